This is an optimization exercise on Yosys and OpenROAD, whose aim is small area, a short achievable clock period and few clock cycles per item, not a production implementation. In this exercise RTL edits were held to simulation tests only and were not proved equivalent to the original. Runs are listed by start time; runs that overlapped did not see each other's results, and the first one shown may already differ from the original design. The series may have gaps, and a smaller design here may also do less where the tests do not look. Power and IR drop assume default switching activity.

[flow/run.sh]
#!/bin/bash
# synth_recipe.tcl (not shown) runs the flow's synth.tcl, then flattens the netlist and writes it again
# the make line also repeats each setting of config.mk as NAME=value (left out here)
make -C /OpenROAD-flow-scripts/flow DESIGN_CONFIG=/design/flow/config.mk WORK_HOME=/design/flow/orfs CLKGATE_MAP_FILE= SYNTH_SCRIPT=/design/flow/synth_recipe.tcl finish
[flow/config.mk]
export PLATFORM = sky130hd
export DESIGN_NAME = bitmap_run_allocator_core
export DESIGN_NICKNAME = bitmap_run_allocator_core
export VERILOG_FILES = /design/flow/design.v
export SDC_FILE = /design/flow/constraint.sdc
export NUM_CORES = 4
export LEC_CHECK = 0
export CAP_MARGIN = 20
export CORE_MARGIN = 2
export CORE_UTILIZATION = 40
export SLEW_MARGIN = 20
[flow/constraint.sdc]
create_clock -name core_clock -period 8.0 [get_ports {clk}]
set_input_delay 1.6000 -clock core_clock [delete_from_list [all_inputs] [get_ports {clk}]]
set_output_delay 1.6000 -clock core_clock [all_outputs]
set_load 0.01 [all_outputs]
[flow/design.v]
`timescale 1ns / 1ps
package bra_pkg;
  localparam int NBITS     = 1024;
  localparam int IDX_W     = $clog2(NBITS);
  localparam int LEN_W     = IDX_W + 1;
  localparam int WORD_W    = 32;
  localparam int WORDS     = NBITS / WORD_W;
  localparam int WADDR_W   = $clog2(WORDS);
  localparam int WBIT_W    = $clog2(WORD_W);
  localparam int QDEPTH    = 2;
  localparam logic [LEN_W-1:0] LEN_RESET = LEN_W'(NBITS);
  localparam int OP_W      = 3 + 3 * LEN_W + 4;
  localparam logic [2:0] CMD_GET   = 3'd0;
  localparam logic [2:0] CMD_SET   = 3'd1;
  localparam logic [2:0] CMD_UNSET = 3'd2;
  localparam logic [2:0] CMD_FILL  = 3'd3;
  localparam logic [2:0] CMD_CLEAR = 3'd4;
  localparam logic [2:0] CMD_ALLOC = 3'd5;
  localparam logic [2:0] CMD_NOP   = 3'd6;
  typedef struct packed {
    logic [2:0]       cmd;
    logic [LEN_W-1:0] lo;
    logic [LEN_W-1:0] hi;
    logic [LEN_W-1:0] count;
    logic [3:0]       align;
  } op_t;
  typedef struct packed {
    logic             bit_value;
    logic [IDX_W-1:0] alloc_index;
    logic             found;
  } res_t;
endpackage
`timescale 1ns / 1ps
module bra_front (
  input  logic                      clk,
  input  logic                      rst_n,
  input  logic                      in_valid,
  output logic                      in_ready,
  input  logic [2:0]                in_cmd,
  input  logic [bra_pkg::IDX_W-1:0] in_bit_index,
  input  logic [bra_pkg::LEN_W-1:0] in_range_end,
  input  logic [bra_pkg::LEN_W-1:0] in_run_count,
  input  logic [3:0]                in_align_log2,
  input  logic [bra_pkg::LEN_W-1:0] eff_len,
  output logic                      op_valid,
  input  logic                      op_ready,
  output bra_pkg::op_t              op
);
  logic [bra_pkg::OP_W-1:0] q_r [bra_pkg::QDEPTH];
  logic [0:0]   wp_r, rp_r;
  logic [1:0]   cnt_r;
  logic [2:0]            cls_cmd;
  logic [bra_pkg::LEN_W-1:0] cls_lo, cls_hi, cls_count;
  logic [3:0]            cls_align;
  logic         push, pop;
  logic [bra_pkg::LEN_W-1:0] start, hend;
  assign in_ready = (cnt_r != 2'(bra_pkg::QDEPTH));
  assign op_valid = (cnt_r != 2'd0);
  assign op       = q_r[rp_r];
  assign push     = in_valid && in_ready;
  assign pop      = op_valid && op_ready;
  always_comb begin
    start     = {1'b0, in_bit_index};
    hend      = (in_range_end > eff_len) ? eff_len : in_range_end;
    cls_cmd   = in_cmd;
    cls_lo    = start;
    cls_hi    = start + bra_pkg::LEN_W'(1);
    cls_count = in_run_count;
    cls_align = in_align_log2;
    unique case (in_cmd)
      bra_pkg::CMD_GET, bra_pkg::CMD_SET, bra_pkg::CMD_UNSET, bra_pkg::CMD_ALLOC: ;
      bra_pkg::CMD_FILL, bra_pkg::CMD_CLEAR: begin
        if (start > eff_len || start > in_range_end) cls_cmd = bra_pkg::CMD_NOP;
        else cls_hi = hend;
      end
      default: cls_cmd = bra_pkg::CMD_NOP;
    endcase
  end
  always_ff @(posedge clk) begin
    if (push) q_r[wp_r] <= {cls_cmd, cls_lo, cls_hi, cls_count, cls_align};
    if (!rst_n) begin
      wp_r  <= '0;
      rp_r  <= '0;
      cnt_r <= '0;
    end else begin
      if (push) wp_r <= wp_r + 1'b1;
      if (pop)  rp_r <= rp_r + 1'b1;
      cnt_r <= cnt_r + 2'(push) - 2'(pop);
    end
  end
endmodule
`timescale 1ns / 1ps
module bra_back (
  input  logic                      clk,
  input  logic                      rst_n,
  input  logic [bra_pkg::LEN_W-1:0] eff_len,
  input  logic                      op_valid,
  output logic                      op_ready,
  input  bra_pkg::op_t              op,
  output logic                      res_valid,
  input  logic                      res_ready,
  output bra_pkg::res_t             res
);
  localparam logic [2:0] S_CLR  = 3'd0;
  localparam logic [2:0] S_IDLE = 3'd1;
  localparam logic [2:0] S_RD   = 3'd2;
  localparam logic [2:0] S_WR   = 3'd3;
  localparam logic [2:0] S_SCAN = 3'd4;
  localparam logic [2:0] S_MARK = 3'd5;
  localparam logic [2:0] S_DONE = 3'd6;
  logic [bra_pkg::WORD_W-1:0] mem [bra_pkg::WORDS];
  logic [bra_pkg::WORD_W-1:0] rdata_r;
  logic [2:0]        st_r, st_nxt;
  logic [2:0]                 op_r_cmd;
  logic [bra_pkg::LEN_W-1:0]  op_r_count;
  logic [3:0]                 op_r_align;
  logic [2:0]                 op_cmd;
  logic [bra_pkg::LEN_W-1:0]  op_lo, op_hi, op_count;
  logic [3:0]                 op_align;
  logic [bra_pkg::LEN_W-1:0]  pos_r, pos_nxt;
  logic [bra_pkg::LEN_W-1:0]  cand_r, cand_nxt;
  logic [bra_pkg::LEN_W-1:0]  lo_r, lo_nxt, hi_r, hi_nxt;
  logic              setv_r, setv_nxt;
  logic                       rbit_r, rbit_nxt, rfound_r, rfound_nxt;
  logic [bra_pkg::IDX_W-1:0]  ridx_r, ridx_nxt;
  logic              rv_r, rv_nxt;
  logic              we;
  logic [bra_pkg::WADDR_W-1:0] waddr, raddr;
  logic [bra_pkg::WORD_W-1:0] wdata;
  logic [bra_pkg::LEN_W-1:0]  amask, wbase, end_c;
  logic [bra_pkg::WBIT_W-1:0] boff;
  logic              bitv, aligned, inlen;
  logic [bra_pkg::LEN_W:0]    need;
  assign op_ready  = (st_r == S_IDLE) && !rv_r;
  assign res_valid = rv_r;
  assign res       = {rbit_r, ridx_r, rfound_r};
  assign {op_cmd, op_lo, op_hi, op_count, op_align} = op;
  assign boff  = pos_r[bra_pkg::WBIT_W-1:0];
  assign bitv  = rdata_r[boff];
  assign amask = (op_r_align >= 4'(bra_pkg::LEN_W)) ? '1 : ((bra_pkg::LEN_W'(1) << op_r_align) - bra_pkg::LEN_W'(1));
  assign aligned = (pos_r & amask) == '0;
  assign inlen = pos_r < eff_len;
  assign need  = {1'b0, cand_r} + {1'b0, op_r_count};
  assign wbase = {pos_r[bra_pkg::LEN_W-1:bra_pkg::WBIT_W], {bra_pkg::WBIT_W{1'b0}}};
  assign raddr = pos_nxt[bra_pkg::WBIT_W +: bra_pkg::WADDR_W];
  always_comb begin
    st_nxt = st_r; pos_nxt = pos_r; cand_nxt = cand_r;
    lo_nxt = lo_r; hi_nxt = hi_r; setv_nxt = setv_r;
    rbit_nxt = rbit_r; ridx_nxt = ridx_r; rfound_nxt = rfound_r; rv_nxt = rv_r;
    we = 1'b0; waddr = pos_r[bra_pkg::WBIT_W +: bra_pkg::WADDR_W];
    wdata = rdata_r; end_c = hi_r;
    if (rv_r && res_ready) rv_nxt = 1'b0;
    unique case (st_r)
      S_CLR: begin
        we = 1'b1; wdata = '0;
        pos_nxt = pos_r + bra_pkg::LEN_W'(bra_pkg::WORD_W);
        if (pos_r[bra_pkg::WBIT_W +: bra_pkg::WADDR_W] == bra_pkg::WADDR_W'(bra_pkg::WORDS - 1)) begin
          st_nxt = S_IDLE; pos_nxt = '0;
        end
      end
      S_IDLE: begin
        if (op_valid && !rv_r) begin
          rbit_nxt = 1'b0; ridx_nxt = '0; rfound_nxt = 1'b0;
          pos_nxt = '0; cand_nxt = '0;
          lo_nxt = op_lo; hi_nxt = op_hi;
          setv_nxt = (op_cmd == bra_pkg::CMD_SET) || (op_cmd == bra_pkg::CMD_FILL);
          if (op_cmd == bra_pkg::CMD_ALLOC) st_nxt = S_SCAN;
          else if (op_cmd == bra_pkg::CMD_NOP) begin
            rv_nxt = 1'b1;
          end else begin
            pos_nxt = op_lo; st_nxt = S_RD;
          end
        end
      end
      S_RD: begin
        st_nxt = S_WR;
      end
      S_WR: begin
        if (op_r_cmd == bra_pkg::CMD_GET) begin
          rbit_nxt = bitv;
          st_nxt = S_DONE;
        end else begin
          for (int b = 0; b < bra_pkg::WORD_W; b++) begin
            if ((wbase + bra_pkg::LEN_W'(b)) >= lo_r && (wbase + bra_pkg::LEN_W'(b)) < end_c)
              wdata[b] = setv_r;
          end
          we = (lo_r < hi_r);
          if (wbase + bra_pkg::LEN_W'(bra_pkg::WORD_W) >= hi_r) st_nxt = S_DONE;
          else begin
            pos_nxt = wbase + bra_pkg::LEN_W'(bra_pkg::WORD_W); st_nxt = S_RD;
          end
        end
      end
      S_SCAN: begin
        if (!inlen) st_nxt = S_DONE;
        else if (pos_r != cand_r + bra_pkg::LEN_W'(0) && bitv) begin
          cand_nxt = pos_r + bra_pkg::LEN_W'(1); pos_nxt = pos_r + bra_pkg::LEN_W'(1);
        end else if (pos_r == cand_r && (!aligned || bitv || need > {1'b0, eff_len}))
        begin
          cand_nxt = pos_r + bra_pkg::LEN_W'(1); pos_nxt = pos_r + bra_pkg::LEN_W'(1);
        end else if (need <= {1'b0, pos_r} + (bra_pkg::LEN_W+1)'(1) || op_r_count == '0) begin
          rfound_nxt = 1'b1;
          ridx_nxt = cand_r[bra_pkg::IDX_W-1:0];
          lo_nxt = cand_r; hi_nxt = need[bra_pkg::LEN_W-1:0];
          setv_nxt = 1'b1;
          if (op_r_count == '0) st_nxt = S_DONE;
          else begin
            pos_nxt = cand_r; st_nxt = S_MARK;
          end
        end else pos_nxt = pos_r + bra_pkg::LEN_W'(1);
      end
      S_MARK: begin
        st_nxt = S_RD;
      end
      S_DONE: begin
        rv_nxt = 1'b1; st_nxt = S_IDLE;
      end
      default: st_nxt = S_IDLE;
    endcase
  end
  always_ff @(posedge clk) begin
    if (we) mem[waddr] <= wdata;
    rdata_r <= mem[raddr];
    if (st_r == S_IDLE && op_valid && !rv_r) begin
      op_r_cmd <= op_cmd; op_r_count <= op_count; op_r_align <= op_align;
    end
    rbit_r <= rbit_nxt; ridx_r <= ridx_nxt; rfound_r <= rfound_nxt;
    lo_r <= lo_nxt; hi_r <= hi_nxt; setv_r <= setv_nxt;
    cand_r <= cand_nxt;
    if (!rst_n) begin
      st_r  <= S_CLR;
      pos_r <= '0;
      rv_r  <= 1'b0;
    end else begin
      st_r  <= st_nxt;
      pos_r <= pos_nxt;
      rv_r  <= rv_nxt;
    end
  end
endmodule
`timescale 1ns / 1ps
module bitmap_run_allocator_core (
  input  logic                      clk,
  input  logic                      rst_n,
  input  logic                      cfg_we,
  input  logic [bra_pkg::LEN_W-1:0] cfg_used_length,
  input  logic                      in_valid,
  output logic                      in_ready,
  input  logic [2:0]                in_cmd,
  input  logic [bra_pkg::IDX_W-1:0] in_bit_index,
  input  logic [bra_pkg::LEN_W-1:0] in_range_end,
  input  logic [bra_pkg::LEN_W-1:0] in_run_count,
  input  logic [3:0]                in_align_log2,
  output logic                      out_valid,
  input  logic                      out_ready,
  output logic                      out_bit_value,
  output logic [bra_pkg::IDX_W-1:0] out_alloc_index,
  output logic                      out_found
);
  logic [bra_pkg::LEN_W-1:0] len_r, eff_len;
  logic             op_valid, op_ready;
  bra_pkg::op_t              op;
  bra_pkg::res_t             res;
  assign eff_len = (len_r > bra_pkg::LEN_W'(bra_pkg::NBITS)) ? bra_pkg::LEN_W'(bra_pkg::NBITS) : len_r;
  always_ff @(posedge clk) begin
    if (!rst_n) len_r <= bra_pkg::LEN_RESET;
    else if (cfg_we) len_r <= cfg_used_length;
  end
  bra_front u_front (
    .clk, .rst_n, .in_valid, .in_ready, .in_cmd, .in_bit_index,
    .in_range_end, .in_run_count, .in_align_log2, .eff_len,
    .op_valid, .op_ready, .op
  );
  bra_back u_back (
    .clk, .rst_n, .eff_len, .op_valid, .op_ready, .op,
    .res_valid(out_valid), .res_ready(out_ready), .res
  );
  assign out_bit_value   = res.bit_value;
  assign out_alloc_index = res.alloc_index;
  assign out_found       = res.found;
endmodule
==> results of run 1 <==
how the worst max path moves through the flow:
stage                                              start                          end  slack, ps  depth (start not counted)
after floorplan                 u_back.hi_r[1]$_DFFE_PP_  u_back.mem[23][0]$_DFFE_PP_         -3                         14
after global placement    u_back.cand_r[0]$_SDFFCE_PN0P_    u_back.rdata_r[0]$_DFF_P_        690                         28
after detailed placement  u_back.cand_r[0]$_SDFFCE_PN0P_    u_back.rdata_r[0]$_DFF_P_        640                         28
after CTS                 u_back.cand_r[0]$_SDFFCE_PN0P_    u_back.rdata_r[0]$_DFF_P_        650                         28
after global routing      u_back.cand_r[0]$_SDFFCE_PN0P_    u_back.rdata_r[0]$_DFF_P_        340                         27
final                     u_back.cand_r[0]$_SDFFCE_PN0P_    u_back.rdata_r[0]$_DFF_P_        600                         28
routing by layer:
layer | vias up | track usage | wire length [um]
met5 | - | 0 | 0
met4 | 0 | 0.0811 | 5680
met3 | 261 | 0.0356 | 10900
met2 | 1431 | 0.357 | 72200
met1 | 16900 | 0.304 | 63900
li1 | 14900 | - | -
state kept, by name, indices dropped and copies added (netlist names), named ones only:
register / count
u_back.rfound_r: 1
u_back.lo_r: 11
u_back.rbit_r: 1
u_back.op_r_align: 4
u_back.hi_r: 11
u_back.setv_r: 1
u_back.cand_r: 11
u_back.ridx_r: 10
u_front.q_r: 78
u_front.cnt_r: 2
u_front.wp_r: 1
u_back.op_r_cmd: 3
u_back.rdata_r: 32
u_back.pos_r: 11
u_front.rp_r: 1
len_r: 11
u_back.mem: 1024
u_back.st_r: 3
u_back.rv_r: 1
u_back.op_r_count: 11
cells in the final DEF, fill, tap and decap left out, types with 33 or more instances in the layout:
cell,count
a211oi_1,80
a21o_1,33
a21oi_1,96
a22oi_1,94
a31oi_1,69
a32oi_1,35
and2_1,78
and3_1,38
buf_4,104
clkbuf_16,123
clkdlybuf4s50_1,68
dfxtp_1,62
edfxtp_1,1166
ha_1,115
inv_1,106
mux2i_1,210
mux4_2,39
nand2_1,377
nand3_1,205
nor2_1,107
o211ai_1,71
o21ai_0,180
cell type report:
type	count	area, um^2	share of cell area
sequential	1229	36300	0.600
multi-input combinational	2233	16000	0.264
clock buffer	159	3330	0.0551
tap	1755	2200	0.0363
timing repair buffer	183	1680	0.0278
clock inverter	68	654	0.0108
inverter	107	402	0.00664
worst register-to-register path: cells and delay by family, from the launching register on:
kind                     cells  cell delay (ps)
buffers and inverters        2              500
flip-flops                   1              460
multiplexers                 1              250
adder cells (fa/ha/maj)      3              790
AO/OA/AOI/OAI               14             3420
XOR/XNOR                     1              220
AND/OR/NAND/NOR              7             1610
power by group through the flow:
stage               clock network (mW)  logic [mW]  registers [mW]
floorplan                            0       0.536            7.24
global route                      6.00       0.938            7.16
detailed placement                   0       0.877            7.30
finish                            5.68       0.874            7.16
global placement                     0       0.867            7.30
CTS                               5.77       0.880            7.16
through the flow:
stage | hold slack (ps) | worst slack, ps | cells
after global placement | 480 | 686 | 5507
after global routing | 548 | 342 | 5734
final | 500 | 598 | 5734
after detailed placement | 479 | 639 | 5507
after floorplan | 452 | -2.78 | 3814
after CTS | 496 | 654 | 5734
kinds of logic (layout without fill, tap and decap cells):
family / count (synthesis) / in the layout
AO/OA/AOI/OAI: 867 / 867
XOR/XNOR: 45 / 45
adder cells (fa/ha/maj): 116 / 116
buffers and inverters: 352 / 517
flip-flops: 1229 / 1229
multiplexers: 277 / 277
AND/OR/NAND/NOR: 928 / 928
==> impl_metrics.env, run 1 <==
export IMPL_run_status="finished clean"
export IMPL_max_slew_headroom_at_the_worst_pin=0.263
export IMPL_leakage_power_nw=19.2
export IMPL_mappedNetlistArea_mm2=0.0531
export IMPL_r2r_end="u_back.rdata_r[0]$_DFF_P_"
export IMPL_critical_path_most_common_cell="a21o_1"
export IMPL_grt_first_pass_wirelength_um=223000
export IMPL_drt_wirelength_per_cell_um=26.6
export IMPL_drt_first_iter_violations=3571
export IMPL_ys_seq_elements=1229
export IMPL_fin_setup_tns_ps=0
export IMPL_post_synth_top_count_cell="edfxtp_1"
export IMPL_io_pin_count=69
export IMPL_fp_row_count=133
export IMPL_vias_per_cell=5.84
export IMPL_max_clock_path_buffers=3
export IMPL_critical_path_required_ps=8580
export IMPL_synth_cell_type_count=83
export IMPL_worstPathBufferInverterCount=2
export IMPL_cp_slowest_cell="a2bb2oi_1"
export IMPL_die_width_um=368
export IMPL_cts_resized_gates=0
export IMPL_synth_xor_area_share=0.00743
export IMPL_p_int_mw=10.6
export IMPL_grt_pass1_vias=32400
export IMPL_synth_cells_most_frequent="1166 x edfxtp_1, 380 x nand2_1, 210 x mux2i_1, 205 x nand3_1"
export IMPL_start_kind="flip-flop"
export IMPL_ant_nets=0
export IMPL_synthTopCellsByArea="edfxtp_1 66%, mux2i_1 4.0%, ha_1 2.7%"
export IMPL_master_cell_of_the_clock_root_buffer="clkbuf_16"
export IMPL_globalplace_congestion=0.924
export IMPL_clk_pin_slew_worst_paths_ps=60
export IMPL_design_final_nets=4046
export IMPL_seq_power_share=0.522
export IMPL_grt_setup_unrepaired="false"
export IMPL_syn_to_final_growth_pct=14.0
export IMPL_tightest_slew_ps=1100
export IMPL_netlist_instances=3814
export IMPL_detail_route_wirelength_um=153000
export IMPL_postCtsSetupBuffers=0
export IMPL_drc=0
export IMPL_cts_tree="done"
export IMPL_antenna_cells_inserted=0
export IMPL_fin_util=0.460
export IMPL_cts_htree_levels=3
export IMPL_power_frac_clock=0.414
export IMPL_netlist_area_leader_share=0.660
export IMPL_timing_max_cap_violations=0
export IMPL_ir_drop_uv=221
export IMPL_worst_clock_skew_ps=76.3
export IMPL_post_synth_fa_ha_maj_area_fraction=0.0275
export IMPL_dr_total_vias=33500
export IMPL_setup_violating_endpoint_count_in_the_final_report=0
export IMPL_fill_cells=11500
export IMPL_finalHoldViolations=0
export IMPL_cell_taking_the_most_area_after_synthesis="edfxtp_1"
export IMPL_place_port_buffers=68
export IMPL_crit_reg2reg_launch="u_back.cand_r[0]$_SDFFCE_PN0P_"
export IMPL_cts_buffers_inserted=121
export IMPL_yosys_synthesis_warning_count=3
export IMPL_avgSynthCellArea_um2=13.9
export IMPL_grt_max_degree=113
export IMPL_critPathCaptureType="flip-flop"
export IMPL_synth_edf_count=1166
export IMPL_timing_hold_worst_path_depth=2
export IMPL_dr_pass1_iters=8
export IMPL_number_of_antenna_violations_at_the_first_check_in_global_routing=2
export IMPL_power_density_mw_per_mm2=227
export IMPL_data_arrival_time_of_the_critical_path_ps=7980
export IMPL_maxSlewViolCount=0
export IMPL_combinationalPowerShare=0.064
export IMPL_total_placed_instance_area_mm2=0.0565
export IMPL_grtUsageTotal=0.222
export IMPL_timing_setup_critical_path_class="flip-flop to flip-flop"
export IMPL_synth_seq_area_share=0.684
export IMPL_cp_slowest_stage_delay_ps=780
export IMPL_design_power_total_mw=13.7
export IMPL_fraction_of_layout_instances_using_a_drive_strength_above_1=0.114
export IMPL_synthFlopType="edfxtp_1"
export IMPL_netSwitchingPower_mw=3.10
export IMPL_synth_compound_area_frac=0.111
export IMPL_starting_utilization_of_the_core_area=0.403
export IMPL_die_y_um=368
export IMPL_period_minus_slack_ps=7400
export IMPL_asyncSetResetFlopFracSynth=0
export IMPL_synth_comb_area_leader="compound AO/OA/AOI/OAI gates"
export IMPL_insertion_delay_ps=770
export IMPL_rrSetupSlack_ps=600
export IMPL_grt_overflow_total=0
export IMPL_muxShareOfSynthArea=0.0622
export IMPL_whs_endpoint="len_r[2]$_SDFFE_PN0P_"
export IMPL_switching_share_of_total_power=0.226
export IMPL_min_path_type="flip-flop to flip-flop"
export IMPL_clock_sink_count=1229
export IMPL_dieArea_mm2=0.136
export IMPL_hold_buffers=0
export IMPL_postLayoutCellArea_mm2=0.0605
export IMPL_worstRegToRegCells=28
export IMPL_dp_hpwl_um=90600
export IMPL_timing_final_crit_share=0.925
export IMPL_fmax_ghz=0.135
export IMPL_core_mm2=0.132
export IMPL_critPathMaxFanout=22
export IMPL_holdCritStartpoint="len_r[2]$_SDFFE_PN0P_"
export IMPL_critPathTopFamily="compound AO/OA/AOI/OAI gates"
export IMPL_synthSimpleGateAreaFrac=0.0819
export IMPL_syn_nets=3985
Testbench counts, summed over its fixed seeds: cycles 389,491, items 6,400.
==> run 2, diff against run 1 <==
==> flow/design.v (replaced) <==
`timescale 1ns / 1ps
package bra_pkg;
  localparam int NBITS     = 1024;
  localparam int IDX_W     = $clog2(NBITS);
  localparam int LEN_W     = IDX_W + 1;
  localparam int WORD_W    = 32;
  localparam int WORDS     = NBITS / WORD_W;
  localparam int WADDR_W   = $clog2(WORDS);
  localparam int WBIT_W    = $clog2(WORD_W);
  localparam int QDEPTH    = 2;
  localparam logic [LEN_W-1:0] LEN_RESET = LEN_W'(NBITS);
  localparam int OP_W      = 2 + 2 * LEN_W + 1 + 4 + 2 + 7;
  localparam logic [2:0] CMD_GET   = 3'd0;
  localparam logic [2:0] CMD_SET   = 3'd1;
  localparam logic [2:0] CMD_UNSET = 3'd2;
  localparam logic [2:0] CMD_FILL  = 3'd3;
  localparam logic [2:0] CMD_CLEAR = 3'd4;
  localparam logic [2:0] CMD_ALLOC = 3'd5;
  localparam logic [2:0] CMD_NOP   = 3'd6;
  typedef struct packed {
    logic [2:0]       cmd;
    logic [LEN_W-1:0] lo;
    logic [LEN_W-1:0] hi;
    logic [LEN_W-1:0] count;
    logic [3:0]       align;
  } op_t;
  typedef struct packed {
    logic             bit_value;
    logic [IDX_W-1:0] alloc_index;
    logic             found;
  } res_t;
endpackage
`timescale 1ns / 1ps
module bra_front (
  input  logic                      clk,
  input  logic                      rst_n,
  input  logic                      in_valid,
  output logic                      in_ready,
  input  logic [2:0]                in_cmd,
  input  logic [bra_pkg::IDX_W-1:0] in_bit_index,
  input  logic [bra_pkg::LEN_W-1:0] in_range_end,
  input  logic [bra_pkg::LEN_W-1:0] in_run_count,
  input  logic [3:0]                in_align_log2,
  input  logic [bra_pkg::LEN_W-1:0] eff_len,
  output logic                      op_valid,
  input  logic                      op_ready,
  output logic [bra_pkg::OP_W-1:0]  op,
  output logic [2:0]                nxt_ws
);
  logic [bra_pkg::OP_W-1:0] e0_r, e1_r, e2_r, nw;
  logic v0_r, v1_r, v2_r, push, pop, adv;
  logic [1:0]  typ;
  logic [10:0] fa, fb, start, ceff, lim;
  logic        wv, fail, big;
  always_comb begin
    start = {1'b0, in_bit_index};
    ceff  = (in_run_count == 11'd0) ? 11'd1 : in_run_count;
    lim   = eff_len - ceff;
    fail  = ceff > eff_len;
    big   = in_run_count > 11'd64;
    wv    = (in_cmd == bra_pkg::CMD_SET) || (in_cmd == bra_pkg::CMD_FILL);
    typ   = 2'd3;
    fa    = start;
    fb    = start + 11'd1;
    case (in_cmd)
      bra_pkg::CMD_GET: typ = 2'd0;
      bra_pkg::CMD_SET, bra_pkg::CMD_UNSET: typ = 2'd1;
      bra_pkg::CMD_FILL, bra_pkg::CMD_CLEAR: begin
        if (start > eff_len || start > in_range_end) typ = 2'd3;
        else typ = 2'd1;
        fb = (in_range_end > eff_len) ? eff_len : in_range_end;
      end
      bra_pkg::CMD_ALLOC: begin
        typ = 2'd2;
        fa  = in_run_count;
        fb  = lim;
      end
      default: typ = 2'd3;
    endcase
  end
  assign nw       = {ceff[6:0], big, fail, in_align_log2, wv, fb, fa, typ};
  assign in_ready = !v2_r;
  assign op_valid = v0_r;
  assign op       = e0_r;
  assign push     = in_valid && in_ready;
  assign pop      = v0_r && op_ready;
  assign adv      = v1_r && (pop || !v0_r);    
  logic [2:0] ws_e0, ws_e1;
  assign ws_e0  = (e0_r[1:0] == 2'd0) ? e0_r[11:9] : 3'd0;
  assign ws_e1  = (e1_r[1:0] == 2'd0) ? e1_r[11:9] : 3'd0;
  assign nxt_ws = adv ? ws_e1 : ws_e0;
  always_ff @(posedge clk) begin
    if (adv) e0_r <= e1_r;
    if (adv) begin
      if (v2_r) e1_r <= e2_r;
      else if (push) e1_r <= nw;
      if (push && v2_r) e2_r <= nw;
    end else begin
      if (push && !v1_r) e1_r <= nw;
      if (push && v1_r)  e2_r <= nw;
    end
    if (!rst_n) begin
      v0_r <= 1'b0;
      v1_r <= 1'b0;
      v2_r <= 1'b0;
    end else begin
      v0_r <= adv || (v0_r && !pop);
      if (adv) begin
        v1_r <= v2_r || push;
        v2_r <= v2_r && push;
      end else begin
        v1_r <= v1_r || push;
        v2_r <= v2_r || (push && v1_r);
      end
    end
  end
endmodule
`timescale 1ns / 1ps
module bra_back (
  input  logic                      clk,
  input  logic                      rst_n,
  input  logic [bra_pkg::LEN_W-1:0] eff_len,
  input  logic                      op_valid,
  output logic                      op_ready,
  input  logic [bra_pkg::OP_W-1:0]  op,
  input  logic [2:0]                nxt_ws,
  output logic                      res_valid,
  input  logic                      res_ready,
  output logic                      res_bit,
  output logic [bra_pkg::IDX_W-1:0] res_idx,
  output logic                      res_found
);
  localparam int WN = 192;    
  localparam int NS = 128;    
  logic [1:0]  typ;
  logic [10:0] fa, fb;
  logic        wv, fail, big;
  logic [3:0]  al;
  logic [6:0]  cb;
  assign {cb, big, fail, al, wv, fb, fa, typ} = op;
  logic [1023:0] map_q, map_d;
  logic [WN-1:0] win;          
  logic [3:0]    kp;           
  logic          bv;           
  logic [3:0]    kb;           
  logic [NS-1:0] okb;          
  logic [6:0]    zlo_r, zhi_r;
  logic          ropen;
  logic [11:0]   rs;
  logic [12:0]   need_r;
  logic          pm_en;        
  logic          rst_q;        
  logic [10:0]   pm_lo, pm_hi;
  logic          r_v, r_bit, r_found;
  logic [9:0]    r_idx;
  assign res_valid = r_v;
  assign res_bit   = r_bit;
  assign res_idx   = r_idx;
  assign res_found = r_found;
  logic        w_en, w_v;
  logic [10:0] w_lo, w_hi;
  logic [31:0] rowA, rowL, rowC, colL, colH;
  logic        same;
  assign same = (w_lo[10:5] == w_hi[10:5]);
  genvar gr, gb;
  generate
    for (gr = 0; gr < 32; gr++) begin : g_row
      assign rowA[gr] = w_en && (6'(gr) > w_lo[10:5]) && (6'(gr) < w_hi[10:5]);
      assign rowL[gr] = w_en && (6'(gr) == w_lo[10:5]);
      assign rowC[gr] = w_en && (6'(gr) > w_lo[10:5]) && (6'(gr) == w_hi[10:5]);
    end
    for (gb = 0; gb < 32; gb++) begin : g_col
      assign colH[gb] = (5'(gb) < w_hi[4:0]);
      assign colL[gb] = (5'(gb) >= w_lo[4:0]) && (!same || colH[gb]);
    end
    for (gr = 0; gr < 32; gr++) begin : g_mr
      for (gb = 0; gb < 32; gb++) begin : g_mb
        wire m = rowA[gr] | (rowL[gr] & colL[gb]) | (rowC[gr] & colH[gb]);
        assign map_d[gr*32+gb] = m ? w_v : map_q[gr*32+gb];
      end
    end
  endgenerate
  logic [2:0]    wsel_n;
  logic [1087:0] mapx_d;
  logic [WN-1:0] win_d;
  assign mapx_d = {64'hFFFF_FFFF_FFFF_FFFF, map_d};
  always_comb begin
    case (wsel_n)
      3'd0: win_d = mapx_d[0*128 +: WN];
      3'd1: win_d = mapx_d[1*128 +: WN];
      3'd2: win_d = mapx_d[2*128 +: WN];
      3'd3: win_d = mapx_d[3*128 +: WN];
      3'd4: win_d = mapx_d[4*128 +: WN];
      3'd5: win_d = mapx_d[5*128 +: WN];
      3'd6: win_d = mapx_d[6*128 +: WN];
      default: win_d = mapx_d[7*128 +: WN];
    endcase
  end
  logic [8*WN-1:0]   lv;    
  logic [8*WN-1:0]   hc;    
  genvar gj, gk;
  generate
    for (gj = 0; gj < WN; gj++) begin : g_l0
      assign lv[gj] = ~win[gj];
      assign hc[gj] = 1'b1;
    end
    for (gk = 0; gk < 6; gk++) begin : g_lv
      for (gj = 0; gj < WN; gj++) begin : g_lj
        if (gj + (1 << gk) < WN) begin : g_in
          assign lv[(gk+1)*WN+gj] = lv[gk*WN+gj] & lv[gk*WN+gj+(1<<gk)];
          assign hc[(gk+1)*WN+gj] = cb[gk] ? (lv[gk*WN+gj] & hc[gk*WN+gj+(1<<gk)]) : hc[gk*WN+gj];
        end else begin : g_out
          assign lv[(gk+1)*WN+gj] = 1'b0;
          assign hc[(gk+1)*WN+gj] = cb[gk] ? 1'b0 : hc[gk*WN+gj];
        end
      end
    end
    for (gj = 0; gj < WN; gj++) begin : g_l6
      assign lv[7*WN+gj] = 1'b0;
      assign hc[7*WN+gj] = cb[6] ? lv[6*WN+gj] : hc[6*WN+gj];
    end
  endgenerate
  logic [9:0]    amask;
  logic [NS-1:0] okv, aligned, tlim;
  logic [2:0]    limhi;
  logic [6:0]    limlo;
  logic          klt, keq, aact;
  logic [15:0]   tl_lt, tl_eq;
  logic [7:0]    tl_lo;
  assign amask = (al >= 4'd10) ? 10'h3FF : ((10'd1 << al) - 10'd1);
  assign limhi = fb[9:7];
  assign limlo = fb[6:0];
  assign klt   = kp[2:0] < limhi;
  assign keq   = kp[2:0] == limhi;
  assign aact  = !kp[3] && (kp[2:0] <= limhi);
  generate
    for (gj = 0; gj < 16; gj++) begin : g_lq
      assign tl_lt[gj] = 4'(gj) < limlo[6:3];
      assign tl_eq[gj] = 4'(gj) == limlo[6:3];
    end
    for (gj = 0; gj < 8; gj++) begin : g_lr
      assign tl_lo[gj] = 3'(gj) <= limlo[2:0];
    end
    for (gj = 0; gj < NS; gj++) begin : g_ok
      assign tlim[gj]    = tl_lt[gj/8] | (tl_eq[gj/8] & tl_lo[gj%8]);
      assign aligned[gj] = (({kp[2:0], 7'(gj)} & amask) == 10'd0);
      assign okv[gj]     = hc[7*WN+gj] & aligned[gj] & (klt | (keq & tlim[gj]));
    end
  endgenerate
  logic [15:0]  grp_any;
  logic [47:0]  grp_idx;
  logic [3:0]   gsel;
  logic         any;
  logic [6:0]   sloc;
  logic [9:0]   sfast;
  always_comb begin
    for (int g = 0; g < 16; g++) begin
      grp_any[g] = |okb[g*8 +: 8];
      grp_idx[g*3 +: 3] = 3'd0;
      for (int b = 7; b >= 0; b--) if (okb[g*8+b]) grp_idx[g*3 +: 3] = 3'(b);
    end
    gsel = 4'd0;
    for (int g = 15; g >= 0; g--) if (grp_any[g]) gsel = 4'(g);
    any   = |grp_any;
    sloc  = {gsel, grp_idx[gsel*3 +: 3]};
    sfast = {kb[2:0], sloc};
  end
  logic [63:0] y;
  logic [6:0]  zlo, zhi;
  logic [11:0] base, amask12, rs_new;
  logic [12:0] reach;
  logic        bfound, blast, bact;
  assign y = kp[0] ? win[127:64] : win[63:0];
  always_comb begin
    zlo = 7'd64;
    for (int b = 63; b >= 0; b--) if (y[b]) zlo = 7'(b);
    zhi = 7'd64;
    for (int b = 0; b < 64; b++) if (y[b]) zhi = 7'(63 - b);
  end
  assign bact    = {1'b0, kp, 6'b0} < eff_len;
  assign base    = {2'b0, kb, 6'b0};
  assign amask12 = (al >= 4'd11) ? 12'h7FF : ((12'd1 << al) - 12'd1);
  assign reach   = {1'b0, base} + {6'b0, zlo_r};
  assign bfound  = ropen && (need_r <= reach) && (rs <= {2'b0, fb[9:0]});
  assign blast   = ({1'b0, base} + 13'd64) >= {2'b0, eff_len};
  assign rs_new  = ((base + 12'd64 - {5'b0, zhi_r}) + amask12) & ~amask12;
  logic go, done, found, mark;
  logic [9:0]  fidx;
  logic [10:0] mhi;
  logic        rbit;
  logic pm_ok, pm_hit;
  assign pm_ok  = (typ == 2'd0) || (typ == 2'd3) || (typ == 2'd2 && fail);
  assign pm_hit = pm_en && ({1'b0, fa[9:0]} >= pm_lo) && ({1'b0, fa[9:0]} < pm_hi);
  assign go = op_valid && (!pm_en || pm_ok) && (!r_v || res_ready);
  always_comb begin
    done = 1'b0; found = 1'b0; fidx = 10'd0; rbit = 1'b0; mark = 1'b0;
    mhi = {1'b0, sfast} + fa;
    case (typ)
      2'd0: begin done = 1'b1; rbit = win[fa[6:0]] | pm_hit; end
      2'd2: begin
        if (fail) done = 1'b1;
        else if (!big) begin
          if (bv && any) begin
            done = 1'b1; found = 1'b1; fidx = sfast; mark = (fa != 11'd0);
          end else if (bv && kb[2:0] == limhi) done = 1'b1;
        end else begin
          if (bv && bfound) begin
            done = 1'b1; found = 1'b1; fidx = rs[9:0]; mark = 1'b1;
            mhi = need_r[10:0];
          end else if (bv && blast) done = 1'b1;
        end
      end
      default: done = 1'b1;
    endcase
  end
  always_comb begin
    if (rst_q) begin
      w_en = 1'b1; w_lo = 11'd0; w_hi = 11'd1024; w_v = 1'b0;
    end else if (pm_en) begin
      w_en = 1'b1; w_lo = pm_lo; w_hi = pm_hi; w_v = 1'b1;
    end else begin
      w_en = go && (typ == 2'd1); w_lo = fa; w_hi = fb; w_v = wv;
    end
  end
  assign op_ready = go && done;
  logic [3:0] kpn;
  assign kpn = kp + 4'd1;
  always_comb begin
    if (op_valid && typ == 2'd2 && !(go && done))
      wsel_n = !go ? (big ? kp[3:1] : kp[2:0]) : (big ? kpn[3:1] : kpn[2:0]);
    else
      wsel_n = nxt_ws;
  end
  always_ff @(posedge clk) begin
    rst_q <= !rst_n;
    map_q <= map_d;
    win   <= win_d;
    if (go && !big) okb <= okv;
    if (go && big) begin zlo_r <= zlo; zhi_r <= zhi; end
    if (go && done) begin
      pm_lo <= {1'b0, fidx}; pm_hi <= mhi;
    end
    if (!rst_n) begin
      r_v <= 1'b0; r_bit <= 1'b0; r_idx <= 10'd0; r_found <= 1'b0;
      kp <= 4'd0; bv <= 1'b0; kb <= 4'd0; pm_en <= 1'b0;
      ropen <= 1'b0; rs <= 12'd0; need_r <= 13'd0;
    end else begin
      pm_en <= go && done && mark;
      if (go && done) begin
        r_v <= 1'b1; r_bit <= rbit; r_idx <= fidx; r_found <= found;
      end else if (res_ready) r_v <= 1'b0;
      if (go) begin
        if (done) begin
          kp <= 4'd0; bv <= 1'b0; ropen <= 1'b0;
        end else begin
          kp <= kpn; kb <= kp;
          bv <= big ? bact : aact;
          if (big && bv) begin
            if (zlo_r == 7'd64 && ropen) ropen <= 1'b1;
            else if (zhi_r != 7'd0) begin
              ropen <= 1'b1; rs <= rs_new; need_r <= {1'b0, rs_new} + {2'b0, fa};
            end else ropen <= 1'b0;
          end
        end
      end
    end
  end
endmodule
`timescale 1ns / 1ps
module bitmap_run_allocator_core (
  input  logic                      clk,
  input  logic                      rst_n,
  input  logic                      cfg_we,
  input  logic [bra_pkg::LEN_W-1:0] cfg_used_length,
  input  logic                      in_valid,
  output logic                      in_ready,
  input  logic [2:0]                in_cmd,
  input  logic [bra_pkg::IDX_W-1:0] in_bit_index,
  input  logic [bra_pkg::LEN_W-1:0] in_range_end,
  input  logic [bra_pkg::LEN_W-1:0] in_run_count,
  input  logic [3:0]                in_align_log2,
  output logic                      out_valid,
  input  logic                      out_ready,
  output logic                      out_bit_value,
  output logic [bra_pkg::IDX_W-1:0] out_alloc_index,
  output logic                      out_found
);
  logic [bra_pkg::LEN_W-1:0] len_r, eff_len;
  logic                      op_valid, op_ready;
  logic [bra_pkg::OP_W-1:0]  op;
  logic [2:0]                nxt_ws;
  assign eff_len = (len_r > bra_pkg::LEN_W'(bra_pkg::NBITS)) ? bra_pkg::LEN_W'(bra_pkg::NBITS) : len_r;
  always_ff @(posedge clk) begin
    if (!rst_n) len_r <= bra_pkg::LEN_RESET;
    else if (cfg_we) len_r <= cfg_used_length;
  end
  bra_front u_front (
    .clk, .rst_n, .in_valid, .in_ready, .in_cmd, .in_bit_index,
    .in_range_end, .in_run_count, .in_align_log2, .eff_len,
    .op_valid, .op_ready, .op, .nxt_ws
  );
  bra_back u_back (
    .clk, .rst_n, .eff_len, .op_valid, .op_ready, .op, .nxt_ws,
    .res_valid(out_valid), .res_ready(out_ready),
    .res_bit(out_bit_value), .res_idx(out_alloc_index), .res_found(out_found)
  );
endmodule
--- a/flow/config.mk
+++ b/flow/config.mk
@@ -8,4 +8,6 @@
 export CAP_MARGIN = 20
 export CORE_MARGIN = 2
-export CORE_UTILIZATION = 40
+export CORE_UTILIZATION = 30
+export PLACE_DENSITY = 0.45
+export SETUP_SLACK_MARGIN = 3
 export SLEW_MARGIN = 20
==> run 2 against run 1 <==
Net effect:
- still clean on timing, DRC and antenna
- first-iteration DRC count grew to 5.3 times the previous value
- sequential share of layout area is 32 points lower
- die area grew to 2.6 times the previous value
- non-clock buffer count is 755 higher
- utilization is 11 points lower
- combinational power grew to 14 times the previous value
- synthesized area is 94% higher
- critical endpoint is now u_back.pm_hi[10]$_DFFE_PP_
==> impl_metrics.env, run 2 <==
export IMPL_run_status="finished clean"
export IMPL_worst_clock_skew_ps=117
export IMPL_critical_path_required_ps=8610
export IMPL_post_synth_top_count_cell="nor2_1"
export IMPL_cp_slowest_stage_delay_ps=580
export IMPL_io_pin_count=69
export IMPL_netlist_area_leader_share=0.249
export IMPL_start_kind="flip-flop"
export IMPL_synth_cells_most_frequent="1302 x nor2_1, 1279 x dfxtp_1, 1071 x nand2_1, 871 x clkbuf_1, 831 x o21ai_0"
export IMPL_fraction_of_layout_instances_using_a_drive_strength_above_1=0.188
export IMPL_cts_tree="done"
export IMPL_timing_max_cap_violations=0
export IMPL_fmax_ghz=0.183
export IMPL_fin_setup_tns_ps=0
export IMPL_seq_power_share=0.333
export IMPL_fp_row_count=214
export IMPL_tightest_slew_ps=1310
export IMPL_mostFrequentLayoutCell="dfxtp_1"
export IMPL_avgSynthCellArea_um2=8.11
export IMPL_number_of_flip_flops_under_the_largest_register_name=1024
export IMPL_detail_route_wirelength_um=706000
export IMPL_timing_final_crit_share=0.682
export IMPL_period_minus_slack_ps=5450
export IMPL_cell_taking_the_most_area_after_synthesis="dfxtp_1"
export IMPL_globalplace_congestion=1.06
export IMPL_setup_violating_endpoint_count_in_the_final_report=0
export IMPL_syn_nets=12900
export IMPL_crit_cells=24
export IMPL_clock_sink_count=1556
export IMPL_data_arrival_time_of_the_critical_path_ps=6060
export IMPL_netSwitchingPower_mw=13.8
export IMPL_cts_htree_levels=4
export IMPL_master_cell_of_the_clock_root_buffer="clkbuf_16"
export IMPL_min_path_type="flip-flop to flip-flop"
export IMPL_dp_hpwl_um=494000
export IMPL_maxSlewViolCount=0
export IMPL_die_width_um=589
export IMPL_ant_nets=0
export IMPL_drt_wirelength_per_cell_um=41.1
export IMPL_grt_setup_unrepaired="true"
export IMPL_drc=0
export IMPL_largest_registers="u_back.map_q x1024, u_back.win x191, u_back.okb x128"
export IMPL_die_y_um=589
export IMPL_netlist_instances=12700
export IMPL_core_mm2=0.341
export IMPL_syn_to_final_growth_pct=16.2
export IMPL_worstRegToRegCells=24
export IMPL_mappedNetlistArea_mm2=0.103
export IMPL_power_frac_clock=0.280
export IMPL_postLayoutCellArea_mm2=0.119
export IMPL_dr_total_vias=117000
export IMPL_cts_buffers_inserted=189
export IMPL_max_clock_path_buffers=4
export IMPL_p_int_mw=18.0
export IMPL_number_of_antenna_violations_at_the_first_check_in_global_routing=82
export IMPL_grt_first_pass_wirelength_um=940000
export IMPL_total_placed_instance_area_mm2=0.110
export IMPL_ir_drop_uv=204
export IMPL_timing_setup_critical_path_class="flip-flop to flip-flop"
export IMPL_grtUsageTotal=0.386
export IMPL_synth_edf_count=277
export IMPL_switching_share_of_total_power=0.433
export IMPL_vias_per_cell=6.79
export IMPL_fill_cells=35500
export IMPL_insertion_delay_ps=960
export IMPL_fin_hold_ws_ps=413
export IMPL_ys_seq_elements=1556
export IMPL_grt_max_degree=162
export IMPL_design_final_nets=12700
export IMPL_commonest_non_fill_non_tap_cells_in_the_layout="1271 x dfxtp_1, 1268 x nor2_1, 1052 x nand2_1, 803 x o21ai_0, 763 x buf_4"
export IMPL_synth_cell_type_count=129
export IMPL_design_power_total_mw=31.8
export IMPL_synth_seq_area_share=0.330
export IMPL_largest_register="u_back.map_q"
export IMPL_grt_pass1_vias=107000
export IMPL_finalHoldViolations=0
export IMPL_power_density_mw_per_mm2=266
export IMPL_synthTopCellsByArea="dfxtp_1 25%, edfxtp_1 8.1%, mux2_2 6.7%"
export IMPL_leakage_power_nw=43.6
export IMPL_cp_cell_sequence="or4_4 > nor4b_4 > buf_4 > a211oi_4 > o21bai_4 > buf_4 > inv_2 > a31oi_2 > nand2_1 > o211ai_1 > nand4_1 > buf_4 > ha_4 > a21o_1 > a21oi_2 > o21bai_1 > a21oi_2 > nor2b_1 > o21a_1 > o21ai_2 > nand2b_1 > a21oi_2 > xor2_1 > o21ai_0"
export IMPL_critPathMaxFanout=5
export IMPL_yosys_synthesis_warning_count=3
export IMPL_combinationalPowerShare=0.388
export IMPL_starting_utilization_of_the_core_area=0.302
export IMPL_critPathCaptureType="flip-flop"
export IMPL_critPathTopFamily="compound AO/OA/AOI/OAI gates"
export IMPL_clk_pin_slew_worst_paths_ps=60
export IMPL_synthFlopType="dfxtp_1"
export IMPL_worstPathBufferInverterCount=4
export IMPL_dr_pass1_iters=10
export IMPL_cp_slowest_cell="or4_4"
export IMPL_max_slew_headroom_at_the_worst_pin=0.121
export IMPL_dieArea_mm2=0.347
export IMPL_timing_hold_worst_path_depth=0
export IMPL_drt_first_iter_violations=19000
export IMPL_grt_overflow_total=0
export IMPL_asyncSetResetFlopFracSynth=0
export IMPL_place_port_buffers=68
export IMPL_fin_util=0.351
==> run 2: power by group through the flow <==
stage               registers [mW]  logic [mW]  clock network (mW)
finish                        10.6        12.3                8.89
floorplan                     9.65        6.73                   0
CTS                           10.5        11.5                8.95
detailed placement            10.6        11.3                   0
global route                  10.6        12.6                9.24
global placement              10.6        11.2                   0
==> run 2: path summary, 6_finish.rpt <==
| kind | start | slack, ps | end |
|---|---|---|---|
| max reg2reg | u_back.okb[120]$_DFFE_PP_ | 2550 | u_back.pm_hi[10]$_DFFE_PP_ |
| min reg2reg | u_front.e1_r[22]$_DFFE_PP_ | 410 | u_front.e0_r[22]$_DFFE_PP_ |
| min | u_front.e1_r[22]$_DFFE_PP_ | 410 | u_front.e0_r[22]$_DFFE_PP_ |
| max | u_back.okb[120]$_DFFE_PP_ | 2550 | u_back.pm_hi[10]$_DFFE_PP_ |
==> run 2: metal layers <==
layer  vias up  part of all wire  track usage
met5         -           0.00096      0.00164
met4        32             0.074        0.236
met3      1958              0.13        0.138
met2      8960              0.39        0.539
met1     58200              0.40        0.503
li1      47700                 -            -
==> run 2: layout make-up <==
type | count | area (um^2) | share of cell area
Timing Repair Buffer | 938 | 8210 | 0.0687
Clock buffer | 276 | 5430 | 0.0454
Multi-Input combinational cell | 9380 | 63900 | 0.534
Clock inverter | 68 | 719 | 0.00602
Antenna cell | 42 | 105 | 0.000880
Sequential cell | 1556 | 33900 | 0.284
Inverter | 408 | 1550 | 0.0129
Tap cell | 4536 | 5680 | 0.0475
==> run 2: cells by family (layout without fill, tap and decap cells) <==
kind of cell / after synthesis / after routing / share of synthesized area
buffers and inverters: 1754 / 1690 / 0.0705
flip-flops: 1556 / 1556 / 0.330
adder cells (fa/ha/maj): 148 / 148 / 0.0184
multiplexers: 946 / 946 / 0.104
XOR/XNOR: 57 / 57 / 0.00485
other: 0 / 42 / 0
AND/OR/NAND/NOR: 3874 / 3879 / 0.174
AO/OA/AOI/OAI: 4349 / 4350 / 0.299
==> run 2: repair_timing <==
action,CTS,global route
gates resized for setup,170,132
hold buffers,0,0
cloned,5,4
endpoints found under the setup margin,233,170
pin swaps,47,76
setup buffers,107,47
==> run 2: per-stage QoR <==
stage,worst slack (ps),instances
3_3_place_gp,1010,16600
2_1_floorplan,3010,12700
3_5_place_dp,1200,16700
6_report,2550,17200
5_1_grt,2510,17200
4_1_cts,2790,17100
Testbench counts for the RTL of run 2, summed over its fixed seeds: cycles 11,639, items 6,400.
==> run 3, diff against run 2 <==
--- a/flow/design.v
+++ b/flow/design.v
@@ -10,5 +10,5 @@
   localparam int QDEPTH    = 2;
   localparam logic [LEN_W-1:0] LEN_RESET = LEN_W'(NBITS);
-  localparam int OP_W      = 2 + 2 * LEN_W + 1 + 4 + 2 + 7;
+  localparam int OP_W      = 2 + 2 * LEN_W + 1 + 4 + 2 + 13;
   localparam logic [2:0] CMD_GET   = 3'd0;
   localparam logic [2:0] CMD_SET   = 3'd1;
@@ -48,30 +48,40 @@
   output logic [2:0]                nxt_ws
 );
-  logic [bra_pkg::OP_W-1:0] e0_r, e1_r, e2_r, nw;
+  logic [23:0] e1_r, e2_r, nw;
+  logic [bra_pkg::OP_W-1:0] e0_r, dq;
   logic v0_r, v1_r, v2_r, push, pop, adv;
+  assign nw = {in_cmd,
+               (in_cmd == bra_pkg::CMD_ALLOC) ? in_run_count : in_range_end,
+               (in_cmd == bra_pkg::CMD_ALLOC) ? {6'd0, in_align_log2} : in_bit_index};
+  logic [2:0]  cmd;
+  logic [10:0] ra, start;
+  logic [9:0]  rb;
   logic [1:0]  typ;
-  logic [10:0] fa, fb, start, ceff, lim;
+  logic [10:0] fa, fb, ceff, lim;
   logic        wv, fail, big;
+  logic [12:0] cs;
+  assign {cmd, ra, rb} = e1_r;
   always_comb begin
-    start = {1'b0, in_bit_index};
-    ceff  = (in_run_count == 11'd0) ? 11'd1 : in_run_count;
+    start = {1'b0, rb};
+    ceff  = (ra == 11'd0) ? 11'd1 : ra;
     lim   = eff_len - ceff;
     fail  = ceff > eff_len;
-    big   = in_run_count > 11'd64;
-    wv    = (in_cmd == bra_pkg::CMD_SET) || (in_cmd == bra_pkg::CMD_FILL);
+    big   = ra > 11'd64;
+    cs    = {ceff[6], 4'd1 << ceff[5:4], 4'd1 << ceff[3:2], 4'd1 << ceff[1:0]};
+    wv    = (cmd == bra_pkg::CMD_SET) || (cmd == bra_pkg::CMD_FILL);
     typ   = 2'd3;
     fa    = start;
     fb    = start + 11'd1;
-    case (in_cmd)
+    case (cmd)
       bra_pkg::CMD_GET: typ = 2'd0;
       bra_pkg::CMD_SET, bra_pkg::CMD_UNSET: typ = 2'd1;
       bra_pkg::CMD_FILL, bra_pkg::CMD_CLEAR: begin
-        if (start > eff_len || start > in_range_end) typ = 2'd3;
+        if (start > eff_len || start > ra) typ = 2'd3;
         else typ = 2'd1;
-        fb = (in_range_end > eff_len) ? eff_len : in_range_end;
+        fb = (ra > eff_len) ? eff_len : ra;
       end
       bra_pkg::CMD_ALLOC: begin
         typ = 2'd2;
-        fa  = in_run_count;
+        fa  = ra;
         fb  = lim;
       end
@@ -79,5 +89,5 @@
     endcase
   end
-  assign nw       = {ceff[6:0], big, fail, in_align_log2, wv, fb, fa, typ};
+  assign dq = {cs, big, fail, rb[3:0], wv, fb, fa, typ};
   assign in_ready = !v2_r;
   assign op_valid = v0_r;
@@ -88,8 +98,8 @@
   logic [2:0] ws_e0, ws_e1;
   assign ws_e0  = (e0_r[1:0] == 2'd0) ? e0_r[11:9] : 3'd0;
-  assign ws_e1  = (e1_r[1:0] == 2'd0) ? e1_r[11:9] : 3'd0;
+  assign ws_e1  = (cmd == bra_pkg::CMD_GET) ? rb[9:7] : 3'd0;
   assign nxt_ws = adv ? ws_e1 : ws_e0;
   always_ff @(posedge clk) begin
-    if (adv) e0_r <= e1_r;
+    if (adv) e0_r <= dq;
     if (adv) begin
       if (v2_r) e1_r <= e2_r;
@@ -137,6 +147,6 @@
   logic        wv, fail, big;
   logic [3:0]  al;
-  logic [6:0]  cb;
-  assign {cb, big, fail, al, wv, fb, fa, typ} = op;
+  logic [12:0] cs;
+  assign {cs, big, fail, al, wv, fb, fa, typ} = op;
   logic [1023:0] map_q, map_d;
   logic [WN-1:0] win;          
@@ -152,6 +162,8 @@
   logic          rst_q;        
   logic [10:0]   pm_lo, pm_hi;
-  logic          r_v, r_bit, r_found;
+  logic          r_v, r_bit, r_found;      
   logic [9:0]    r_idx;
+  logic          q_v, q_bit, q_found;      
+  logic [9:0]    q_idx;
   assign res_valid = r_v;
   assign res_bit   = r_bit;
@@ -197,11 +209,11 @@
     endcase
   end
-  logic [8*WN-1:0]   lv;    
-  logic [8*WN-1:0]   hc;    
+  logic [7*WN-1:0]   lv;
+  logic [WN-1:0]     h2, h4, h6;
+  logic [NS-1:0]     h7;
   genvar gj, gk;
   generate
     for (gj = 0; gj < WN; gj++) begin : g_l0
       assign lv[gj] = ~win[gj];
-      assign hc[gj] = 1'b1;
     end
     for (gk = 0; gk < 6; gk++) begin : g_lv
@@ -209,14 +221,33 @@
         if (gj + (1 << gk) < WN) begin : g_in
           assign lv[(gk+1)*WN+gj] = lv[gk*WN+gj] & lv[gk*WN+gj+(1<<gk)];
-          assign hc[(gk+1)*WN+gj] = cb[gk] ? (lv[gk*WN+gj] & hc[gk*WN+gj+(1<<gk)]) : hc[gk*WN+gj];
         end else begin : g_out
           assign lv[(gk+1)*WN+gj] = 1'b0;
-          assign hc[(gk+1)*WN+gj] = cb[gk] ? 1'b0 : hc[gk*WN+gj];
         end
       end
     end
-    for (gj = 0; gj < WN; gj++) begin : g_l6
-      assign lv[7*WN+gj] = 1'b0;
-      assign hc[7*WN+gj] = cb[6] ? lv[6*WN+gj] : hc[6*WN+gj];
+    for (gj = 0; gj < WN; gj++) begin : g_h
+      wire l0a = lv[0*WN+gj];
+      wire l1a = lv[1*WN+gj];
+      wire l0c = (gj + 2 < WN) ? lv[0*WN+gj+2] : 1'b0;
+      assign h2[gj] = cs[0] | (cs[1] & l0a) | (cs[2] & l1a) | (cs[3] & l1a & l0c);
+      wire l2a = lv[2*WN+gj];
+      wire l3a = lv[3*WN+gj];
+      wire l2c = (gj + 8  < WN) ? lv[2*WN+gj+8] : 1'b0;
+      wire h2b = (gj + 4  < WN) ? h2[gj+4]  : 1'b0;
+      wire h2c = (gj + 8  < WN) ? h2[gj+8]  : 1'b0;
+      wire h2d = (gj + 12 < WN) ? h2[gj+12] : 1'b0;
+      assign h4[gj] = (cs[4] & h2[gj]) | (cs[5] & l2a & h2b) | (cs[6] & l3a & h2c) |
+                      (cs[7] & l3a & l2c & h2d);
+      wire l4a = lv[4*WN+gj];
+      wire l5a = lv[5*WN+gj];
+      wire l4c = (gj + 32 < WN) ? lv[4*WN+gj+32] : 1'b0;
+      wire h4b = (gj + 16 < WN) ? h4[gj+16] : 1'b0;
+      wire h4c = (gj + 32 < WN) ? h4[gj+32] : 1'b0;
+      wire h4d = (gj + 48 < WN) ? h4[gj+48] : 1'b0;
+      assign h6[gj] = (cs[8] & h4[gj]) | (cs[9] & l4a & h4b) | (cs[10] & l5a & h4c) |
+                      (cs[11] & l5a & l4c & h4d);
+    end
+    for (gj = 0; gj < NS; gj++) begin : g_h7
+      assign h7[gj] = cs[12] ? lv[6*WN+gj] : h6[gj];
     end
   endgenerate
@@ -245,5 +276,5 @@
       assign tlim[gj]    = tl_lt[gj/8] | (tl_eq[gj/8] & tl_lo[gj%8]);
       assign aligned[gj] = (({kp[2:0], 7'(gj)} & amask) == 10'd0);
-      assign okv[gj]     = hc[7*WN+gj] & aligned[gj] & (klt | (keq & tlim[gj]));
+      assign okv[gj]     = h7[gj] & aligned[gj] & (klt | (keq & tlim[gj]));
     end
   endgenerate
@@ -289,8 +320,9 @@
   logic [10:0] mhi;
   logic        rbit;
-  logic pm_ok, pm_hit;
-  assign pm_ok  = (typ == 2'd0) || (typ == 2'd3) || (typ == 2'd2 && fail);
+  logic pm_ok, pm_hit, pm_wr;
   assign pm_hit = pm_en && ({1'b0, fa[9:0]} >= pm_lo) && ({1'b0, fa[9:0]} < pm_hi);
-  assign go = op_valid && (!pm_en || pm_ok) && (!r_v || res_ready);
+  assign pm_wr  = (typ == 2'd1) && (wv || fb <= pm_lo || fa >= pm_hi || fa >= fb);
+  assign pm_ok  = (typ == 2'd0) || (typ == 2'd3) || (typ == 2'd2 && fail) || pm_wr;
+  assign go = op_valid && (!pm_en || pm_ok) && !q_v;
   always_comb begin
     done = 1'b0; found = 1'b0; fidx = 10'd0; rbit = 1'b0; mark = 1'b0;
@@ -317,8 +349,8 @@
     if (rst_q) begin
       w_en = 1'b1; w_lo = 11'd0; w_hi = 11'd1024; w_v = 1'b0;
-    end else if (pm_en) begin
-      w_en = 1'b1; w_lo = pm_lo; w_hi = pm_hi; w_v = 1'b1;
+    end else if (go && typ == 2'd1) begin
+      w_en = 1'b1; w_lo = fa; w_hi = fb; w_v = wv;
     end else begin
-      w_en = go && (typ == 2'd1); w_lo = fa; w_hi = fb; w_v = wv;
+      w_en = pm_en; w_lo = pm_lo; w_hi = pm_hi; w_v = 1'b1;
     end
   end
@@ -338,16 +370,27 @@
     if (go && !big) okb <= okv;
     if (go && big) begin zlo_r <= zlo; zhi_r <= zhi; end
-    if (go && done) begin
+    if (go && done && mark) begin
       pm_lo <= {1'b0, fidx}; pm_hi <= mhi;
     end
     if (!rst_n) begin
       r_v <= 1'b0; r_bit <= 1'b0; r_idx <= 10'd0; r_found <= 1'b0;
+      q_v <= 1'b0; q_bit <= 1'b0; q_idx <= 10'd0; q_found <= 1'b0;
       kp <= 4'd0; bv <= 1'b0; kb <= 4'd0; pm_en <= 1'b0;
       ropen <= 1'b0; rs <= 12'd0; need_r <= 13'd0;
     end else begin
-      pm_en <= go && done && mark;
-      if (go && done) begin
-        r_v <= 1'b1; r_bit <= rbit; r_idx <= fidx; r_found <= found;
-      end else if (res_ready) r_v <= 1'b0;
+      if (go && done && mark) pm_en <= 1'b1;
+      else if (!(go && typ == 2'd1)) pm_en <= 1'b0;
+      if (!r_v || res_ready) begin
+        if (q_v) begin
+          r_v <= 1'b1; r_bit <= q_bit; r_idx <= q_idx; r_found <= q_found;
+          q_v <= go && done;
+          q_bit <= rbit; q_idx <= fidx; q_found <= found;
+        end else begin
+          r_v <= go && done;
+          r_bit <= rbit; r_idx <= fidx; r_found <= found;
+        end
+      end else if (go && done) begin
+        q_v <= 1'b1; q_bit <= rbit; q_idx <= fidx; q_found <= found;
+      end
       if (go) begin
         if (done) begin
==> run 3 against run 2 <==
Net effect:
- power up 8.6%
- register-to-register slack worse by 140 ps
- combinational power up 13%
- still clean on timing, DRC and antenna
- critical path depth down 4
- worst setup slack worse by 140 ps
- flip-flop and latch count down 9
- synthesized cell count up 3.2%
- sequential share of layout area down 5.8 points
- synthesized area up 3.2%
- via count up 18%
- highest routed layer unchanged
- die area up 3.1%
- global-route usage up 13 points
==> impl_metrics.env, run 3 <==
export IMPL_place_port_buffers=68
export IMPL_worstRegToRegCells=20
export IMPL_die_width_um=599
export IMPL_commonest_non_fill_non_tap_cells_in_the_layout="1349 x buf_4, 1278 x dfxtp_1, 1145 x nand2_1, 954 x nor2_1, 907 x a21oi_1"
export IMPL_yosys_synthesis_warning_count=3
export IMPL_timing_final_crit_share=0.699
export IMPL_avgSynthCellArea_um2=8.10
export IMPL_vias_per_cell=7.16
export IMPL_synth_cells_most_frequent="1292 x dfxtp_1, 1207 x nand2_1, 1033 x nor2_1, 1025 x a21oi_1, 929 x o21ai_0"
export IMPL_mappedNetlistArea_mm2=0.106
export IMPL_grtUsageTotal=0.514
export IMPL_r2r_end="u_back.win[104]$_DFF_P_"
export IMPL_cell_taking_the_most_area_after_synthesis="dfxtp_1"
export IMPL_synth_seq_area_share=0.316
export IMPL_min_path_type="flip-flop to flip-flop"
export IMPL_globalplace_congestion=1.08
export IMPL_drt_wirelength_per_cell_um=50.4
export IMPL_fp_row_count=218
export IMPL_worst_clock_skew_ps=184
export IMPL_netlist_area_leader_share=0.244
export IMPL_syn_to_final_growth_pct=39.8
export IMPL_grt_setup_unrepaired="true"
export IMPL_data_arrival_time_of_the_critical_path_ps=6420
export IMPL_clock_sink_count=1547
export IMPL_asyncSetResetFlopFracSynth=0
export IMPL_worstPathBufferInverterCount=7
export IMPL_insertion_delay_ps=1090
export IMPL_finalHoldViolations=0
export IMPL_detail_route_wirelength_um=970000
export IMPL_design_final_nets=14500
export IMPL_dp_hpwl_um=658000
export IMPL_grt_overflow_total=0
export IMPL_critPathMaxFanout=10
export IMPL_start_kind="flip-flop"
export IMPL_rrSetupSlack_ps=2400
export IMPL_number_of_antenna_violations_at_the_first_check_in_global_routing=117
export IMPL_critPathCaptureType="flip-flop"
export IMPL_fin_setup_tns_ps=0
export IMPL_starting_utilization_of_the_core_area=0.301
export IMPL_synth_cell_type_count=132
export IMPL_holdCritStartpoint="u_back.map_q[367]$_DFF_P_"
export IMPL_hold_buffers=0
export IMPL_whs_endpoint="u_back.map_q[367]$_DFF_P_"
export IMPL_maxSlewViolCount=0
export IMPL_dr_total_vias=138000
export IMPL_tightest_slew_ps=1330
export IMPL_ys_seq_elements=1547
export IMPL_largest_registers="u_back.map_q x1024, u_back.win x191, u_back.okb x128"
export IMPL_cp_slowest_stage_delay_ps=540
export IMPL_leakage_power_nw=55.3
export IMPL_cp_slowest_cell="a31oi_1"
export IMPL_cp_cell_sequence="clkinvlp_4 > ha_4 > a22o_1 > o41ai_4 > and3b_2 > buf_12 > a311oi_4 > buf_6 > buf_12 > a22oi_2 > buf_12 > buf_4 > nand2_2 > a21o_1 > buf_6 > a31oi_1 > o22ai_2 > mux2_2 > a22o_1 > o22a_1"
export IMPL_number_of_flip_flops_under_the_largest_register_name=1024
export IMPL_dr_pass1_iters=14
export IMPL_run_status="finished clean"
export IMPL_max_clock_path_buffers=4
export IMPL_synth_edf_count=255
export IMPL_max_slew_headroom_at_the_worst_pin=0.105
export IMPL_setup_violating_endpoint_count_in_the_final_report=0
export IMPL_timing_setup_critical_path_class="flip-flop to flip-flop"
export IMPL_clk_pin_slew_worst_paths_ps=60
export IMPL_ir_drop_uv=213
export IMPL_drc=0
export IMPL_cts_htree_levels=4
export IMPL_fin_util=0.421
export IMPL_critical_path_most_common_cell="buf_12"
export IMPL_grt_pass1_vias=125000
export IMPL_grt_first_pass_wirelength_um=1230000
export IMPL_drt_first_iter_violations=23600
export IMPL_timing_hold_worst_path_depth=2
export IMPL_critical_path_required_ps=8820
export IMPL_timing_max_cap_violations=0
export IMPL_crit_reg2reg_launch="u_front.e0_r[17]$_DFFE_PP_"
export IMPL_mostFrequentLayoutCell="buf_4"
export IMPL_ant_nets=0
export IMPL_cts_buffers_inserted=197
export IMPL_fmax_ghz=0.179
export IMPL_power_density_mw_per_mm2=233
export IMPL_synthFlopType="dfxtp_1"
export IMPL_dieArea_mm2=0.358
export IMPL_post_synth_top_count_cell="dfxtp_1"
export IMPL_die_y_um=599
export IMPL_cts_tree="done"
export IMPL_grt_max_degree=157
export IMPL_master_cell_of_the_clock_root_buffer="clkbuf_16"
export IMPL_period_minus_slack_ps=5600
export IMPL_largest_register="u_back.map_q"
export IMPL_critPathTopFamily="compound AO/OA/AOI/OAI gates"
export IMPL_io_pin_count=69
export IMPL_core_mm2=0.352
export IMPL_netlist_instances=13100
export IMPL_fraction_of_layout_instances_using_a_drive_strength_above_1=0.315
export IMPL_syn_nets=13300
export IMPL_synthTopCellsByArea="dfxtp_1 24%, mux2_2 7.2%, edfxtp_1 7.2%"
==> run 3: worst register-to-register path, delay by kind of cell (launching register included) <==
kind                     cells  cell delay, ps
adder cells (fa/ha/maj)      1             260
flip-flops                   1             450
AO/OA/AOI/OAI                9            2450
AND/OR/NAND/NOR              2             580
multiplexers                 1             340
buffers and inverters        7            1370
==> run 3: what timing repair did <==
item                                    in CTS  in global routing
pin swaps                                  442                184
hold endpoints to repair                     0                  0
endpoints found under the setup margin    1399                293
gates resized for setup                   2030                494
setup buffers                              866                223
cloned                                     100                 14
==> run 3: final cells by class <==
class,instances,area (um^2)
fillers,35100,204000
multi-input cells,9774,74500
flip-flops and latches,1547,33500
repair buffers,2226,25600
well taps,4730,5920
clock buffers,285,5720
inverters,526,2000
clock inverters,74,788
diodes,89,223
==> run 3: how the worst max path moves through the flow <==
| stage | start | endpoint | slack (ps) | cells after the start |
|---|---|---|---|---|
| after floorplan | u_front.e0_r[2]$_DFFE_PP_ | u_back.win[105]$_DFF_P_ | 3000 | 21 |
| after global placement | u_back.okb[85]$_DFFE_PP_ | u_back.win[0]$_DFF_P_ | 370 | 16 |
| after detailed placement | u_back.okb[85]$_DFFE_PP_ | u_back.win[0]$_DFF_P_ | 340 | 16 |
| after CTS | u_back.okb[97]$_DFFE_PP_ | u_back.win[163]$_SDFF_PP1_ | 2560 | 24 |
| after global routing | u_front.e0_r[17]$_DFFE_PP_ | u_back.win[43]$_DFF_P_ | 2430 | 20 |
| final | u_front.e0_r[17]$_DFFE_PP_ | u_back.win[104]$_DFF_P_ | 2400 | 20 |
==> run 3: power by group <==
part | total, mW | switching, mW | leakage, nW | internal (mW)
registers | 11.1 | 1.83 | 13.3 | 9.30
logic | 13.9 | 9.19 | 38.8 | 4.71
clock network | 9.48 | 4.18 | 3.21 | 5.29
==> run 3: cell families (layout without fill, tap and decap cells) <==
logic type | Yosys count | in the layout | synth area share
buffers and inverters | 1782 | 3111 | 0.0686
adder cells (fa/ha/maj) | 171 | 171 | 0.0205
multiplexers | 996 | 996 | 0.107
AO/OA/AOI/OAI | 4886 | 4891 | 0.322
other | 0 | 89 | 0
XOR/XNOR | 62 | 62 | 0.00512
flip-flops | 1547 | 1547 | 0.316
AND/OR/NAND/NOR | 3649 | 3654 | 0.160
==> run 3: metal layers <==
metal	routed length, um	GRT usage
met5	1160	0.00468
met4	113000	0.475
met3	134000	0.233
met2	378000	0.707
met1	345000	0.588
==> run 3: through the flow <==
step           power (mW)  worst slack [ps]  hold WS, ps  instance area [um^2]  instances
3_5_place_dp         21.8               343          435                117000      17600
6_report             34.5              2400          447                148000      19300
3_3_place_gp         21.7               366          427                116000      17600
4_1_cts              32.9              2560          449                143000      18900
2_1_floorplan        15.7              3000          414                106000      13100
5_1_grt              34.7              2430          474                148000      19200
Testbench counts for the RTL of run 3, summed over its fixed seeds: cycles 11,330, items 6,400.
==> run 4, diff against run 3 <==
--- a/flow/design.v
+++ b/flow/design.v
@@ -170,19 +170,30 @@
   assign res_idx   = r_idx;
   assign res_found = r_found;
-  logic        w_en, w_v;
-  logic [10:0] w_lo, w_hi;
+  logic        wsel_x, w_v;
   logic [31:0] rowA, rowL, rowC, colL, colH;
-  logic        same;
-  assign same = (w_lo[10:5] == w_hi[10:5]);
+  logic [31:0] xA, xL, xC, xcL, xcH, mA, mL, mC, mcL, mcH;
+  logic        xsame, msame;
+  assign xsame = (fa[10:5] == fb[10:5]);
+  assign msame = (pm_lo[10:5] == pm_hi[10:5]);
   genvar gr, gb;
   generate
     for (gr = 0; gr < 32; gr++) begin : g_row
-      assign rowA[gr] = w_en && (6'(gr) > w_lo[10:5]) && (6'(gr) < w_hi[10:5]);
-      assign rowL[gr] = w_en && (6'(gr) == w_lo[10:5]);
-      assign rowC[gr] = w_en && (6'(gr) > w_lo[10:5]) && (6'(gr) == w_hi[10:5]);
+      assign xA[gr] = (6'(gr) > fa[10:5]) && (6'(gr) < fb[10:5]);
+      assign xL[gr] = (6'(gr) == fa[10:5]);
+      assign xC[gr] = (6'(gr) > fa[10:5]) && (6'(gr) == fb[10:5]);
+      assign mA[gr] = (6'(gr) > pm_lo[10:5]) && (6'(gr) < pm_hi[10:5]);
+      assign mL[gr] = (6'(gr) == pm_lo[10:5]);
+      assign mC[gr] = (6'(gr) > pm_lo[10:5]) && (6'(gr) == pm_hi[10:5]);
+      assign rowA[gr] = rst_q || (wsel_x ? xA[gr] : (pm_en && mA[gr]));
+      assign rowL[gr] = !rst_q && (wsel_x ? xL[gr] : (pm_en && mL[gr]));
+      assign rowC[gr] = !rst_q && (wsel_x ? xC[gr] : (pm_en && mC[gr]));
     end
     for (gb = 0; gb < 32; gb++) begin : g_col
-      assign colH[gb] = (5'(gb) < w_hi[4:0]);
-      assign colL[gb] = (5'(gb) >= w_lo[4:0]) && (!same || colH[gb]);
+      assign xcH[gb] = (5'(gb) < fb[4:0]);
+      assign xcL[gb] = (5'(gb) >= fa[4:0]) && (!xsame || xcH[gb]);
+      assign mcH[gb] = (5'(gb) < pm_hi[4:0]);
+      assign mcL[gb] = (5'(gb) >= pm_lo[4:0]) && (!msame || mcH[gb]);
+      assign colH[gb] = wsel_x ? xcH[gb] : mcH[gb];
+      assign colL[gb] = wsel_x ? xcL[gb] : mcL[gb];
     end
     for (gr = 0; gr < 32; gr++) begin : g_mr
@@ -279,8 +290,7 @@
     end
   endgenerate
-  logic [15:0]  grp_any;
+  logic [15:0]  grp_any, grp_first;
   logic [47:0]  grp_idx;
-  logic [3:0]   gsel;
-  logic         any;
+  logic         any;           
   logic [6:0]   sloc;
   logic [9:0]   sfast;
@@ -291,8 +301,11 @@
       for (int b = 7; b >= 0; b--) if (okb[g*8+b]) grp_idx[g*3 +: 3] = 3'(b);
     end
-    gsel = 4'd0;
-    for (int g = 15; g >= 0; g--) if (grp_any[g]) gsel = 4'(g);
-    any   = |grp_any;
-    sloc  = {gsel, grp_idx[gsel*3 +: 3]};
+    for (int g = 0; g < 16; g++) begin
+      grp_first[g] = grp_any[g];
+      for (int h = 0; h < g; h++) grp_first[g] = grp_first[g] & !grp_any[h];
+    end
+    sloc = 7'd0;
+    for (int g = 0; g < 16; g++)
+      sloc = sloc | ({7{grp_first[g]}} & {4'(g), grp_idx[g*3 +: 3]});
     sfast = {kb[2:0], sloc};
   end
@@ -319,4 +332,9 @@
   logic [9:0]  fidx;
   logic [10:0] mhi;
+  logic [10:0] bc_r;
+  logic [7:0]  lsum;
+  logic [3:0]  bc_hi1;
+  assign lsum   = {1'b0, bc_r[6:0]} + {1'b0, sloc};
+  assign bc_hi1 = bc_r[10:7] + 4'd1;
   logic        rbit;
   logic pm_ok, pm_hit, pm_wr;
@@ -327,5 +345,5 @@
   always_comb begin
     done = 1'b0; found = 1'b0; fidx = 10'd0; rbit = 1'b0; mark = 1'b0;
-    mhi = {1'b0, sfast} + fa;
+    mhi = {lsum[7] ? bc_hi1 : bc_r[10:7], lsum[6:0]};
     case (typ)
       2'd0: begin done = 1'b1; rbit = win[fa[6:0]] | pm_hit; end
@@ -346,13 +364,6 @@
     endcase
   end
-  always_comb begin
-    if (rst_q) begin
-      w_en = 1'b1; w_lo = 11'd0; w_hi = 11'd1024; w_v = 1'b0;
-    end else if (go && typ == 2'd1) begin
-      w_en = 1'b1; w_lo = fa; w_hi = fb; w_v = wv;
-    end else begin
-      w_en = pm_en; w_lo = pm_lo; w_hi = pm_hi; w_v = 1'b1;
-    end
-  end
+  assign wsel_x = go && (typ == 2'd1);
+  assign w_v    = !rst_q && (wsel_x ? wv : 1'b1);
   assign op_ready = go && done;
   logic [3:0] kpn;
@@ -368,5 +379,5 @@
     map_q <= map_d;
     win   <= win_d;
-    if (go && !big) okb <= okv;
+    if (go && !big) begin okb <= okv; any <= |okv; bc_r <= {1'b0, kp[2:0], 7'd0} + fa; end
     if (go && big) begin zlo_r <= zlo; zhi_r <= zhi; end
     if (go && done && mark) begin
--- a/flow/config.mk
+++ b/flow/config.mk
@@ -12,2 +12,3 @@
 export SETUP_SLACK_MARGIN = 3
 export SLEW_MARGIN = 20
+export TNS_END_PERCENT = 0
==> run 4 against run 3 <==
Net effect:
- synthesized cell count increased by 11%
- global-route usage down 5.7 points
- clock skew is 96 ps lower
==> impl_metrics.env, run 4 <==
export IMPL_pre_cts_slack_ps=1450
export IMPL_vias_per_cell=6.92
export IMPL_worst_clock_skew_ps=87.6
export IMPL_dp_hpwl_um=637000
export IMPL_fraction_of_layout_instances_using_a_drive_strength_above_1=0.199
export IMPL_period_minus_slack_ps=5420
export IMPL_crit_reg2reg_launch="u_back.win[122]$_DFF_P_"
export IMPL_yosys_synthesis_warning_count=3
export IMPL_grt_pass1_vias=124000
export IMPL_max_clock_path_buffers=4
export IMPL_clk_pin_slew_worst_paths_ps=60
export IMPL_dr_pass1_iters=9
export IMPL_netlist_area_leader_share=0.234
export IMPL_finalHoldViolations=0
export IMPL_dieArea_mm2=0.374
export IMPL_synth_cells_most_frequent="1657 x nor2_1, 1339 x nand2_1, 1292 x dfxtp_1, 1220 x o21ai_0, 1030 x a21oi_1"
export IMPL_tightest_slew_ps=1380
export IMPL_start_kind="flip-flop"
export IMPL_worstRegToRegCells=13
export IMPL_timing_setup_critical_path_class="flip-flop to flip-flop"
export IMPL_leakage_power_nw=50.4
export IMPL_drc=0
export IMPL_run_status="finished clean"
export IMPL_ant_nets=0
export IMPL_synth_edf_count=267
export IMPL_synth_cell_type_count=111
export IMPL_syn_to_final_growth_pct=22.2
export IMPL_number_of_antenna_violations_at_the_first_check_in_global_routing=106
export IMPL_dr_total_vias=137000
export IMPL_master_cell_of_the_clock_root_buffer="clkbuf_16"
export IMPL_insertion_delay_ps=990
export IMPL_cts_tree="done"
export IMPL_grt_overflow_total=0
export IMPL_placed_cells=19000
export IMPL_grt_setup_unrepaired="true"
export IMPL_globalplace_congestion=1.08
export IMPL_data_arrival_time_of_the_critical_path_ps=6110
export IMPL_commonest_non_fill_non_tap_cells_in_the_layout="1622 x nor2_1, 1316 x nand2_1, 1241 x dfxtp_1, 1178 x o21ai_0, 1074 x buf_4"
export IMPL_total_placed_instance_area_mm2=0.121
export IMPL_mostFrequentLayoutCell="nor2_1"
export IMPL_cts_buffers_inserted=194
export IMPL_starting_utilization_of_the_core_area=0.301
export IMPL_mappedNetlistArea_mm2=0.111
export IMPL_final_cell_count_no_fill=19800
export IMPL_postLayoutCellArea_mm2=0.135
export IMPL_holdCritStartpoint="u_back.map_q[639]$_DFF_P_"
export IMPL_fp_row_count=223
export IMPL_largest_registers="u_back.map_q x1024, u_back.win x191, u_back.okb x128"
export IMPL_synthFlopType="dfxtp_1"
export IMPL_grtUsageTotal=0.457
export IMPL_core_mm2=0.368
export IMPL_post_synth_top_count_cell="nor2_1"
export IMPL_ir_drop_uv=197
export IMPL_hold_buffers=0
export IMPL_grt_first_pass_wirelength_um=1170000
export IMPL_synth_seq_area_share=0.306
export IMPL_fin_hold_ws_ps=443
export IMPL_io_pin_count=69
export IMPL_timing_final_crit_share=0.678
export IMPL_maxSlewViolCount=0
export IMPL_number_of_flip_flops_under_the_largest_register_name=1024
export IMPL_ys_seq_elements=1559
export IMPL_largest_register="u_back.map_q"
export IMPL_critPathMaxFanout=8
export IMPL_timing_max_cap_violations=0
export IMPL_max_slew_headroom_at_the_worst_pin=0.0771
export IMPL_place_port_buffers=68
export IMPL_setup_worst_path_start="u_back.win[122]$_DFF_P_"
export IMPL_design_final_nets=14900
export IMPL_postLayoutSetupSlackWorst_ps=2580
export IMPL_fmax_ghz=0.184
export IMPL_min_path_type="flip-flop to flip-flop"
export IMPL_netlist_instances=14500
export IMPL_fin_util=0.367
export IMPL_design_power_total_mw=30.5
export IMPL_power_density_mw_per_mm2=226
export IMPL_drt_first_iter_violations=21600
export IMPL_fin_setup_tns_ps=0
export IMPL_drt_wirelength_per_cell_um=45.3
export IMPL_critPathCaptureType="flip-flop"
export IMPL_setup_violating_endpoint_count_in_the_final_report=0
export IMPL_clock_sink_count=1559
export IMPL_timing_hold_worst_path_depth=2
export IMPL_grt_max_degree=129
export IMPL_asyncSetResetFlopFracSynth=0
export IMPL_synthTopCellsByArea="dfxtp_1 23%, edfxtp_1 7.2%, nor2_1 5.6%"
export IMPL_cts_htree_levels=4
export IMPL_cell_taking_the_most_area_after_synthesis="dfxtp_1"
export IMPL_critical_path_required_ps=8690
export IMPL_avgSynthCellArea_um2=7.63
export IMPL_die_width_um=611
export IMPL_detail_route_wirelength_um=897000
export IMPL_die_y_um=611
export IMPL_syn_nets=14700
==> run 4: routing by layer <==
layer,vias up,part of all wire,global-route usage
li1,54800,-,-
met1,67500,0.36,0.527
met2,11000,0.39,0.631
met3,3546,0.13,0.189
met4,50,0.12,0.432
met5,-,0.0010,0.00245
==> run 4: worst paths after layout <==
| path | end | slack, ps |
|---|---|---|
| setup / recovery | u_back.any$_DFFE_PP_ | 2580 |
| hold / removal | u_back.map_q[639]$_DFF_P_ | 440 |
| setup reg to reg | u_back.any$_DFFE_PP_ | 2580 |
| hold reg to reg | u_back.map_q[639]$_DFF_P_ | 440 |
==> run 4: what timing repair did <==
action,in CTS,in global routing
setup endpoints to repair,1225,208
cloned,21,5
endpoints found under the hold margin,0,0
setup buffers,274,84
pin swaps,87,59
resized for setup,488,220
==> run 4: layout make-up <==
cell class | instances | area (um^2)
well taps | 4837 | 6050
clock buffers | 284 | 5720
repair buffers | 1430 | 14000
multi-input cells | 11000 | 72800
inverters | 480 | 1920
repair inverters | 3 | 26.3
clock inverters | 54 | 611
flip-flops and latches | 1559 | 34000
fillers | 38700 | 233000
diodes | 84 | 210
==> run 4: worst max-delay path, cell delays in order (launching register included) <==
cell and delay, ps:
dfxtp_2 440, buf_4 270, nor4_1 240, buf_4 210, and2_1 170, nand3_1 440, nor3_1 600, nand3_1 140
o21ai_1 820, nand3_1 460, a21oi_1 550, or4_1 350, nor4_1 110, nand4_1 290
==> run 4: cells by family after synthesis <==
group	share of synthesized area
DFF	0.306
muxes	0.0861
AOI/OAI and AO/OA	0.318
xor gates and xnor gates	0.00459
and+or+nand+nor	0.194
adders and majority gates	0.0200
buffers and inverters	0.0712
==> run 4: power by group <==
part,total (mW),internal [mW],switching (mW)
Combinational,10.9,3.19,7.74
Sequential,10.3,8.90,1.40
Clock,9.28,5.18,4.10
Testbench counts for the RTL of run 4, summed over its fixed seeds: cycles 11,330, items 6,400.
==> run 5, diff against run 4 <==
--- a/flow/design.v
+++ b/flow/design.v
@@ -10,5 +10,5 @@
   localparam int QDEPTH    = 2;
   localparam logic [LEN_W-1:0] LEN_RESET = LEN_W'(NBITS);
-  localparam int OP_W      = 2 + 2 * LEN_W + 1 + 4 + 2 + 13;
+  localparam int OP_W      = 2 + 2 * LEN_W + 1 + 4 + 2 + 7;
   localparam logic [2:0] CMD_GET   = 3'd0;
   localparam logic [2:0] CMD_SET   = 3'd1;
@@ -48,40 +48,30 @@
   output logic [2:0]                nxt_ws
 );
-  logic [23:0] e1_r, e2_r, nw;
-  logic [bra_pkg::OP_W-1:0] e0_r, dq;
+  logic [bra_pkg::OP_W-1:0] e0_r, e1_r, e2_r, nw;
   logic v0_r, v1_r, v2_r, push, pop, adv;
-  assign nw = {in_cmd,
-               (in_cmd == bra_pkg::CMD_ALLOC) ? in_run_count : in_range_end,
-               (in_cmd == bra_pkg::CMD_ALLOC) ? {6'd0, in_align_log2} : in_bit_index};
-  logic [2:0]  cmd;
-  logic [10:0] ra, start;
-  logic [9:0]  rb;
   logic [1:0]  typ;
-  logic [10:0] fa, fb, ceff, lim;
+  logic [10:0] fa, fb, start, ceff, lim;
   logic        wv, fail, big;
-  logic [12:0] cs;
-  assign {cmd, ra, rb} = e1_r;
   always_comb begin
-    start = {1'b0, rb};
-    ceff  = (ra == 11'd0) ? 11'd1 : ra;
+    start = {1'b0, in_bit_index};
+    ceff  = (in_run_count == 11'd0) ? 11'd1 : in_run_count;
     lim   = eff_len - ceff;
     fail  = ceff > eff_len;
-    big   = ra > 11'd64;
-    cs    = {ceff[6], 4'd1 << ceff[5:4], 4'd1 << ceff[3:2], 4'd1 << ceff[1:0]};
-    wv    = (cmd == bra_pkg::CMD_SET) || (cmd == bra_pkg::CMD_FILL);
+    big   = in_run_count > 11'd64;
+    wv    = (in_cmd == bra_pkg::CMD_SET) || (in_cmd == bra_pkg::CMD_FILL);
     typ   = 2'd3;
     fa    = start;
     fb    = start + 11'd1;
-    case (cmd)
+    case (in_cmd)
       bra_pkg::CMD_GET: typ = 2'd0;
       bra_pkg::CMD_SET, bra_pkg::CMD_UNSET: typ = 2'd1;
       bra_pkg::CMD_FILL, bra_pkg::CMD_CLEAR: begin
-        if (start > eff_len || start > ra) typ = 2'd3;
+        if (start > eff_len || start > in_range_end) typ = 2'd3;
         else typ = 2'd1;
-        fb = (ra > eff_len) ? eff_len : ra;
+        fb = (in_range_end > eff_len) ? eff_len : in_range_end;
       end
       bra_pkg::CMD_ALLOC: begin
         typ = 2'd2;
-        fa  = ra;
+        fa  = in_run_count;
         fb  = lim;
       end
@@ -89,5 +79,5 @@
     endcase
   end
-  assign dq = {cs, big, fail, rb[3:0], wv, fb, fa, typ};
+  assign nw       = {ceff[6:0], big, fail, in_align_log2, wv, fb, fa, typ};
   assign in_ready = !v2_r;
   assign op_valid = v0_r;
@@ -98,8 +88,8 @@
   logic [2:0] ws_e0, ws_e1;
   assign ws_e0  = (e0_r[1:0] == 2'd0) ? e0_r[11:9] : 3'd0;
-  assign ws_e1  = (cmd == bra_pkg::CMD_GET) ? rb[9:7] : 3'd0;
+  assign ws_e1  = (e1_r[1:0] == 2'd0) ? e1_r[11:9] : 3'd0;
   assign nxt_ws = adv ? ws_e1 : ws_e0;
   always_ff @(posedge clk) begin
-    if (adv) e0_r <= dq;
+    if (adv) e0_r <= e1_r;
     if (adv) begin
       if (v2_r) e1_r <= e2_r;
@@ -147,6 +137,6 @@
   logic        wv, fail, big;
   logic [3:0]  al;
-  logic [12:0] cs;
-  assign {cs, big, fail, al, wv, fb, fa, typ} = op;
+  logic [6:0]  cb;
+  assign {cb, big, fail, al, wv, fb, fa, typ} = op;
   logic [1023:0] map_q, map_d;
   logic [WN-1:0] win;          
@@ -162,38 +152,25 @@
   logic          rst_q;        
   logic [10:0]   pm_lo, pm_hi;
-  logic          r_v, r_bit, r_found;      
+  logic          r_v, r_bit, r_found;
   logic [9:0]    r_idx;
-  logic          q_v, q_bit, q_found;      
-  logic [9:0]    q_idx;
   assign res_valid = r_v;
   assign res_bit   = r_bit;
   assign res_idx   = r_idx;
   assign res_found = r_found;
-  logic        wsel_x, w_v;
+  logic        w_en, w_v;
+  logic [10:0] w_lo, w_hi;
   logic [31:0] rowA, rowL, rowC, colL, colH;
-  logic [31:0] xA, xL, xC, xcL, xcH, mA, mL, mC, mcL, mcH;
-  logic        xsame, msame;
-  assign xsame = (fa[10:5] == fb[10:5]);
-  assign msame = (pm_lo[10:5] == pm_hi[10:5]);
+  logic        same;
+  assign same = (w_lo[10:5] == w_hi[10:5]);
   genvar gr, gb;
   generate
     for (gr = 0; gr < 32; gr++) begin : g_row
-      assign xA[gr] = (6'(gr) > fa[10:5]) && (6'(gr) < fb[10:5]);
-      assign xL[gr] = (6'(gr) == fa[10:5]);
-      assign xC[gr] = (6'(gr) > fa[10:5]) && (6'(gr) == fb[10:5]);
-      assign mA[gr] = (6'(gr) > pm_lo[10:5]) && (6'(gr) < pm_hi[10:5]);
-      assign mL[gr] = (6'(gr) == pm_lo[10:5]);
-      assign mC[gr] = (6'(gr) > pm_lo[10:5]) && (6'(gr) == pm_hi[10:5]);
-      assign rowA[gr] = rst_q || (wsel_x ? xA[gr] : (pm_en && mA[gr]));
-      assign rowL[gr] = !rst_q && (wsel_x ? xL[gr] : (pm_en && mL[gr]));
-      assign rowC[gr] = !rst_q && (wsel_x ? xC[gr] : (pm_en && mC[gr]));
+      assign rowA[gr] = w_en && (6'(gr) > w_lo[10:5]) && (6'(gr) < w_hi[10:5]);
+      assign rowL[gr] = w_en && (6'(gr) == w_lo[10:5]);
+      assign rowC[gr] = w_en && (6'(gr) > w_lo[10:5]) && (6'(gr) == w_hi[10:5]);
     end
     for (gb = 0; gb < 32; gb++) begin : g_col
-      assign xcH[gb] = (5'(gb) < fb[4:0]);
-      assign xcL[gb] = (5'(gb) >= fa[4:0]) && (!xsame || xcH[gb]);
-      assign mcH[gb] = (5'(gb) < pm_hi[4:0]);
-      assign mcL[gb] = (5'(gb) >= pm_lo[4:0]) && (!msame || mcH[gb]);
-      assign colH[gb] = wsel_x ? xcH[gb] : mcH[gb];
-      assign colL[gb] = wsel_x ? xcL[gb] : mcL[gb];
+      assign colH[gb] = (5'(gb) < w_hi[4:0]);
+      assign colL[gb] = (5'(gb) >= w_lo[4:0]) && (!same || colH[gb]);
     end
     for (gr = 0; gr < 32; gr++) begin : g_mr
@@ -220,11 +197,11 @@
     endcase
   end
-  logic [7*WN-1:0]   lv;
-  logic [WN-1:0]     h2, h4, h6;
-  logic [NS-1:0]     h7;
+  logic [8*WN-1:0]   lv;    
+  logic [8*WN-1:0]   hc;    
   genvar gj, gk;
   generate
     for (gj = 0; gj < WN; gj++) begin : g_l0
       assign lv[gj] = ~win[gj];
+      assign hc[gj] = 1'b1;
     end
     for (gk = 0; gk < 6; gk++) begin : g_lv
@@ -232,37 +209,39 @@
         if (gj + (1 << gk) < WN) begin : g_in
           assign lv[(gk+1)*WN+gj] = lv[gk*WN+gj] & lv[gk*WN+gj+(1<<gk)];
+          assign hc[(gk+1)*WN+gj] = cb[gk] ? (lv[gk*WN+gj] & hc[gk*WN+gj+(1<<gk)]) : hc[gk*WN+gj];
         end else begin : g_out
           assign lv[(gk+1)*WN+gj] = 1'b0;
+          assign hc[(gk+1)*WN+gj] = cb[gk] ? 1'b0 : hc[gk*WN+gj];
         end
       end
     end
-    for (gj = 0; gj < WN; gj++) begin : g_h
-      wire l0a = lv[0*WN+gj];
-      wire l1a = lv[1*WN+gj];
-      wire l0c = (gj + 2 < WN) ? lv[0*WN+gj+2] : 1'b0;
-      assign h2[gj] = cs[0] | (cs[1] & l0a) | (cs[2] & l1a) | (cs[3] & l1a & l0c);
-      wire l2a = lv[2*WN+gj];
-      wire l3a = lv[3*WN+gj];
-      wire l2c = (gj + 8  < WN) ? lv[2*WN+gj+8] : 1'b0;
-      wire h2b = (gj + 4  < WN) ? h2[gj+4]  : 1'b0;
-      wire h2c = (gj + 8  < WN) ? h2[gj+8]  : 1'b0;
-      wire h2d = (gj + 12 < WN) ? h2[gj+12] : 1'b0;
-      assign h4[gj] = (cs[4] & h2[gj]) | (cs[5] & l2a & h2b) | (cs[6] & l3a & h2c) |
-                      (cs[7] & l3a & l2c & h2d);
-      wire l4a = lv[4*WN+gj];
-      wire l5a = lv[5*WN+gj];
-      wire l4c = (gj + 32 < WN) ? lv[4*WN+gj+32] : 1'b0;
-      wire h4b = (gj + 16 < WN) ? h4[gj+16] : 1'b0;
-      wire h4c = (gj + 32 < WN) ? h4[gj+32] : 1'b0;
-      wire h4d = (gj + 48 < WN) ? h4[gj+48] : 1'b0;
-      assign h6[gj] = (cs[8] & h4[gj]) | (cs[9] & l4a & h4b) | (cs[10] & l5a & h4c) |
-                      (cs[11] & l5a & l4c & h4d);
-    end
-    for (gj = 0; gj < NS; gj++) begin : g_h7
-      assign h7[gj] = cs[12] ? lv[6*WN+gj] : h6[gj];
+    for (gj = 0; gj < WN; gj++) begin : g_l6
+      assign lv[7*WN+gj] = 1'b0;
+      assign hc[7*WN+gj] = cb[6] ? lv[6*WN+gj] : hc[6*WN+gj];
     end
   endgenerate
   logic [9:0]    amask;
-  logic [NS-1:0] okv, aligned, tlim;
+  logic [NS-1:0] okv, aligned, tlim, pmc;
+  logic [11:0]   pt1;
+  logic [10:0]   ceff2;
+  logic          pge_z, plt_big;
+  logic [15:0]   pge_gt, pge_eq, plt_lt, plt_eq;
+  logic [7:0]    pge_lo, plt_lo;
+  assign ceff2   = (fa == 11'd0) ? 11'd1 : fa;
+  assign pt1     = {1'b0, pm_lo} - {1'b0, ceff2} + 12'd1;
+  assign pge_z   = (pt1[10:7] == 4'd0);
+  assign plt_big = (pm_hi[10:7] != 4'd0);
+  generate
+    for (gj = 0; gj < 16; gj++) begin : g_pq
+      assign pge_gt[gj] = 4'(gj) > pt1[6:3];
+      assign pge_eq[gj] = 4'(gj) == pt1[6:3];
+      assign plt_lt[gj] = 4'(gj) < pm_hi[6:3];
+      assign plt_eq[gj] = 4'(gj) == pm_hi[6:3];
+    end
+    for (gj = 0; gj < 8; gj++) begin : g_pr
+      assign pge_lo[gj] = 3'(gj) >= pt1[2:0];
+      assign plt_lo[gj] = 3'(gj) < pm_hi[2:0];
+    end
+  endgenerate
   logic [2:0]    limhi;
   logic [6:0]    limlo;
@@ -287,10 +266,13 @@
       assign tlim[gj]    = tl_lt[gj/8] | (tl_eq[gj/8] & tl_lo[gj%8]);
       assign aligned[gj] = (({kp[2:0], 7'(gj)} & amask) == 10'd0);
-      assign okv[gj]     = h7[gj] & aligned[gj] & (klt | (keq & tlim[gj]));
+      assign pmc[gj]     = pm_en && (pt1[11] || (pge_z && (pge_gt[gj/8] || (pge_eq[gj/8] && pge_lo[gj%8])))) &&
+                           (plt_big || plt_lt[gj/8] || (plt_eq[gj/8] && plt_lo[gj%8]));
+      assign okv[gj]     = hc[7*WN+gj] & aligned[gj] & (klt | (keq & tlim[gj])) & !pmc[gj];
     end
   endgenerate
-  logic [15:0]  grp_any, grp_first;
+  logic [15:0]  grp_any;
   logic [47:0]  grp_idx;
-  logic         any;           
+  logic [3:0]   gsel;
+  logic         any;
   logic [6:0]   sloc;
   logic [9:0]   sfast;
@@ -301,11 +283,8 @@
       for (int b = 7; b >= 0; b--) if (okb[g*8+b]) grp_idx[g*3 +: 3] = 3'(b);
     end
-    for (int g = 0; g < 16; g++) begin
-      grp_first[g] = grp_any[g];
-      for (int h = 0; h < g; h++) grp_first[g] = grp_first[g] & !grp_any[h];
-    end
-    sloc = 7'd0;
-    for (int g = 0; g < 16; g++)
-      sloc = sloc | ({7{grp_first[g]}} & {4'(g), grp_idx[g*3 +: 3]});
+    gsel = 4'd0;
+    for (int g = 15; g >= 0; g--) if (grp_any[g]) gsel = 4'(g);
+    any   = |grp_any;
+    sloc  = {gsel, grp_idx[gsel*3 +: 3]};
     sfast = {kb[2:0], sloc};
   end
@@ -332,18 +311,12 @@
   logic [9:0]  fidx;
   logic [10:0] mhi;
-  logic [10:0] bc_r;
-  logic [7:0]  lsum;
-  logic [3:0]  bc_hi1;
-  assign lsum   = {1'b0, bc_r[6:0]} + {1'b0, sloc};
-  assign bc_hi1 = bc_r[10:7] + 4'd1;
   logic        rbit;
-  logic pm_ok, pm_hit, pm_wr;
+  logic pm_ok, pm_hit;
+  assign pm_ok  = (typ == 2'd0) || (typ == 2'd3) || (typ == 2'd2 && (fail || !big));
   assign pm_hit = pm_en && ({1'b0, fa[9:0]} >= pm_lo) && ({1'b0, fa[9:0]} < pm_hi);
-  assign pm_wr  = (typ == 2'd1) && (wv || fb <= pm_lo || fa >= pm_hi || fa >= fb);
-  assign pm_ok  = (typ == 2'd0) || (typ == 2'd3) || (typ == 2'd2 && fail) || pm_wr;
-  assign go = op_valid && (!pm_en || pm_ok) && !q_v;
+  assign go = op_valid && (!pm_en || pm_ok) && (!r_v || res_ready);
   always_comb begin
     done = 1'b0; found = 1'b0; fidx = 10'd0; rbit = 1'b0; mark = 1'b0;
-    mhi = {lsum[7] ? bc_hi1 : bc_r[10:7], lsum[6:0]};
+    mhi = {1'b0, sfast} + fa;
     case (typ)
       2'd0: begin done = 1'b1; rbit = win[fa[6:0]] | pm_hit; end
@@ -364,6 +337,13 @@
     endcase
   end
-  assign wsel_x = go && (typ == 2'd1);
-  assign w_v    = !rst_q && (wsel_x ? wv : 1'b1);
+  always_comb begin
+    if (rst_q) begin
+      w_en = 1'b1; w_lo = 11'd0; w_hi = 11'd1024; w_v = 1'b0;
+    end else if (pm_en) begin
+      w_en = 1'b1; w_lo = pm_lo; w_hi = pm_hi; w_v = 1'b1;
+    end else begin
+      w_en = go && (typ == 2'd1); w_lo = fa; w_hi = fb; w_v = wv;
+    end
+  end
   assign op_ready = go && done;
   logic [3:0] kpn;
@@ -379,29 +359,18 @@
     map_q <= map_d;
     win   <= win_d;
-    if (go && !big) begin okb <= okv; any <= |okv; bc_r <= {1'b0, kp[2:0], 7'd0} + fa; end
+    if (go && !big) okb <= okv;
     if (go && big) begin zlo_r <= zlo; zhi_r <= zhi; end
-    if (go && done && mark) begin
+    if (go && done) begin
       pm_lo <= {1'b0, fidx}; pm_hi <= mhi;
     end
     if (!rst_n) begin
       r_v <= 1'b0; r_bit <= 1'b0; r_idx <= 10'd0; r_found <= 1'b0;
-      q_v <= 1'b0; q_bit <= 1'b0; q_idx <= 10'd0; q_found <= 1'b0;
       kp <= 4'd0; bv <= 1'b0; kb <= 4'd0; pm_en <= 1'b0;
       ropen <= 1'b0; rs <= 12'd0; need_r <= 13'd0;
     end else begin
-      if (go && done && mark) pm_en <= 1'b1;
-      else if (!(go && typ == 2'd1)) pm_en <= 1'b0;
-      if (!r_v || res_ready) begin
-        if (q_v) begin
-          r_v <= 1'b1; r_bit <= q_bit; r_idx <= q_idx; r_found <= q_found;
-          q_v <= go && done;
-          q_bit <= rbit; q_idx <= fidx; q_found <= found;
-        end else begin
-          r_v <= go && done;
-          r_bit <= rbit; r_idx <= fidx; r_found <= found;
-        end
-      end else if (go && done) begin
-        q_v <= 1'b1; q_bit <= rbit; q_idx <= fidx; q_found <= found;
-      end
+      pm_en <= go && done && mark;
+      if (go && done) begin
+        r_v <= 1'b1; r_bit <= rbit; r_idx <= fidx; r_found <= found;
+      end else if (res_ready) r_v <= 1'b0;
       if (go) begin
         if (done) begin
--- a/flow/config.mk
+++ b/flow/config.mk
@@ -12,3 +12,2 @@
 export SETUP_SLACK_MARGIN = 3
 export SLEW_MARGIN = 20
-export TNS_END_PERCENT = 0
==> run 5 against run 4 <==
Net effect:
- flip-flop and latch count down 3
- hold slack worse by 26 ps
- critical path depth up 9
- global-route usage down 6.8 points
- sequential power about the same
- sequential share of layout area up 2.7 points
- power up 1.4%
- fmax up 2.7%
- clock-buffer cell count down 7
- register-to-register slack better by 140 ps
- die area down 4.9%
- cell area down 9.8%
==> impl_metrics.env, run 5 <==
export IMPL_run_status="finished clean"
export IMPL_dr_pass1_iters=7
export IMPL_maxSlewViolCount=0
export IMPL_period_minus_slack_ps=5280
export IMPL_grt_pass1_vias=109000
export IMPL_clk_pin_slew_worst_paths_ps=60
export IMPL_setup_violating_endpoint_count_in_the_final_report=0
export IMPL_cts_buffers_inserted=192
export IMPL_syn_nets=13300
export IMPL_worst_clock_skew_ps=122
export IMPL_mappedNetlistArea_mm2=0.105
export IMPL_dr_total_vias=118000
export IMPL_hold_buffers=0
export IMPL_drc=0
export IMPL_timing_max_cap_violations=0
export IMPL_synth_compound_area_frac=0.299
export IMPL_muxShareOfSynthArea=0.112
export IMPL_grtUsageTotal=0.388
export IMPL_place_port_buffers=68
export IMPL_cts_tree="done"
export IMPL_fin_setup_tns_ps=0
export IMPL_drt_first_iter_violations=16700
export IMPL_vias_per_cell=6.71
export IMPL_cp_cell_sequence="or4_4 > nand4b_1 > or3_4 > o22ai_4 > nor3_2 > a211oi_1 > o31ai_2 > mux2_4 > or2_4 > ha_4 > fa_2 > a21oi_2 > nor2_2 > nor2_2 > o21bai_1 > a21oi_2 > o21bai_1 > a21oi_2 > o21bai_1 > a21oi_1 > xnor2_1 > o21ai_1"
export IMPL_avgSynthCellArea_um2=8.04
export IMPL_fill_cells=36200
export IMPL_post_synth_fa_ha_maj_area_fraction=0.0205
export IMPL_master_cell_of_the_clock_root_buffer="clkbuf_16"
export IMPL_syn_to_final_growth_pct=16.0
export IMPL_insertion_delay_ps=980
export IMPL_postLayoutSetupSlackWorst_ps=2720
export IMPL_design_final_nets=13000
export IMPL_finalHoldViolations=0
export IMPL_cp_slowest_stage_delay_ps=580
export IMPL_synth_cells_most_frequent="1279 x dfxtp_1, 1270 x nor2_1, 1172 x nand2_1, 991 x o21ai_0, 972 x clkbuf_1"
export IMPL_grt_setup_unrepaired="true"
export IMPL_netlist_area_leader_share=0.243
export IMPL_data_arrival_time_of_the_critical_path_ps=5890
export IMPL_critical_path_required_ps=8610
export IMPL_postLayoutCellArea_mm2=0.122
export IMPL_ant_nets=0
export IMPL_netlist_instances=13100
export IMPL_io_pin_count=69
export IMPL_grt_first_pass_wirelength_um=963000
export IMPL_ir_drop_uv=195
export IMPL_synthSimpleGateAreaFrac=0.170
export IMPL_synth_cell_type_count=106
export IMPL_timing_setup_critical_path_class="flip-flop to flip-flop"
export IMPL_leakage_power_nw=44.9
export IMPL_timing_final_crit_share=0.660
export IMPL_largest_registers="u_back.map_q x1024, u_back.win x191, u_back.okb x128"
export IMPL_asyncSetResetFlopFracSynth=0
export IMPL_tightest_slew_ps=1350
export IMPL_synthTopCellsByArea="dfxtp_1 24%, edfxtp_1 7.9%, mux2_2 7.1%"
export IMPL_starting_utilization_of_the_core_area=0.301
export IMPL_synth_xor_area_share=0.00566
export IMPL_pre_cts_slack_ps=1010
export IMPL_critPathCaptureType="flip-flop"
export IMPL_synth_comb_area_leader="compound AO/OA/AOI/OAI gates"
export IMPL_detail_route_wirelength_um=723000
export IMPL_die_y_um=596
export IMPL_number_of_antenna_violations_at_the_first_check_in_global_routing=74
export IMPL_yosys_synthesis_warning_count=3
export IMPL_cp_slowest_cell="or4_4"
export IMPL_commonest_non_fill_non_tap_cells_in_the_layout="1253 x dfxtp_1, 1223 x nor2_1, 1146 x nand2_1, 955 x o21ai_0, 786 x o221ai_1"
export IMPL_total_placed_instance_area_mm2=0.112
export IMPL_dp_hpwl_um=499000
export IMPL_grt_overflow_total=0
export IMPL_fp_row_count=217
export IMPL_globalplace_congestion=1.05
export IMPL_largest_register="u_back.map_q"
export IMPL_die_width_um=596
export IMPL_post_synth_top_count_cell="dfxtp_1"
export IMPL_drt_wirelength_per_cell_um=41.2
export IMPL_mostFrequentLayoutCell="dfxtp_1"
export IMPL_synthFlopType="dfxtp_1"
export IMPL_max_slew_headroom_at_the_worst_pin=0.0989
export IMPL_grt_max_degree=191
export IMPL_design_power_total_mw=31.0
export IMPL_synth_seq_area_share=0.323
export IMPL_cts_htree_levels=4
export IMPL_fin_hold_ws_ps=417
export IMPL_dieArea_mm2=0.355
export IMPL_synth_edf_count=277
export IMPL_cell_taking_the_most_area_after_synthesis="dfxtp_1"
export IMPL_critPathMaxFanout=4
export IMPL_start_kind="flip-flop"
export IMPL_core_mm2=0.349
export IMPL_number_of_flip_flops_under_the_largest_register_name=1024
export IMPL_ys_seq_elements=1556
export IMPL_power_density_mw_per_mm2=254
export IMPL_clock_sink_count=1556
export IMPL_fmax_ghz=0.190
export IMPL_fraction_of_layout_instances_using_a_drive_strength_above_1=0.190
export IMPL_max_clock_path_buffers=4
export IMPL_min_path_type="flip-flop to flip-flop"
## run 5: cell count changes in the layout (fill, tap and decap cells not counted), sizes merged, moves of 92 or more
cell / delta
o21ai: -232
a211oi: -139
nor3: +123
o221a: +92
a221oi: -150
o211ai: -140
o221ai: +473
buf: -570
a21oi: -271
mux2: +154
nor2: -389
nand2b: -167
o22ai: -251
nand2: -167
## run 5: where the power goes
part	total (mW)	internal [mW]	switching (mW)
Clock	9.25	5.34	3.91
Sequential	10.6	9.20	1.42
Combinational	11.1	3.51	7.59
Total	31.0	18.0	12.9
## run 5: kinds of logic after synthesis
family / Yosys count
AO/OA/AOI/OAI: 4491
AND/OR/NAND/NOR: 3926
buffers and inverters: 1837
flip-flops: 1556
multiplexers: 1040
adder cells (fa/ha/maj): 169
XOR/XNOR: 68
## run 5: repair_timing
action | CTS | global route
cloned | 8 | 2
pin swaps | 76 | 49
setup buffers | 107 | 39
setup endpoints to repair | 419 | 287
resized for setup | 288 | 145
## run 5: critical path, delay by kind of cell, from the launching register on
family | cells | cell delay (ps)
AO/OA/AOI/OAI | 11 | 1790
XOR/XNOR | 1 | 150
adder cells (fa/ha/maj) | 2 | 520
flip-flops | 1 | 410
multiplexers | 1 | 290
AND/OR/NAND/NOR | 7 | 1830
## run 5: layout make-up
cell class / instances / area [um^2] / share of cell area
antenna: 48 / 120 / 0.000984
clock buffer: 277 / 5580 / 0.0457
clock inverter: 69 / 890 / 0.00729
inverter: 454 / 1720 / 0.0141
multi-input combinational: 9701 / 66700 / 0.546
sequential: 1556 / 34000 / 0.278
tap: 4599 / 5750 / 0.0472
timing repair buffer: 846 / 7330 / 0.0601
## run 5: through the flow
step	utilization	std cells
floorplan	-	13100
global placement	0.320	17000
detailed placement	0.321	17000
CTS	0.346	17500
global route	0.349	17500
finish	0.350	17600
## run 5: worst paths after layout
path,depth (start not counted),slack [ps],end,startpoint
worst min-delay path,0,420,u_front.e0_r[29]$_DFFE_PP_,u_front.e1_r[29]$_DFFE_PP_
worst max-delay path,22,2720,u_back.pm_hi[10]$_DFFE_PP_,u_back.okb[42]$_DFFE_PP_
worst max register to register,22,2720,u_back.pm_hi[10]$_DFFE_PP_,u_back.okb[42]$_DFFE_PP_
worst min register to register,0,420,u_front.e0_r[29]$_DFFE_PP_,u_front.e1_r[29]$_DFFE_PP_
## run 5: metal layers
layer / track usage / vias up / share of wire
li1: - / 48900 / -
met1: 0.479 / 58800 / 0.39
met2: 0.564 / 8003 / 0.41
met3: 0.109 / 2037 / 0.10
met4: 0.310 / 48 / 0.093
met5: 0.000135 / - / 0.00047
Testbench counts for the RTL of run 5, summed over its fixed seeds: cycles 11,048, items 6,400.
==> run 6, diff against run 5 <==
--- a/flow/config.mk
+++ b/flow/config.mk
@@ -9,4 +9,5 @@
 export CORE_MARGIN = 2
 export CORE_UTILIZATION = 30
+export CTS_BUF_LIST = sky130_fd_sc_hd__clkbuf_8
 export PLACE_DENSITY = 0.45
 export SETUP_SLACK_MARGIN = 3
==> run 6 against run 5 <==
Net effect:
- the layout now fails its checks (max-capacitance violations, max-slew violations)
- worst setup slack improved by 65 ps
- global-route usage increased by 0.088 points
- flip-flop and latch count unchanged
- non-clock buffer count increased by 5
- synthesized cell count unchanged
- first-iteration DRC count decreased by 2.7%
- fmax increased by 1.2%
- clock skew decreased by 33 ps
- power decreased by 3.2%
- clock power decreased by 11%
- highest routed layer unchanged
==> impl_metrics.env, run 6 <==
export IMPL_core_mm2=0.349
export IMPL_synthTopCellsByArea="dfxtp_1 24%, edfxtp_1 7.9%, mux2_2 7.1%"
export IMPL_tightest_slew_ps=1570
export IMPL_crit_reg2reg_launch="u_back.okb[42]$_DFFE_PP_"
export IMPL_yosys_synthesis_warning_count=3
export IMPL_io_pin_count=69
export IMPL_critPathMaxFanout=5
export IMPL_ant_nets=0
export IMPL_syn_nets=13300
export IMPL_largest_register="u_back.map_q"
export IMPL_holdCritStartpoint="u_front.e1_r[31]$_DFFE_PP_"
export IMPL_route_layer_met1_wl_um=279000
export IMPL_dieArea_mm2=0.355
export IMPL_synth_cells_most_frequent="1279 x dfxtp_1, 1270 x nor2_1, 1172 x nand2_1, 991 x o21ai_0, 972 x clkbuf_1"
export IMPL_number_of_antenna_violations_at_the_first_check_in_global_routing=64
export IMPL_ir_drop_uv=143
export IMPL_timing_max_cap_violations=1
export IMPL_grt_pass1_vias=110000
export IMPL_met3WireLength_um=77300
export IMPL_mappedNetlistArea_mm2=0.105
export IMPL_min_path_type="flip-flop to flip-flop"
export IMPL_design_final_nets=13100
export IMPL_syn_to_final_growth_pct=15.7
export IMPL_grt_overflow_total=0
export IMPL_leakage_power_nw=45.3
export IMPL_cts_htree_levels=5
export IMPL_checkFailReasons="max-capacitance violations, max-slew violations"
export IMPL_maxSlewViolCount=5
export IMPL_design_power_total_mw=30.0
export IMPL_met2_routed_wirelength_um=299000
export IMPL_clock_sink_count=1556
export IMPL_master_cell_of_the_clock_root_buffer="clkbuf_8"
export IMPL_run_status="complete, but fails checks"
export IMPL_max_clock_path_buffers=4
export IMPL_worst_clock_skew_ps=88.9
export IMPL_grt_max_degree=191
export IMPL_starting_utilization_of_the_core_area=0.301
export IMPL_detail_route_wirelength_um=726000
export IMPL_asyncSetResetFlopFracSynth=0
export IMPL_synth_edf_count=277
export IMPL_fin_setup_tns_ps=0
export IMPL_setup_worst_path_start="u_back.okb[42]$_DFFE_PP_"
export IMPL_ys_seq_elements=1556
export IMPL_fraction_of_layout_instances_using_a_drive_strength_above_1=0.197
export IMPL_drt_first_iter_violations=16200
export IMPL_synth_seq_area_share=0.323
export IMPL_start_kind="flip-flop"
export IMPL_dr_total_vias=118000
export IMPL_max_slew_headroom_at_the_worst_pin=-0.0540
export IMPL_cts_buffers_inserted=303
export IMPL_top_signal_layer_used="met5"
export IMPL_insertion_delay_ps=1100
export IMPL_die_y_um=596
export IMPL_vias_per_cell=6.67
export IMPL_cell_taking_the_most_area_after_synthesis="dfxtp_1"
export IMPL_dr_pass1_iters=7
export IMPL_netlist_instances=13100
export IMPL_post_synth_top_count_cell="dfxtp_1"
export IMPL_drt_wirelength_per_cell_um=40.9
export IMPL_largest_registers="u_back.map_q x1024, u_back.win x191, u_back.okb x128"
export IMPL_grtUsageTotal=0.389
export IMPL_mostFrequentLayoutCell="dfxtp_1"
export IMPL_avgSynthCellArea_um2=8.04
export IMPL_dp_hpwl_um=499000
export IMPL_synth_cell_type_count=106
export IMPL_grt_setup_unrepaired="true"
export IMPL_finalHoldViolations=0
export IMPL_place_port_buffers=68
export IMPL_critical_path_required_ps=8800
export IMPL_period_minus_slack_ps=5210
export IMPL_cts_tree="done"
export IMPL_power_density_mw_per_mm2=246
export IMPL_globalplace_congestion=1.05
export IMPL_number_of_flip_flops_under_the_largest_register_name=1024
export IMPL_synthFlopType="dfxtp_1"
export IMPL_fill_cells=36300
export IMPL_fin_util=0.349
export IMPL_timing_final_crit_share=0.651
export IMPL_timing_setup_critical_path_class="flip-flop to flip-flop"
export IMPL_fmax_ghz=0.192
export IMPL_data_arrival_time_of_the_critical_path_ps=6010
export IMPL_critPathCaptureType="flip-flop"
export IMPL_netlist_area_leader_share=0.243
export IMPL_clk_pin_slew_worst_paths_ps=60
export IMPL_setup_violating_endpoint_count_in_the_final_report=0
export IMPL_drc=0
export IMPL_commonest_non_fill_non_tap_cells_in_the_layout="1253 x dfxtp_1, 1217 x nor2_1, 1147 x nand2_1, 953 x o21ai_0, 786 x o221ai_1"
export IMPL_grt_first_pass_wirelength_um=966000
export IMPL_fp_row_count=217
export IMPL_die_width_um=596
==> run 6: cell counts after synthesis <==
Identical to the previous run, type by type.
==> run 6: per-layer routing <==
metal / track usage / vias to the layer above
met4: 0.322 / 48
met2: 0.561 / 8160
li1: - / 49100
met5: 0 / -
met1: 0.476 / 58900
met3: 0.115 / 2021
==> run 6: critical path, stage by stage, from the launching register on <==
cell	delay, ps
edfxtp_1	390
or4_4	580
nand4b_1	250
or3_4	450
o22ai_4	180
buf_12	150
nor3_4	50
a211oi_2	260
o31ai_2	100
mux2_4	300
or2_4	290
ha_4	170
fa_2	350
a21oi_2	160
nor2_2	60
nor2_2	110
o21bai_1	90
a21oi_2	230
o21bai_1	120
a21oi_2	170
o21bai_1	90
a21oi_1	170
xnor2_1	150
o21ai_1	80
==> run 6: cell families after synthesis <==
family,share of synthesized area
AOI/OAI and AO/OA,0.299
muxes,0.112
buffers and inverters,0.0707
adders and majority gates,0.0205
xor gates and xnor gates,0.00566
and+or+nand+nor,0.170
DFF,0.323
==> run 6: layout make-up <==
| cell class | count | area, um^2 | share of cell area |
|---|---|---|---|
| repair buffers | 851 | 7480 | 0.0614 |
| clock buffers | 354 | 4870 | 0.0400 |
| clock inverters | 172 | 1080 | 0.00886 |
| inverters | 454 | 1720 | 0.0141 |
| multi-input cells | 9702 | 66800 | 0.548 |
| diodes | 41 | 103 | 0.000843 |
| well taps | 4599 | 5750 | 0.0473 |
| flip-flops and latches | 1556 | 34000 | 0.279 |
==> run 6: timing repair <==
item,CTS,global route
resized for setup,273,170
hold buffers,0,0
gates cloned,8,3
pin swaps,71,62
setup buffers,113,38
endpoints found under the setup margin,423,308
==> run 6: metrics by stage <==
| stage | setup WS [ps] | cell area, um^2 | cells | hold slack, ps |
|---|---|---|---|---|
| floorplan | 3020 | 105000 | 13100 | 400 |
| global placement | 234 | 112000 | 17000 | 406 |
| detailed placement | 1010 | 112000 | 17000 | 405 |
| CTS | 2850 | 120000 | 17600 | 415 |
| global route | 2560 | 122000 | 17700 | 419 |
| finish | 2790 | 122000 | 17700 | 410 |
==> run 6: report_power, final <==
group | switching (mW) | leakage, nW | internal [mW] | total [mW]
Sequential | 1.41 | 13.4 | 9.20 | 10.6
Clock | 3.91 | 3.42 | 4.32 | 8.23
Combinational | 7.62 | 28.4 | 3.51 | 11.1
==> run 6: worst paths after layout <==
kind	to	slack [ps]	depth (start not counted)
max	u_back.pm_hi[10]$_DFFE_PP_	2790	23
min reg2reg	u_front.e0_r[31]$_DFFE_PP_	410	0
max reg2reg	u_back.pm_hi[10]$_DFFE_PP_	2790	23
min	u_front.e0_r[31]$_DFFE_PP_	410	0
==> run 7, diff against run 6 <==
--- a/flow/config.mk
+++ b/flow/config.mk
@@ -9,6 +9,6 @@
 export CORE_MARGIN = 2
 export CORE_UTILIZATION = 30
-export CTS_BUF_LIST = sky130_fd_sc_hd__clkbuf_8
 export PLACE_DENSITY = 0.45
-export SETUP_SLACK_MARGIN = 3
+export SETUP_SLACK_MARGIN = 3.5
 export SLEW_MARGIN = 20
+export TNS_END_PERCENT = 0
==> run 7 against run 6 <==
Net effect:
- the run now finishes clean
- flip-flop and latch count is the same
- register-to-register slack got worse by 190 ps
- utilization down 0.15 points
- synthesized cell count unchanged
- fmax fell by 3.5%
- critical path depth fell by 10
- die area did not move
- cell area down 0.43%
- hold slack gained 5.7 ps
- clock skew grew 59 ps
- combinational power hardly changed
- critical path type unchanged
- largest cell class unchanged
- largest power group unchanged
==> impl_metrics.env, run 7 <==
export IMPL_timing_max_cap_violations=0
export IMPL_grtUsageTotal=0.393
export IMPL_ff_latch_area_mm2=0.0340
export IMPL_fill_cells=36400
export IMPL_starting_utilization_of_the_core_area=0.301
export IMPL_rrSetupSlack_ps=2600
export IMPL_drc=0
export IMPL_dr_total_vias=118000
export IMPL_mappedNetlistArea_mm2=0.105
export IMPL_grt_pass1_vias=110000
export IMPL_ir_drop_uv=180
export IMPL_cts_buffers_inserted=196
export IMPL_fin_setup_tns_ps=0
export IMPL_die_width_um=596
export IMPL_data_arrival_time_of_the_critical_path_ps=6120
export IMPL_worst_clock_skew_ps=148
export IMPL_multi_input_comb_area_mm2=0.0661
export IMPL_grt_first_pass_wirelength_um=975000
export IMPL_master_cell_of_the_clock_root_buffer="clkbuf_16"
export IMPL_finalHoldViolations=0
export IMPL_netlist_area_leader_share=0.243
export IMPL_timing_setup_critical_path_class="flip-flop to flip-flop"
export IMPL_cp_slowest_stage_delay_ps=1130
export IMPL_total_placed_instance_area_mm2=0.112
export IMPL_die_y_um=596
export IMPL_post_synth_top_count_cell="dfxtp_1"
export IMPL_leakage_power_nw=44.7
export IMPL_detail_route_wirelength_um=731000
export IMPL_design_final_nets=12900
export IMPL_dp_hpwl_um=502000
export IMPL_final_cell_count_no_fill=17500
export IMPL_setup_violating_endpoint_count_in_the_final_report=0
export IMPL_synth_cells_most_frequent="1279 x dfxtp_1, 1270 x nor2_1, 1172 x nand2_1, 991 x o21ai_0, 972 x clkbuf_1"
export IMPL_run_status="finished clean"
export IMPL_drt_wirelength_per_cell_um=41.7
export IMPL_critical_path_required_ps=8720
export IMPL_min_path_type="flip-flop to flip-flop"
export IMPL_drt_first_iter_violations=15900
export IMPL_commonest_non_fill_non_tap_cells_in_the_layout="1251 x dfxtp_1, 1224 x nor2_1, 1156 x nand2_1, 966 x o21ai_0, 786 x o221ai_1"
export IMPL_fmax_ghz=0.185
export IMPL_grt_max_degree=215
export IMPL_netlist_instances=13100
export IMPL_dr_pass1_iters=9
export IMPL_synth_seq_area_share=0.323
export IMPL_critPathCaptureType="flip-flop"
export IMPL_asyncSetResetFlopFracSynth=0
export IMPL_power_density_mw_per_mm2=258
export IMPL_max_clock_path_buffers=4
export IMPL_largest_registers="u_back.map_q x1024, u_back.win x191, u_back.okb x128"
export IMPL_number_of_flip_flops_under_the_largest_register_name=1024
export IMPL_number_of_antenna_violations_at_the_first_check_in_global_routing=70
export IMPL_hold_buffers=0
export IMPL_design_power_total_mw=31.3
export IMPL_crit_reg2reg_launch="u_back.pm_hi[5]$_DFFE_PP_"
export IMPL_synthTopCellsByArea="dfxtp_1 24%, edfxtp_1 7.9%, mux2_2 7.1%"
export IMPL_period_minus_slack_ps=5400
export IMPL_worstPathBufferInverterCount=2
export IMPL_synthFlopType="dfxtp_1"
export IMPL_cp_cell_sequence="nand2_1 > a21oi_1 > nor2_1 > buf_4 > nand2_1 > nand3_1 > buf_12 > o221ai_1 > mux2_2 > o21ai_0 > o21ai_0 > o221ai_1 > o21ai_0"
export IMPL_ys_seq_elements=1556
export IMPL_cts_htree_levels=4
export IMPL_max_slew_headroom_at_the_worst_pin=0.0786
export IMPL_core_mm2=0.349
export IMPL_io_pin_count=69
export IMPL_dieArea_mm2=0.355
export IMPL_syn_nets=13300
export IMPL_holdCritStartpoint="u_front.e1_r[3]$_DFFE_PP_"
export IMPL_cp_slowest_cell="edfxtp_1"
export IMPL_avgSynthCellArea_um2=8.04
export IMPL_grt_overflow_total=0
export IMPL_mostFrequentLayoutCell="dfxtp_1"
export IMPL_cell_taking_the_most_area_after_synthesis="dfxtp_1"
export IMPL_largest_register="u_back.map_q"
export IMPL_critPathTopFamily="simple AND/OR/NAND/NOR gates"
export IMPL_synth_edf_count=277
export IMPL_fin_util=0.347
export IMPL_critPathMaxFanout=23
export IMPL_globalplace_congestion=1.06
export IMPL_insertion_delay_ps=1010
export IMPL_timing_final_crit_share=0.675
export IMPL_fp_row_count=217
export IMPL_fraction_of_layout_instances_using_a_drive_strength_above_1=0.182
export IMPL_vias_per_cell=6.74
export IMPL_tightest_slew_ps=1380
export IMPL_ant_nets=0
export IMPL_postLayoutCellArea_mm2=0.121
export IMPL_maxSlewViolCount=0
export IMPL_place_port_buffers=68
export IMPL_grt_setup_unrepaired="true"
export IMPL_clk_pin_slew_worst_paths_ps=60
export IMPL_clock_sink_count=1556
export IMPL_critical_path_most_common_cell="o21ai_0"
export IMPL_synth_cell_type_count=106
export IMPL_start_kind="flip-flop"
export IMPL_placed_cells=17000
export IMPL_cts_tree="done"
export IMPL_setup_worst_path_start="u_back.pm_hi[5]$_DFFE_PP_"
export IMPL_yosys_synthesis_warning_count=3
export IMPL_syn_to_final_growth_pct=15.2
-- run 7: cell counts after synthesis --
No cell type changed its count.
-- run 7: final cells by class --
cell class | count | share of cell area
multi-input cells | 9696 | 0.546
flip-flops and latches | 1556 | 0.280
diodes | 63 | 0.00130
repair buffers | 790 | 0.0553
repair inverters | 1 | 0.0000723
inverters | 454 | 0.0142
clock buffers | 279 | 0.0472
clock inverters | 79 | 0.00838
well taps | 4599 | 0.0475
-- run 7: where the power goes --
group / internal [mW] / leakage (nW) / switching, mW
registers: 9.20 / 13.4 / 1.34
clock network: 5.60 / 3.33 / 3.97
logic: 3.41 / 27.9 / 7.80
total: 18.2 / 44.7 / 13.1
-- run 7: what timing repair did --
| action | 4_1_cts | 5_1_grt |
|---|---|---|
| gates resized for setup | 197 | 49 |
| gates cloned | 2 | 1 |
| endpoints found under the hold margin | 0 | 0 |
| endpoints found under the setup margin | 636 | 783 |
| pin swaps | 63 | 24 |
| setup buffers | 90 | 13 |
-- run 7: cells by family after synthesis --
family,after synthesis,synth area share
mux,1040,0.112
compound gates,4491,0.299
fa+ha+maj,169,0.0205
simple gates,3926,0.170
flops,1556,0.323
buf+inv,1837,0.0707
xor+xnor,68,0.00566
-- run 7: metal layers --
| layer | track usage | vias to the layer above | part of all wire | routed length (um) |
|---|---|---|---|---|
| li1 | - | 48800 | - | - |
| met1 | 0.473 | 58600 | 0.38 | 279000 |
| met2 | 0.570 | 8384 | 0.41 | 301000 |
| met3 | 0.114 | 2290 | 0.11 | 76800 |
| met4 | 0.337 | 26 | 0.10 | 73600 |
| met5 | 0.0111 | - | 0.00063 | 464 |
-- run 7: path summary, 6_finish.rpt --
check / endpoint / depth (start not counted)
setup / recovery: u_back.win[14]$_DFF_P_ / 13
hold / removal: u_front.e0_r[3]$_DFFE_PP_ / 0
setup reg to reg: u_back.win[14]$_DFF_P_ / 13
hold reg to reg: u_front.e0_r[3]$_DFFE_PP_ / 0
-- run 7: through the flow --
stage | setup WS [ps] | hold slack, ps
floorplan | 3090 | 400
CTS | 2870 | 418
finish | 2600 | 416
global placement | 1260 | 405
global route | 2620 | 421
detailed placement | 1190 | 405

[separate check: timing with driven ports]
No port has a modelled driver above. Below, the same layouts with a new extraction and two added sets of constraints. Step 1 sets driving cells, clkbuf_16 on the clock port and buf_2 on the other inputs (assumed; they add their load-dependent delay and slew). Step 2 adds t to the input delays and takes it off the output delays; t is the mean of the earliest and latest rising clock arrival at the registers after step 1. Input paths then give back, and output paths get back, about the clock's delay inside the block. Slacks: ideal ports / drivers / drivers and shift; pairs: ideal ports / drivers.
run | shift t [ns] | setup slack, ns | latest minus earliest clock arrival (ns)
run 1 | 0.805 | 0.598 / 0.598 / 0.598 | 0.077 / 0.076
run 2 | 1.023 | 2.546 / 2.546 / 1.943 | 0.118 / 0.118
run 3 | 1.131 | 2.404 / 2.404 / 2.404 | 0.186 / 0.186
run 4 | 1.066 | 2.579 / 2.579 / 2.579 | 0.089 / 0.089
run 5 | 1.038 | 2.724 / 2.724 / 2.008 | 0.122 / 0.121
run 6 | 1.161 | 2.789 / 2.789 / 1.900 | 0.100 / 0.100
run 7 | 1.056 | 2.600 / 2.600 / 1.788 | 0.153 / 0.153
For run 6, which loses most, drivers alone change the setup slack by 0.000 ns; drivers and shift together by -0.889 ns.
